Context: an optimization exercise on an open-source flow, tuned for small area and a short achievable clock period. The choices shown serve that exercise and are no tape-out recipe.
Function was checked by simulation only, so behaviour that the tests miss may differ from the original.
Runs are listed by start time; runs that overlapped did not see each other's results, and the first one shown may already differ from the original design.
Some runs may be left out. An edit can pass the tests and still lose a function that they never use.
Power is estimated from default activity; no workload was simulated.

## flow/config.mk

```make
export PLATFORM = sky130hd
export DESIGN_NAME = rv_core
export DESIGN_NICKNAME = rv_core
export VERILOG_FILES = /design/flow/design.v
export SDC_FILE = /design/flow/constraint.sdc
export NUM_CORES = 4
export LEC_CHECK = 0
export CAP_MARGIN = 20
export CORE_MARGIN = 2
export CORE_UTILIZATION = 30
export SETUP_SLACK_MARGIN = 0.5
export SLEW_MARGIN = 20
```

## flow/constraint.sdc

```tcl
create_clock -name core_clock -period 8.0 [get_ports {i_clk}]
set_input_delay 1.6000 -clock core_clock [delete_from_list [all_inputs] [get_ports {i_clk}]]
set_output_delay 1.6000 -clock core_clock [all_outputs]
set_load 0.01 [all_outputs]
```

## flow/design.v

```verilog
package rv_pkg;
  localparam int XLEN    = 32;
  localparam int NREGS   = 32;
  localparam int SHAMT_W = $clog2(XLEN);
  typedef logic [XLEN-1:0]           word_t;
  typedef logic [31:0]               instr_t;
  typedef logic [$clog2(NREGS)-1:0]  reg_addr_t;
  typedef logic [6:0]                opcode_t;
  typedef logic [6:0]                funct7_t;
  localparam opcode_t OPC_OP     = 7'b0110011;
  localparam opcode_t OPC_OP_IMM = 7'b0010011;
  localparam opcode_t OPC_LUI    = 7'b0110111;
  localparam funct7_t F7_BASE = 7'b0000000;
  localparam funct7_t F7_ALT  = 7'b0100000;
  typedef struct packed {
    logic sub;      
    logic r_add;    
    logic r_lt;     
    logic lt_u;     
    logic r_xor;
    logic r_or;
    logic r_and;
    logic r_sll;    
    logic r_sr;     
    logic arith;    
  } alu_ctl_t;
  typedef struct packed {
    logic f1;
    logic f2;
    logic rf;
  } fwd_t;
endpackage
`timescale 1ns/1ps
module rv_regfile (
  input  logic              i_clk,
  input  logic              i_rst_n,
  input  logic              i_wr_en,
  input  rv_pkg::reg_addr_t i_wr_addr,
  input  rv_pkg::word_t     i_wr_data,
  input  logic              i_rs1_en,
  input  rv_pkg::reg_addr_t i_rs1_addr,
  input  logic              i_rs2_en,
  input  rv_pkg::reg_addr_t i_rs2_addr,
  output rv_pkg::word_t     o_rs1_data,
  output rv_pkg::word_t     o_rs2_data
);
  rv_pkg::word_t regs [1:rv_pkg::NREGS-1];
  logic [rv_pkg::NREGS-1:1] valid;
  logic [rv_pkg::NREGS-1:1] sel1;
  logic [rv_pkg::NREGS-1:1] sel2;
  logic [rv_pkg::NREGS-1:1] wsel;
  for (genvar i = 1; i < rv_pkg::NREGS; i++) begin : g_reg
    assign wsel[i] = i_wr_en && (i_wr_addr == i);
    assign sel1[i] = i_rs1_en && valid[i] && (i_rs1_addr == i);
    assign sel2[i] = i_rs2_en && valid[i] && (i_rs2_addr == i);
    always_ff @(posedge i_clk or negedge i_rst_n) begin
      if (!i_rst_n) begin
        valid[i] <= 1'b0;
      end else if (wsel[i]) begin
        valid[i] <= 1'b1;
      end
    end
    always_ff @(posedge i_clk) begin
      if (wsel[i]) begin
        regs[i] <= i_wr_data;
      end
    end
  end
  always_comb begin
    o_rs1_data = '0;
    o_rs2_data = '0;
    for (int i = 1; i < rv_pkg::NREGS; i++) begin
      o_rs1_data = o_rs1_data | ({rv_pkg::XLEN{sel1[i]}} & regs[i]);
      o_rs2_data = o_rs2_data | ({rv_pkg::XLEN{sel2[i]}} & regs[i]);
    end
  end
endmodule
`timescale 1ns/1ps
module rv_decode (
  input  logic              i_clk,
  input  logic              i_rst_n,
  input  logic              i_instr_vld,
  input  rv_pkg::instr_t    i_instr,
  output logic              o_rs1_en,
  output rv_pkg::reg_addr_t o_rs1_addr,
  output logic              o_rs2_en,
  output rv_pkg::reg_addr_t o_rs2_addr,
  input  rv_pkg::word_t     i_rs1_data,
  input  rv_pkg::word_t     i_rs2_data,
  input  logic              i_res_wen,
  input  rv_pkg::reg_addr_t i_res_rd,
  output logic              o_ex_wen,
  output rv_pkg::reg_addr_t o_ex_rd,
  output rv_pkg::alu_ctl_t  o_ex_ctl,
  output rv_pkg::fwd_t      o_ex_fa,
  output rv_pkg::fwd_t      o_ex_fb,
  output rv_pkg::word_t     o_ex_a,
  output rv_pkg::word_t     o_ex_b,
  output logic              o_illegal
);
  rv_pkg::opcode_t   opcode;
  logic [2:0]        funct3;
  rv_pkg::funct7_t   funct7;
  rv_pkg::reg_addr_t rd;
  rv_pkg::reg_addr_t rs1;
  rv_pkg::reg_addr_t rs2;
  logic              is_op;
  logic              is_imm;
  logic              is_lui;
  logic              f7_base;
  logic              f7_alt;
  logic              legal;
  logic              alt;
  logic              use_rs1;
  logic              use_rs2;
  logic              a1, a2, b1, b2;
  rv_pkg::word_t     imm;
  rv_pkg::alu_ctl_t  ctl;
  assign opcode = i_instr[6:0];
  assign rd     = i_instr[11:7];
  assign funct3 = i_instr[14:12];
  assign rs1    = i_instr[19:15];
  assign rs2    = i_instr[24:20];
  assign funct7 = i_instr[31:25];
  assign is_op   = (opcode == rv_pkg::OPC_OP);
  assign is_imm  = (opcode == rv_pkg::OPC_OP_IMM);
  assign is_lui  = (opcode == rv_pkg::OPC_LUI);
  assign f7_base = (funct7 == rv_pkg::F7_BASE);
  assign f7_alt  = (funct7 == rv_pkg::F7_ALT);
  always_comb begin
    case (funct3)
      3'b000:  legal = is_imm || (is_op && (f7_base || f7_alt));
      3'b001:  legal = (is_imm || is_op) && f7_base;
      3'b101:  legal = (is_imm || is_op) && (f7_base || f7_alt);
      default: legal = is_imm || (is_op && f7_base);
    endcase
    legal = legal || is_lui;
  end
  assign alt = f7_alt && (is_op || funct3 == 3'b101);
  always_comb begin
    ctl       = '0;
    ctl.sub   = !is_lui && ((funct3 == 3'b000 && alt && is_op) ||
                            funct3 == 3'b010 || funct3 == 3'b011);
    ctl.r_add = is_lui || funct3 == 3'b000;
    ctl.r_lt  = !is_lui && (funct3 == 3'b010 || funct3 == 3'b011);
    ctl.lt_u  = funct3[0];
    ctl.r_xor = !is_lui && funct3 == 3'b100;
    ctl.r_or  = !is_lui && funct3 == 3'b110;
    ctl.r_and = !is_lui && funct3 == 3'b111;
    ctl.r_sll = !is_lui && funct3 == 3'b001;
    ctl.r_sr  = !is_lui && funct3 == 3'b101;
    ctl.arith = alt;
  end
  assign imm = is_lui ? {i_instr[31:12], 12'b0} : {{20{i_instr[31]}}, i_instr[31:20]};
  assign use_rs1 = !is_lui;
  assign use_rs2 = is_op;
  assign o_rs1_en   = use_rs1;
  assign o_rs1_addr = rs1;
  assign o_rs2_en   = use_rs2;
  assign o_rs2_addr = rs2;
  assign a1 = use_rs1 && o_ex_wen && (o_ex_rd == rs1);
  assign a2 = use_rs1 && i_res_wen && (i_res_rd == rs1);
  assign b1 = use_rs2 && o_ex_wen && (o_ex_rd == rs2);
  assign b2 = use_rs2 && i_res_wen && (i_res_rd == rs2);
  always_ff @(posedge i_clk or negedge i_rst_n) begin
    if (!i_rst_n) begin
      o_ex_wen  <= 1'b0;
      o_illegal <= 1'b0;
    end else begin
      o_ex_wen  <= i_instr_vld && legal && (rd != '0);
      o_illegal <= i_instr_vld && !legal;
    end
  end
  always_ff @(posedge i_clk) begin
    o_ex_rd  <= rd;
    o_ex_ctl <= ctl;
    o_ex_fa  <= {a1, a2 && !a1, !a1 && !a2};
    o_ex_fb  <= {b1, b2 && !b1, !b1 && !b2};
    o_ex_a   <= i_rs1_data;
    o_ex_b   <= use_rs2 ? i_rs2_data : imm;
  end
endmodule
`timescale 1ns/1ps
module rv_execute (
  input  logic              i_clk,
  input  logic              i_rst_n,
  input  logic              i_ex_wen,
  input  rv_pkg::reg_addr_t i_ex_rd,
  input  rv_pkg::alu_ctl_t  i_ex_ctl,
  input  rv_pkg::fwd_t      i_ex_fa,
  input  rv_pkg::fwd_t      i_ex_fb,
  input  rv_pkg::word_t     i_ex_a,
  input  rv_pkg::word_t     i_ex_b,
  output logic              o_res_wen,
  output rv_pkg::reg_addr_t o_res_rd,
  output rv_pkg::word_t     o_res_data,
  output rv_pkg::word_t     o_res2_data
);
  rv_pkg::word_t a;
  rv_pkg::word_t b;
  rv_pkg::word_t b_x;
  logic [32:0]   sum_c;
  rv_pkg::word_t sum;
  logic          cout;
  logic          lt;
  rv_pkg::word_t sh_in;
  rv_pkg::word_t sh;
  rv_pkg::word_t sh_rev;
  logic          fill;
  rv_pkg::word_t alu;
  function automatic rv_pkg::word_t rev(input rv_pkg::word_t x);
    for (int i = 0; i < rv_pkg::XLEN; i++) rev[i] = x[rv_pkg::XLEN-1-i];
  endfunction
  assign a = ({rv_pkg::XLEN{i_ex_fa.f1}} & o_res_data) |
             ({rv_pkg::XLEN{i_ex_fa.f2}} & o_res2_data) |
             ({rv_pkg::XLEN{i_ex_fa.rf}} & i_ex_a);
  assign b = ({rv_pkg::XLEN{i_ex_fb.f1}} & o_res_data) |
             ({rv_pkg::XLEN{i_ex_fb.f2}} & o_res2_data) |
             ({rv_pkg::XLEN{i_ex_fb.rf}} & i_ex_b);
  assign b_x = b ^ {rv_pkg::XLEN{i_ex_ctl.sub}};
  logic [33:0] sum_w;
  assign sum_w = {1'b0, a, 1'b1} + {1'b0, b_x, i_ex_ctl.sub};
  assign sum_c = sum_w[33:1];
  assign sum   = sum_c[31:0];
  assign cout  = sum_c[32];
  assign lt = i_ex_ctl.lt_u ? !cout : ((a[31] ^ b[31]) ? a[31] : sum[31]);
  assign fill  = i_ex_ctl.arith && a[31];
  assign sh_in = i_ex_ctl.r_sll ? rev(a) : a;
  always_comb begin
    sh = sh_in;
    for (int k = 0; k < rv_pkg::SHAMT_W; k++) begin
      if (b[k]) sh = (sh >> (1 << k)) | ({rv_pkg::XLEN{fill}} & ~({rv_pkg::XLEN{1'b1}} >> (1 << k)));
    end
  end
  assign sh_rev = rev(sh);
  assign alu = ({rv_pkg::XLEN{i_ex_ctl.r_add}} & sum) |
               ({rv_pkg::XLEN{i_ex_ctl.r_lt}}  & {31'b0, lt}) |
               ({rv_pkg::XLEN{i_ex_ctl.r_xor}} & (a ^ b)) |
               ({rv_pkg::XLEN{i_ex_ctl.r_or}}  & (a | b)) |
               ({rv_pkg::XLEN{i_ex_ctl.r_and}} & (a & b)) |
               ({rv_pkg::XLEN{i_ex_ctl.r_sll}} & sh_rev) |
               ({rv_pkg::XLEN{i_ex_ctl.r_sr}}  & sh);
  always_ff @(posedge i_clk or negedge i_rst_n) begin
    if (!i_rst_n) begin
      o_res_wen <= 1'b0;
    end else begin
      o_res_wen <= i_ex_wen;
    end
  end
  always_ff @(posedge i_clk) begin
    o_res_rd    <= i_ex_rd;
    o_res_data  <= alu;
    o_res2_data <= o_res_data;
  end
endmodule
`timescale 1ns/1ps
module rv_result (
  input  logic              i_clk,
  input  logic              i_rst_n,
  input  logic              i_res_wen,
  input  rv_pkg::reg_addr_t i_res_rd,
  input  rv_pkg::word_t     i_res_data,
  output logic              o_wr_en,
  output rv_pkg::reg_addr_t o_wr_addr,
  output rv_pkg::word_t     o_wr_data,
  output logic              o_wb_vld,
  output rv_pkg::reg_addr_t o_wb_rd,
  output rv_pkg::word_t     o_wb_data,
  output rv_pkg::word_t     o_retired
);
  assign o_wr_en   = i_res_wen;
  assign o_wr_addr = i_res_rd;
  assign o_wr_data = i_res_data;
  assign o_wb_vld  = i_res_wen;
  assign o_wb_rd   = i_res_rd;
  assign o_wb_data = i_res_data;
  always_ff @(posedge i_clk or negedge i_rst_n) begin
    if (!i_rst_n) begin
      o_retired <= '0;
    end else if (i_res_wen) begin
      o_retired <= o_retired + 1'b1;
    end
  end
endmodule
`timescale 1ns/1ps
module rv_core (
  input  logic              i_clk,
  input  logic              i_rst_n,
  input  logic              i_instr_vld,
  input  rv_pkg::instr_t    i_instr,
  output logic              o_wb_vld,
  output rv_pkg::reg_addr_t o_wb_rd,
  output rv_pkg::word_t     o_wb_data,
  output logic              o_illegal,
  output rv_pkg::word_t     o_retired
);
  logic              rs1_en;
  rv_pkg::reg_addr_t rs1_addr;
  logic              rs2_en;
  rv_pkg::reg_addr_t rs2_addr;
  rv_pkg::word_t     rs1_data;
  rv_pkg::word_t     rs2_data;
  logic              ex_wen;
  rv_pkg::reg_addr_t ex_rd;
  rv_pkg::alu_ctl_t  ex_ctl;
  rv_pkg::fwd_t      ex_fa;
  rv_pkg::fwd_t      ex_fb;
  rv_pkg::word_t     ex_a;
  rv_pkg::word_t     ex_b;
  logic              res_wen;
  rv_pkg::reg_addr_t res_rd;
  rv_pkg::word_t     res_data;
  rv_pkg::word_t     res2_data;
  logic              wr_en;
  rv_pkg::reg_addr_t wr_addr;
  rv_pkg::word_t     wr_data;
  rv_decode rv_decode_inst (
    .i_clk       (i_clk),
    .i_rst_n     (i_rst_n),
    .i_instr_vld (i_instr_vld),
    .i_instr     (i_instr),
    .o_rs1_en    (rs1_en),
    .o_rs1_addr  (rs1_addr),
    .o_rs2_en    (rs2_en),
    .o_rs2_addr  (rs2_addr),
    .i_rs1_data  (rs1_data),
    .i_rs2_data  (rs2_data),
    .i_res_wen   (res_wen),
    .i_res_rd    (res_rd),
    .o_ex_wen    (ex_wen),
    .o_ex_rd     (ex_rd),
    .o_ex_ctl    (ex_ctl),
    .o_ex_fa     (ex_fa),
    .o_ex_fb     (ex_fb),
    .o_ex_a      (ex_a),
    .o_ex_b      (ex_b),
    .o_illegal   (o_illegal)
  );
  rv_regfile rv_regfile_inst (
    .i_clk      (i_clk),
    .i_rst_n    (i_rst_n),
    .i_wr_en    (wr_en),
    .i_wr_addr  (wr_addr),
    .i_wr_data  (wr_data),
    .i_rs1_en   (rs1_en),
    .i_rs1_addr (rs1_addr),
    .i_rs2_en   (rs2_en),
    .i_rs2_addr (rs2_addr),
    .o_rs1_data (rs1_data),
    .o_rs2_data (rs2_data)
  );
  rv_execute rv_execute_inst (
    .i_clk       (i_clk),
    .i_rst_n     (i_rst_n),
    .i_ex_wen    (ex_wen),
    .i_ex_rd     (ex_rd),
    .i_ex_ctl    (ex_ctl),
    .i_ex_fa     (ex_fa),
    .i_ex_fb     (ex_fb),
    .i_ex_a      (ex_a),
    .i_ex_b      (ex_b),
    .o_res_wen   (res_wen),
    .o_res_rd    (res_rd),
    .o_res_data  (res_data),
    .o_res2_data (res2_data)
  );
  rv_result rv_result_inst (
    .i_clk      (i_clk),
    .i_rst_n    (i_rst_n),
    .i_res_wen  (res_wen),
    .i_res_rd   (res_rd),
    .i_res_data (res_data),
    .o_wr_en    (wr_en),
    .o_wr_addr  (wr_addr),
    .o_wr_data  (wr_data),
    .o_wb_vld   (o_wb_vld),
    .o_wb_rd    (o_wb_rd),
    .o_wb_data  (o_wb_data),
    .o_retired  (o_retired)
  );
endmodule
```

## flow/run.sh

```bash
#!/bin/bash
# synth_recipe.tcl (not shown) runs the flow's synth.tcl, then flattens the netlist and writes it again
# the make line also repeats each setting of config.mk as NAME=value (left out here)
make -C /OpenROAD-flow-scripts/flow DESIGN_CONFIG=/design/flow/config.mk WORK_HOME=/design/flow/orfs CLKGATE_MAP_FILE= SYNTH_SCRIPT=/design/flow/synth_recipe.tcl finish
```

==> results.sh, run 1 <==
export IMPL_outcome="finished clean"
export IMPL_routed_wirelength_um=274000
export IMPL_path_max_fanout=23
export IMPL_vias=47700
export IMPL_timing_worst_slew_pin_value_ns=1.34
export IMPL_wl_per_cell_um=40.1
export IMPL_slew_headroom=0.102
export IMPL_area_of_the_core_um2=183000
export IMPL_leakagePower_nw=23.2
export IMPL_worst_endpoint_required_ns=8.70
export IMPL_slew_violations=0
export IMPL_yosys_top_cells_area="edfxtp_1 54%, a22oi_1 6.5%, dfxtp_1 5.6%"
export IMPL_mean_post_synth_cell_area_um2=13.2
export IMPL_finClkSkew_ns=0.0444
export IMPL_syn_cell_area_um2=55100
export IMPL_antenna_found_initial=12
export IMPL_synth_nets=4304
export IMPL_netlist_instances=4172
export IMPL_async_flop_share=0.0545
export IMPL_grtUsageTotal=0.282
export IMPL_period_minus_slack_ns=5.52
export IMPL_synth_largest_area_cell="edfxtp_1"
export IMPL_post_synth_xor_area_fraction=0.0176
export IMPL_synthMuxAreaShare=0.0291
export IMPL_yosys_area_share_simple=0.0769
export IMPL_holdWs_ns=0.400
export IMPL_grt_overflow_total=0
export IMPL_crit_path_cell_trace="clkdlybuf4s50_1 > nand4b_1 > or4_2 > nor3_1 > and3_2 > buf_4 > a22o_1 > a221oi_1 > and4_1 > a21oi_1"
export IMPL_power_density_relative_to_cell_area_nw_per_um2=219
export IMPL_final_period_utilization=0.690
export IMPL_post_route_cells_drive_above_1_share=0.134
export IMPL_die_height_um=433
export IMPL_synth_most_common_cell="edfxtp_1"
export IMPL_via_count_of_the_first_global_routing_pass=43800
export IMPL_crit_arrival_ns=6.23
export IMPL_ys_dominant_reg_cell="edfxtp_1"
export IMPL_flops_latches_synth=1212
export IMPL_fin_nets=4408
export IMPL_dp_cells=6607
export IMPL_die_area_um2=187000
export IMPL_ff_latch_area_um2=34500
export IMPL_grt_busiest_layer="met2"
export IMPL_finalWeightedCongestion=0.967
export IMPL_cts_sinks=1212
export IMPL_final_setup_violations=0
export IMPL_cts_hold_repair_buffers=0
export IMPL_clock_insertion_delay_worst_skew_ns=0.80
export IMPL_h_tree_depth=4
export IMPL_synth_comb_area_leader="compound AO/OA/AOI/OAI gates"
export IMPL_synth_top_cell_area_share=0.540
export IMPL_clock_fmax_ghz=0.181
export IMPL_die_width_um=433
export IMPL_grt_start_max_net_pins=77
export IMPL_detail_route_antenna_nets=0
export IMPL_synth_compound_gate_area_share=0.199
export IMPL_yosysSeqAreaShare=0.626
export IMPL_final_non_filler_cells=6851
export IMPL_port_buffers=105
export IMPL_setup_worst_path_end_class="register"
export IMPL_clk_pin_slew_worst_paths_ns=0.06
export IMPL_count_of_cell_types_in_the_netlist=76
export IMPL_wire_length_of_the_first_global_routing_pass_um=366000
export IMPL_grtUsageMet1=0.340
export IMPL_multi_input_area_um2=19500
export IMPL_drv_max_cap_violation_count=0
export IMPL_fin_setup_tns_ns=0
export IMPL_critical_path_slowest_cell="and3_2"
export IMPL_first_iter_violations=13200
export IMPL_cts_post_setup_buffers_inserted=0
export IMPL_grt_met2_usage=0.397
export IMPL_final_core_utilization=0.352
export IMPL_synth_fa_ha_area_frac=0.0220
export IMPL_timing_hold_worst_class="reg -> reg"
export IMPL_cts_repair_resize_count=0
export IMPL_drc_errors=0
export IMPL_maximum_ir_drop_on_the_vdd_rail_v=0.000160
export IMPL_crit_path_start_kind="input pin"
export IMPL_crit_type="in -> reg"
export IMPL_num_fill_cells=17500
export IMPL_syn_to_final_growth_pct=16.7
export IMPL_tritoncts="done"
export IMPL_worst_r2r_setup_slack_ns=3.08
export IMPL_number_of_flops_mapped_to_enable_cells_by_yosys=992
export IMPL_hpwlAfterDp_um=149000
export IMPL_detail_route_first_pass_iterations=15
export IMPL_hold_viol=0
export IMPL_synth_common_cells="992 x edfxtp_1, 479 x a22oi_1, 256 x clkbuf_1, 221 x a221oi_1, 191 x a22o_1"
export IMPL_fp_row_count=157
export IMPL_clk_root_buffer_cell="clkbuf_16"
export IMPL_synth_warnings=5
export IMPL_rsz0062_at_grt="no"
export IMPL_cts_inserted_buffers=130
export IMPL_io_pins=106
export IMPL_viasPerCell=6.96
export IMPL_critPathBufInv=2
export IMPL_initial_core_util=0.301
export IMPL_critical_path_top_delay_family="simple AND/OR/NAND/NOR gates"
export IMPL_max_clock_path_buffers=3
export IMPL_gr_usage_met3=0.144
export IMPL_crit_path_max_incr_delay_ns=1.15
==> metrics by stage <==
stage	instance area, µm²	worst slack (ns)	total power [mW]
after floorplan	55100	3.93	7.49
after global placement	59900	2.14	7.85
after detailed placement	59900	2.05	7.86
after CTS	64300	2.84	14.0
after global routing	64300	2.64	14.3
final	64300	2.48	14.1
==> report_power, final <==
part / total, mW / switching, mW / leakage, nW / internal, mW
registers: 7.02 / 0.0612 / 12.7 / 6.96
clock network: 6.30 / 2.63 / 2.13 / 3.67
logic: 0.741 / 0.532 / 8.39 / 0.209
==> final timing paths <==
path,to,startpoint,depth (start not counted)
setup / recovery,rv_decode_inst.o_ex_b[17]$_DFF_P_,i_instr[1],10
hold / removal,rv_execute_inst.o_res_rd[4]$_DFF_P_,rv_decode_inst.o_ex_rd[4]$_DFF_P_,0
setup reg to reg,rv_execute_inst.o_res_data[20]$_DFF_P_,rv_execute_inst.o_res_data[3]$_DFF_P_,16
hold reg to reg,rv_execute_inst.o_res_rd[4]$_DFF_P_,rv_decode_inst.o_ex_rd[4]$_DFF_P_,0
max in group asynchronous,rv_result_inst.o_retired[31]$_DFFE_PN0P_,i_rst_n,1
min in group asynchronous,rv_decode_inst.o_illegal$_DFF_PN0_,i_rst_n,1
==> kinds of logic (layout without fill, tap and decap cells) <==
family | count (synthesis) | count (layout)
AO/OA/AOI/OAI | 1382 | 1382
XOR/XNOR | 111 | 111
adder cells (fa/ha/maj) | 97 | 97
buffers and inverters | 409 | 617
flip-flops | 1212 | 1212
multiplexers | 126 | 126
other | 0 | 7
AND/OR/NAND/NOR | 835 | 835
==> worst reg2reg max path, cell delays in order, from the launching register on <==
cell	delay (ns)
dfxtp_1	0.32
buf_4	0.37
a22oi_1	0.18
nand2_1	0.10
buf_4	0.33
inv_2	0.37
xnor2_1	0.24
ha_1	0.39
a21oi_1	0.16
o21ai_0	0.10
buf_4	0.18
o21ai_0	0.25
o22ai_1	0.20
a211oi_1	0.74
o21bai_1	0.16
xnor2_1	0.18
o221ai_1	0.47
==> state kept, by name, summed over array words and instances, names as in the netlist <==
register,flops
rv_decode_inst.o_ex_fb,3
rv_decode_inst.o_ex_b,32
rv_decode_inst.o_ex_rd,5
rv_decode_inst.o_ex_fa,3
rv_decode_inst.o_ex_wen,1
rv_result_inst.o_retired,32
rv_execute_inst.o_res_data,32
rv_decode_inst.o_illegal,1
rv_regfile_inst.valid,31
rv_execute_inst.o_res_rd,5
rv_execute_inst.o_res_wen,1
rv_execute_inst.o_res2_data,32
rv_decode_inst.o_ex_ctl,10
rv_regfile_inst.regs,992
rv_decode_inst.o_ex_a,32
==> cell type report <==
cell class,instances,area share
Sequential cell,1212,0.537
Tap cell,2464,0.0479
Multi-Input combinational cell,2551,0.303
Clock inverter,72,0.0120
Antenna cell,7,0.000272
Timing Repair Buffer,298,0.0389
Inverter,83,0.00484
Clock buffer,164,0.0563
==> layout by cell type (no fill, tap or decap), drive strengths merged, types with 19 or more instances in the layout <==
| cell type | instances |
|---|---|
| edfxtp | 992 |
| a22oi | 479 |
| a221oi | 221 |
| buf | 194 |
| a22o | 191 |
| nand2 | 186 |
| nand3 | 177 |
| clkbuf | 164 |
| dfxtp | 154 |
| nor2 | 142 |
| a222oi | 130 |
| clkdlybuf4s50 | 104 |
| ha | 97 |
| a21oi | 95 |
| inv | 91 |
| nand4 | 88 |
| xnor2 | 78 |
| mux2i | 71 |
| o21ai | 68 |
| dfrtp | 66 |
| nor3 | 43 |
| clkinv | 40 |
| or4 | 35 |
| and3 | 35 |
| or2 | 34 |
| xor2 | 33 |
| mux2 | 31 |
| o211ai | 31 |
| a221o | 26 |
| mux4 | 24 |
| nor4 | 19 |
==> per-layer routing <==
layer,part of all wire,wire length (µm)
met1,0.34,92700
met2,0.40,109000
met3,0.18,49600
met4,0.083,22700
met5,0.00092,253
==> run 2, diff against run 1 <==
--- a/flow/design.v
+++ b/flow/design.v
@@ -26,7 +26,2 @@
   } alu_ctl_t;
-  typedef struct packed {
-    logic f1;
-    logic f2;
-    logic rf;
-  } fwd_t;
 endpackage
@@ -39,2 +34,4 @@
   input  rv_pkg::word_t     i_wr_data,
+  input  logic              i_pend_en,
+  input  rv_pkg::reg_addr_t i_pend_addr,
   input  logic              i_rs1_en,
@@ -48,9 +45,13 @@
   logic [rv_pkg::NREGS-1:1] valid;
+  logic [rv_pkg::NREGS-1:1] wsel;
+  logic [rv_pkg::NREGS-1:1] cur;
   logic [rv_pkg::NREGS-1:1] sel1;
   logic [rv_pkg::NREGS-1:1] sel2;
-  logic [rv_pkg::NREGS-1:1] wsel;
+  logic                     fwd1;
+  logic                     fwd2;
   for (genvar i = 1; i < rv_pkg::NREGS; i++) begin : g_reg
     assign wsel[i] = i_wr_en && (i_wr_addr == i);
-    assign sel1[i] = i_rs1_en && valid[i] && (i_rs1_addr == i);
-    assign sel2[i] = i_rs2_en && valid[i] && (i_rs2_addr == i);
+    assign cur[i]  = valid[i] && !wsel[i] && !(i_pend_en && (i_pend_addr == i));
+    assign sel1[i] = i_rs1_en && cur[i] && (i_rs1_addr == i);
+    assign sel2[i] = i_rs2_en && cur[i] && (i_rs2_addr == i);
     always_ff @(posedge i_clk or negedge i_rst_n) begin
@@ -68,5 +69,9 @@
   end
+  assign fwd1 = i_rs1_en && i_wr_en && (i_wr_addr == i_rs1_addr) &&
+                !(i_pend_en && (i_pend_addr == i_rs1_addr));
+  assign fwd2 = i_rs2_en && i_wr_en && (i_wr_addr == i_rs2_addr) &&
+                !(i_pend_en && (i_pend_addr == i_rs2_addr));
   always_comb begin
-    o_rs1_data = '0;
-    o_rs2_data = '0;
+    o_rs1_data = {rv_pkg::XLEN{fwd1}} & i_wr_data;
+    o_rs2_data = {rv_pkg::XLEN{fwd2}} & i_wr_data;
     for (int i = 1; i < rv_pkg::NREGS; i++) begin
@@ -89,4 +94,2 @@
   input  rv_pkg::word_t     i_rs2_data,
-  input  logic              i_res_wen,
-  input  rv_pkg::reg_addr_t i_res_rd,
   output logic              o_ex_wen,
@@ -94,4 +97,5 @@
   output rv_pkg::alu_ctl_t  o_ex_ctl,
-  output rv_pkg::fwd_t      o_ex_fa,
-  output rv_pkg::fwd_t      o_ex_fb,
+  output logic              o_ex_fa,
+  output logic              o_ex_fbp,
+  output logic              o_ex_fbn,
   output rv_pkg::word_t     o_ex_a,
@@ -115,3 +119,3 @@
   logic              use_rs2;
-  logic              a1, a2, b1, b2;
+  logic              a1, b1;
   rv_pkg::word_t     imm;
@@ -153,5 +157,5 @@
   end
-  assign imm = is_lui ? {i_instr[31:12], 12'b0} : {{20{i_instr[31]}}, i_instr[31:20]};
-  assign use_rs1 = !is_lui;
-  assign use_rs2 = is_op;
+  assign imm = i_instr[2] ? {i_instr[31:12], 12'b0} : {{20{i_instr[31]}}, i_instr[31:20]};
+  assign use_rs1 = !i_instr[2];
+  assign use_rs2 = i_instr[5] && !i_instr[2];
   assign o_rs1_en   = use_rs1;
@@ -161,5 +165,3 @@
   assign a1 = use_rs1 && o_ex_wen && (o_ex_rd == rs1);
-  assign a2 = use_rs1 && i_res_wen && (i_res_rd == rs1);
   assign b1 = use_rs2 && o_ex_wen && (o_ex_rd == rs2);
-  assign b2 = use_rs2 && i_res_wen && (i_res_rd == rs2);
   always_ff @(posedge i_clk or negedge i_rst_n) begin
@@ -176,6 +178,7 @@
     o_ex_ctl <= ctl;
-    o_ex_fa  <= {a1, a2 && !a1, !a1 && !a2};
-    o_ex_fb  <= {b1, b2 && !b1, !b1 && !b2};
+    o_ex_fa  <= a1;
+    o_ex_fbp <= b1 && !ctl.sub;
+    o_ex_fbn <= b1 && ctl.sub;
     o_ex_a   <= i_rs1_data;
-    o_ex_b   <= use_rs2 ? i_rs2_data : imm;
+    o_ex_b   <= (i_rs2_data | (imm & {rv_pkg::XLEN{!use_rs2}})) ^ {rv_pkg::XLEN{ctl.sub && !b1}};
   end
@@ -189,4 +192,5 @@
   input  rv_pkg::alu_ctl_t  i_ex_ctl,
-  input  rv_pkg::fwd_t      i_ex_fa,
-  input  rv_pkg::fwd_t      i_ex_fb,
+  input  logic              i_ex_fa,
+  input  logic              i_ex_fbp,
+  input  logic              i_ex_fbn,
   input  rv_pkg::word_t     i_ex_a,
@@ -195,4 +199,3 @@
   output rv_pkg::reg_addr_t o_res_rd,
-  output rv_pkg::word_t     o_res_data,
-  output rv_pkg::word_t     o_res2_data
+  output rv_pkg::word_t     o_res_data
 );
@@ -213,9 +216,6 @@
   endfunction
-  assign a = ({rv_pkg::XLEN{i_ex_fa.f1}} & o_res_data) |
-             ({rv_pkg::XLEN{i_ex_fa.f2}} & o_res2_data) |
-             ({rv_pkg::XLEN{i_ex_fa.rf}} & i_ex_a);
-  assign b = ({rv_pkg::XLEN{i_ex_fb.f1}} & o_res_data) |
-             ({rv_pkg::XLEN{i_ex_fb.f2}} & o_res2_data) |
-             ({rv_pkg::XLEN{i_ex_fb.rf}} & i_ex_b);
-  assign b_x = b ^ {rv_pkg::XLEN{i_ex_ctl.sub}};
+  assign a = ({rv_pkg::XLEN{i_ex_fa}} & o_res_data) | i_ex_a;
+  assign b_x = ({rv_pkg::XLEN{i_ex_fbp}} & o_res_data) |
+               ({rv_pkg::XLEN{i_ex_fbn}} & ~o_res_data) | i_ex_b;
+  assign b   = b_x;
   logic [33:0] sum_w;
@@ -225,3 +225,3 @@
   assign cout  = sum_c[32];
-  assign lt = i_ex_ctl.lt_u ? !cout : ((a[31] ^ b[31]) ? a[31] : sum[31]);
+  assign lt = i_ex_ctl.lt_u ? !cout : ((a[31] == b_x[31]) ? a[31] : sum[31]);
   assign fill  = i_ex_ctl.arith && a[31];
@@ -252,3 +252,2 @@
     o_res_data  <= alu;
-    o_res2_data <= o_res_data;
   end
@@ -305,4 +304,5 @@
   rv_pkg::alu_ctl_t  ex_ctl;
-  rv_pkg::fwd_t      ex_fa;
-  rv_pkg::fwd_t      ex_fb;
+  logic              ex_fa;
+  logic              ex_fbp;
+  logic              ex_fbn;
   rv_pkg::word_t     ex_a;
@@ -312,3 +312,2 @@
   rv_pkg::word_t     res_data;
-  rv_pkg::word_t     res2_data;
   logic              wr_en;
@@ -327,4 +326,2 @@
     .i_rs2_data  (rs2_data),
-    .i_res_wen   (res_wen),
-    .i_res_rd    (res_rd),
     .o_ex_wen    (ex_wen),
@@ -333,3 +330,4 @@
     .o_ex_fa     (ex_fa),
-    .o_ex_fb     (ex_fb),
+    .o_ex_fbp    (ex_fbp),
+    .o_ex_fbn    (ex_fbn),
     .o_ex_a      (ex_a),
@@ -344,2 +342,4 @@
     .i_wr_data  (wr_data),
+    .i_pend_en  (ex_wen),
+    .i_pend_addr(ex_rd),
     .i_rs1_en   (rs1_en),
@@ -358,3 +358,4 @@
     .i_ex_fa     (ex_fa),
-    .i_ex_fb     (ex_fb),
+    .i_ex_fbp    (ex_fbp),
+    .i_ex_fbn    (ex_fbn),
     .i_ex_a      (ex_a),
@@ -363,4 +364,3 @@
     .o_res_rd    (res_rd),
-    .o_res_data  (res_data),
-    .o_res2_data (res2_data)
+    .o_res_data  (res_data)
   );
--- a/flow/config.mk
+++ b/flow/config.mk
@@ -9,4 +9,6 @@
 export CORE_MARGIN = 2
-export CORE_UTILIZATION = 30
-export SETUP_SLACK_MARGIN = 0.5
+export CORE_UTILIZATION = 50
+export CTS_CLUSTER_DIAMETER = 100
+export CTS_CLUSTER_SIZE = 24
+export SETUP_SLACK_MARGIN = 4.5
 export SLEW_MARGIN = 20
==> run 2 against run 1 <==
Still clean. Final area up 0.13%. Area after synthesis down 0.67%. Synthesized cell count increased by 1.9%. Clock power down 43%. Highest routed layer unchanged. Utilization rose by 24 points. Total power fell by 17%. Register-to-register slack improved by 1.2 ns. First-iteration DRC count increased by 0.14%.
==> results.sh, run 2 <==
export IMPL_rsz0062_at_grt="yes"
export IMPL_ys_dominant_reg_cell="edfxtp_1"
export IMPL_crit_type="reg -> reg"
export IMPL_finClkSkew_ns=0.0692
export IMPL_finalWorstSetupSlack_ns=4.24
export IMPL_synth_nets=4354
export IMPL_maximum_ir_drop_on_the_vdd_rail_v=0.000212
export IMPL_timing_worst_slew_pin_value_ns=1.31
export IMPL_number_of_flops_mapped_to_enable_cells_by_yosys=992
export IMPL_setup_worst_path_end_class="register"
export IMPL_grt_overflow_total=0
export IMPL_critical_path_startpoint="rv_decode_inst.o_ex_fa$_DFF_P_"
export IMPL_dpl_instance_area_um2=58900
export IMPL_holdWs_ns=0.473
export IMPL_critical_path_top_delay_family="compound AO/OA/AOI/OAI gates"
export IMPL_crit_path_max_incr_delay_ns=0.61
export IMPL_max_clock_path_buffers=3
export IMPL_clock_insertion_delay_worst_skew_ns=0.79
export IMPL_crit_path_start_kind="register"
export IMPL_flops_latches_synth=1177
export IMPL_drc_errors=0
export IMPL_final_setup_violations=0
export IMPL_outcome="finished clean"
export IMPL_async_flop_share=0.0561
export IMPL_area_of_the_core_um2=109000
export IMPL_synth_largest_area_cell="edfxtp_1"
export IMPL_power_density_relative_to_cell_area_nw_per_um2=181
export IMPL_netlist_instances=4253
export IMPL_slew_headroom=0.129
export IMPL_port_buffers=105
export IMPL_synth_most_common_cell="edfxtp_1"
export IMPL_vias=50100
export IMPL_mostFrequentLayoutCell="edfxtp_1"
export IMPL_yosys_top_cells_area="edfxtp_1 54%, a22oi_1 7.3%, dfxtp_1 4.4%"
export IMPL_leakagePower_nw=23.7
export IMPL_critPathBufInv=3
export IMPL_synth_common_cells="992 x edfxtp_1, 535 x a22oi_1, 282 x clkbuf_1, 249 x a221oi_1, 239 x a22o_1"
export IMPL_layout_common_cells="992 x edfxtp_1, 515 x a22oi_1, 246 x buf_4"
export IMPL_detail_route_first_pass_iterations=12
export IMPL_die_width_um=335
export IMPL_grt_start_max_net_pins=67
export IMPL_wl_per_cell_um=50.5
export IMPL_count_of_cell_types_in_the_netlist=78
export IMPL_wire_length_of_the_first_global_routing_pass_um=395000
export IMPL_largest_register_ff_count=992
export IMPL_final_core_utilization=0.593
export IMPL_fp_row_count=121
export IMPL_die_area_um2=112000
export IMPL_hold_viol=0
export IMPL_critical_path_slowest_cell="o21ai_0"
export IMPL_crit_arrival_ns=4.33
export IMPL_fin_nets=4567
export IMPL_regToRegStartpoint="rv_decode_inst.o_ex_fa$_DFF_P_"
export IMPL_cts_inserted_buffers=58
export IMPL_syn_cell_area_um2=54800
export IMPL_slew_violations=0
export IMPL_grtUsageTotal=0.520
export IMPL_post_route_cells_drive_above_1_share=0.184
export IMPL_synth_top_cell_area_share=0.544
export IMPL_holdCritStartpoint="rv_regfile_inst.valid[1]$_DFFE_PN0P_"
export IMPL_clk_root_buffer_cell="clkbuf_16"
export IMPL_hpwlAfterDp_um=166000
export IMPL_crit_path_cell_trace="buf_6 > inv_1 > buf_4 > o21ai_0 > mux2i_1 > mux2i_1 > mux2_2 > a2bb2oi_1 > o21ai_0 > o211ai_1"
export IMPL_path_max_fanout=33
export IMPL_mean_post_synth_cell_area_um2=12.9
export IMPL_via_count_of_the_first_global_routing_pass=45700
export IMPL_largest_register="rv_regfile_inst.regs"
export IMPL_tritoncts="done"
export IMPL_period_minus_slack_ns=3.76
export IMPL_clk_pin_slew_worst_paths_ns=0.09
export IMPL_worst_r2r_setup_slack_ns=4.24
export IMPL_syn_to_final_growth_pct=17.7
export IMPL_antenna_found_initial=20
export IMPL_ff_latch_area_um2=33900
export IMPL_first_iter_violations=13200
export IMPL_initial_core_util=0.504
export IMPL_yosysSeqAreaShare=0.618
export IMPL_timing_hold_worst_class="reg -> reg"
export IMPL_multi_input_area_um2=21200
export IMPL_routed_wirelength_um=300000
export IMPL_num_fill_cells=8653
export IMPL_post_place_ws_ns=2.21
export IMPL_final_period_utilization=0.470
export IMPL_die_height_um=335
export IMPL_cts_sinks=1177
export IMPL_worst_endpoint_required_ns=8.57
export IMPL_io_pins=106
export IMPL_viasPerCell=8.43
export IMPL_cts_hold_repair_buffers=0
export IMPL_fin_setup_tns_ns=0
export IMPL_detail_route_antenna_nets=0
export IMPL_final_cell_area_um2=64400
export IMPL_clock_fmax_ghz=0.266
export IMPL_drv_max_cap_violation_count=0
export IMPL_finalWeightedCongestion=1.02
export IMPL_synth_warnings=5
export IMPL_h_tree_depth=2
## run 2: timing repair
item,4_1_cts,5_1_grt
pin swaps,55,39
cloned,20,6
setup buffers,113,48
endpoints found under the setup margin,127,88
gates resized for setup,358,119
## run 2: kinds of logic after synthesis
| logic type | count (synthesis) | synth area share |
|---|---|---|
| flops | 1177 | 0.618 |
| xor+xnor | 104 | 0.0166 |
| fa+ha+maj | 66 | 0.0152 |
| buf+inv | 424 | 0.0298 |
| mux | 130 | 0.0249 |
| compound gates | 1475 | 0.209 |
| simple gates | 877 | 0.0866 |
## run 2: final cells by class
type                    instances  share of cell area
flip-flops and latches       1177               0.526
multi-input cells            2657               0.329
repair buffers                484              0.0831
well taps                    1414              0.0275
clock buffers                  98              0.0249
inverters                      87             0.00538
clock inverters                11             0.00289
diodes                         15            0.000583
repair inverters                1           0.0000777
## run 2: where the power goes
part / switching [mW] / internal, mW
logic: 0.790 / 0.415
clock network: 2.14 / 1.42
registers: 0.0796 / 6.80
total: 3.01 / 8.63
## run 2: metal layers
layer / up-vias / GRT usage / routed length (µm)
met5: - / 0.0195 / 656
met4: 32 / 0.395 / 31400
met3: 1946 / 0.249 / 55600
met2: 6227 / 0.707 / 116000
met1: 24000 / 0.634 / 96300
li1: 17900 / - / -
## run 2: final timing paths
kind,cells after the start,to
setup / recovery,10,rv_execute_inst.o_res_data[21]$_DFF_P_
hold / removal,1,rv_regfile_inst.valid[1]$_DFFE_PN0P_
setup reg to reg,10,rv_execute_inst.o_res_data[21]$_DFF_P_
hold reg to reg,1,rv_regfile_inst.valid[1]$_DFFE_PN0P_
max in group asynchronous,2,rv_execute_inst.o_res_wen$_DFF_PN0_
min in group asynchronous,2,rv_result_inst.o_retired[17]$_DFFE_PN0P_
## run 2: through the flow
step                power (mW)  cells
finish                    11.6   5944
global route              11.8   5929
CTS                       11.5   5875
detailed placement        7.88   5633
global placement          7.88   5632
floorplan                 7.46   4253
==> run 3, diff against run 2 <==
==> flow/flow/run.sh (new file) <==
#!/bin/bash
# The standard layout, with the port buffers made of buf_4 cells instead of
# the default delay buffer (every input and output port is still buffered).
set -euo pipefail
bash standard.sh "BUFFER_PORTS_ARGS=-buffer_cell sky130_fd_sc_hd__buf_4" finish > orfs_make.log 2>&1
==> flow/standard.sh (new file) <==
#!/bin/bash
# synth_recipe.tcl (not shown) runs the flow's synth.tcl, then flattens the netlist and writes it again
# the make line also repeats each setting of config.mk as NAME=value (left out here)
make -C /OpenROAD-flow-scripts/flow DESIGN_CONFIG=/design/flow/config.mk WORK_HOME=/design/flow/orfs CLKGATE_MAP_FILE= SYNTH_SCRIPT=/design/flow/synth_recipe.tcl "${@:-finish}"
removed: flow/run.sh
==> run 3 against run 2 <==
Synthesized cell count unchanged. Utilization down 1.6 points. Sequential share of layout area up 1.4 points. Critical path type unchanged. Highest routed layer unchanged. Die area unchanged.
==> results.sh, run 3 <==
export IMPL_finClkSkew_ns=0.0460
export IMPL_synth_largest_area_cell="edfxtp_1"
export IMPL_num_fill_cells=8758
export IMPL_vias=49100
export IMPL_tritoncts="done"
export IMPL_drc_errors=0
export IMPL_syn_to_final_growth_pct=14.4
export IMPL_period_minus_slack_ns=3.67
export IMPL_crit_type="reg -> reg"
export IMPL_detail_route_antenna_nets=0
export IMPL_ff_latch_area_um2=33900
export IMPL_viasPerCell=8.40
export IMPL_clk_root_buffer_cell="clkbuf_16"
export IMPL_crit_arrival_ns=4.25
export IMPL_clk_pin_slew_worst_paths_ns=0.11
export IMPL_area_of_the_core_um2=109000
export IMPL_setup_worst_path_end_class="register"
export IMPL_syn_cell_area_um2=54800
export IMPL_wire_length_of_the_first_global_routing_pass_um=381000
export IMPL_synth_warnings=5
export IMPL_netlist_instances=4253
export IMPL_maximum_ir_drop_on_the_vdd_rail_v=0.000233
export IMPL_fin_nets=4475
export IMPL_power_density_relative_to_cell_area_nw_per_um2=183
export IMPL_die_height_um=335
export IMPL_regToRegStartpoint="rv_decode_inst.o_ex_fbn$_DFF_P_"
export IMPL_leakagePower_nw=23.0
export IMPL_timing_hold_worst_class="reg -> reg"
export IMPL_final_period_utilization=0.459
export IMPL_final_setup_violations=0
export IMPL_grt_start_max_net_pins=67
export IMPL_crit_path_start_kind="register"
export IMPL_h_tree_depth=2
export IMPL_hpwlAfterDp_um=159000
export IMPL_synth_most_common_cell="edfxtp_1"
export IMPL_fp_row_count=121
export IMPL_largest_register_ff_count=992
export IMPL_wl_per_cell_um=49.7
export IMPL_drv_max_cap_violation_count=0
export IMPL_post_route_cells_drive_above_1_share=0.182
export IMPL_synth_nets=4354
export IMPL_grtUsageTotal=0.497
export IMPL_critical_path_startpoint="rv_decode_inst.o_ex_fbn$_DFF_P_"
export IMPL_cts_sinks=1177
export IMPL_async_flop_share=0.0561
export IMPL_outcome="finished clean"
export IMPL_synth_common_cells="992 x edfxtp_1, 535 x a22oi_1, 282 x clkbuf_1, 249 x a221oi_1, 239 x a22o_1"
export IMPL_via_count_of_the_first_global_routing_pass=45000
export IMPL_holdCritStartpoint="rv_regfile_inst.valid[13]$_DFFE_PN0P_"
export IMPL_slew_headroom=0.171
export IMPL_detail_route_first_pass_iterations=13
export IMPL_number_of_flops_mapped_to_enable_cells_by_yosys=992
export IMPL_count_of_cell_types_in_the_netlist=78
export IMPL_port_buffers=105
export IMPL_io_pins=106
export IMPL_first_iter_violations=12700
export IMPL_worst_endpoint_required_ns=8.58
export IMPL_layout_common_cells="992 x edfxtp_1, 515 x a22oi_1, 283 x buf_4"
export IMPL_fin_setup_tns_ns=0
export IMPL_holdWs_ns=0.473
export IMPL_die_width_um=335
export IMPL_hold_viol=0
export IMPL_slew_violations=0
export IMPL_mean_post_synth_cell_area_um2=12.9
export IMPL_yosys_top_cells_area="edfxtp_1 54%, a22oi_1 7.3%, dfxtp_1 4.4%"
export IMPL_synth_top_cell_area_share=0.544
export IMPL_die_area_um2=112000
export IMPL_yosysSeqAreaShare=0.618
export IMPL_grt_overflow_total=0
export IMPL_multi_input_area_um2=21000
export IMPL_flops_latches_synth=1177
export IMPL_timing_worst_slew_pin_value_ns=1.24
export IMPL_mostFrequentLayoutCell="edfxtp_1"
export IMPL_rsz0062_at_grt="yes"
export IMPL_path_max_fanout=6
export IMPL_routed_wirelength_um=290000
export IMPL_antenna_found_initial=12
export IMPL_largest_register="rv_regfile_inst.regs"
export IMPL_cts_inserted_buffers=58
export IMPL_clock_fmax_ghz=0.272
export IMPL_max_clock_path_buffers=3
export IMPL_ys_dominant_reg_cell="edfxtp_1"
export IMPL_cts_hold_repair_buffers=0
export IMPL_finalWeightedCongestion=0.990
export IMPL_initial_core_util=0.504
export IMPL_clock_insertion_delay_worst_skew_ns=0.76
run 3: cell counts after synthesis:
No cell type changed its count.
run 3: per-stage QoR:
step	total power [mW]	cells	setup slack, ns	cell area [µm²]	utilization
after floorplan	7.46	4253	4.26	56000	-
after global routing	11.7	5837	4.28	62600	0.576
after detailed placement	7.86	5602	2.69	58400	0.537
final	11.5	5848	4.33	62600	0.576
after global placement	7.86	5601	2.75	58400	0.537
after CTS	11.3	5790	4.40	61600	0.567
run 3: layer usage:
layer | vias to the layer above | share of wire | global-route usage
met5 | - | 0.0013 | 0.00955
met4 | 23 | 0.10 | 0.353
met3 | 1853 | 0.18 | 0.228
met2 | 5886 | 0.39 | 0.684
met1 | 23600 | 0.32 | 0.615
li1 | 17700 | - | -
run 3: logic make-up (layout without fill, tap and decap cells):
| group | after synthesis | in the layout | share of synthesized area |
|---|---|---|---|
| simple gates | 877 | 884 | 0.0866 |
| flops | 1177 | 1177 | 0.618 |
| buf+inv | 424 | 587 | 0.0298 |
| mux | 130 | 130 | 0.0249 |
| other cells | 0 | 11 | 0 |
| fa+ha+maj | 66 | 66 | 0.0152 |
| compound gates | 1475 | 1475 | 0.209 |
| xor+xnor | 104 | 104 | 0.0166 |
run 3: power by group:
group | switching [mW] | total [mW] | internal (mW)
Combinational | 0.730 | 1.04 | 0.306
Clock | 2.11 | 3.55 | 1.43
Sequential | 0.0823 | 6.88 | 6.80
run 3: final cells by class:
type	count	share of cell area
Sequential cell	1177	0.541
Clock buffer	100	0.0260
Tap cell	1414	0.0282
Inverter	87	0.00535
Antenna cell	11	0.000440
Timing Repair Buffer	391	0.0610
Multi-Input combinational cell	2659	0.336
Clock inverter	9	0.00242
run 3: critical path, cell delays in order, from the launching register on:
cell	delay (ns)
dfxtp_4	0.38
buf_12	0.15
buf_8	0.14
mux2i_4	0.24
nand2_8	0.11
fa_2	0.39
a21o_1	0.23
a221o_2	0.45
a21oi_2	0.18
nand2_1	0.08
nor3b_4	0.18
mux2i_1	0.16
a2111oi_4	0.62
o211ai_1	0.18
run 3: final timing paths:
| path | to | slack (ns) | cells past startpoint |
|---|---|---|---|
| worst max-delay path | rv_execute_inst.o_res_data[21]$_DFF_P_ | 4.33 | 13 |
| worst min-delay path | rv_regfile_inst.valid[13]$_DFFE_PN0P_ | 0.47 | 1 |
| worst max register to register | rv_execute_inst.o_res_data[21]$_DFF_P_ | 4.33 | 13 |
| worst min register to register | rv_regfile_inst.valid[13]$_DFFE_PN0P_ | 0.47 | 1 |
| max in group asynchronous | rv_execute_inst.o_res_wen$_DFF_PN0_ | 6.29 | 1 |
| min in group asynchronous | rv_result_inst.o_retired[16]$_DFFE_PN0P_ | 0.98 | 1 |
run 3: what timing repair did:
item / 4_1_cts / 5_1_grt
hold endpoints to repair: 0 / 0
setup endpoints to repair: 103 / 79
gates cloned: 6 / 8
resized for setup: 170 / 128
pin swaps: 28 / 30
setup buffers: 73 / 39
==> run 4, diff against run 3 <==
--- a/flow/design.v
+++ b/flow/design.v
@@ -46,2 +46,3 @@
   logic [rv_pkg::NREGS-1:1] wsel;
+  logic [rv_pkg::NREGS-1:1] pend;
   logic [rv_pkg::NREGS-1:1] cur;
@@ -53,3 +54,4 @@
     assign wsel[i] = i_wr_en && (i_wr_addr == i);
-    assign cur[i]  = valid[i] && !wsel[i] && !(i_pend_en && (i_pend_addr == i));
+    assign pend[i] = i_pend_en && (i_pend_addr == i);
+    assign cur[i]  = valid[i] && !pend[i];
     assign sel1[i] = i_rs1_en && cur[i] && (i_rs1_addr == i);
@@ -59,4 +61,4 @@
         valid[i] <= 1'b0;
-      end else if (wsel[i]) begin
-        valid[i] <= 1'b1;
+      end else begin
+        valid[i] <= (valid[i] || wsel[i]) && !pend[i];
       end
@@ -98,4 +100,3 @@
   output logic              o_ex_fa,
-  output logic              o_ex_fbp,
-  output logic              o_ex_fbn,
+  output logic              o_ex_fb,
   output rv_pkg::word_t     o_ex_a,
@@ -179,6 +180,5 @@
     o_ex_fa  <= a1;
-    o_ex_fbp <= b1 && !ctl.sub;
-    o_ex_fbn <= b1 && ctl.sub;
+    o_ex_fb  <= b1;
     o_ex_a   <= i_rs1_data;
-    o_ex_b   <= (i_rs2_data | (imm & {rv_pkg::XLEN{!use_rs2}})) ^ {rv_pkg::XLEN{ctl.sub && !b1}};
+    o_ex_b   <= i_rs2_data | (imm & {rv_pkg::XLEN{!use_rs2}});
   end
@@ -193,4 +193,3 @@
   input  logic              i_ex_fa,
-  input  logic              i_ex_fbp,
-  input  logic              i_ex_fbn,
+  input  logic              i_ex_fb,
   input  rv_pkg::word_t     i_ex_a,
@@ -217,5 +216,4 @@
   assign a = ({rv_pkg::XLEN{i_ex_fa}} & o_res_data) | i_ex_a;
-  assign b_x = ({rv_pkg::XLEN{i_ex_fbp}} & o_res_data) |
-               ({rv_pkg::XLEN{i_ex_fbn}} & ~o_res_data) | i_ex_b;
-  assign b   = b_x;
+  assign b = ({rv_pkg::XLEN{i_ex_fb}} & o_res_data) | i_ex_b;
+  assign b_x = b ^ {rv_pkg::XLEN{i_ex_ctl.sub}};
   logic [33:0] sum_w;
@@ -225,3 +223,3 @@
   assign cout  = sum_c[32];
-  assign lt = i_ex_ctl.lt_u ? !cout : ((a[31] == b_x[31]) ? a[31] : sum[31]);
+  assign lt = i_ex_ctl.lt_u ? !cout : ((a[31] ^ b[31]) ? a[31] : sum[31]);
   assign fill  = i_ex_ctl.arith && a[31];
@@ -305,4 +303,3 @@
   logic              ex_fa;
-  logic              ex_fbp;
-  logic              ex_fbn;
+  logic              ex_fb;
   rv_pkg::word_t     ex_a;
@@ -330,4 +327,3 @@
     .o_ex_fa     (ex_fa),
-    .o_ex_fbp    (ex_fbp),
-    .o_ex_fbn    (ex_fbn),
+    .o_ex_fb     (ex_fb),
     .o_ex_a      (ex_a),
@@ -358,4 +354,3 @@
     .i_ex_fa     (ex_fa),
-    .i_ex_fbp    (ex_fbp),
-    .i_ex_fbn    (ex_fbn),
+    .i_ex_fb     (ex_fb),
     .i_ex_a      (ex_a),
==> run 4 against run 3 <==
Clock-buffer cell count shrank 4. Clock skew shrank 0.014 ns. Hold slack gained 0.018 ns. Fmax grew 1.9%. Final cell count shrank 0.82%. Area after synthesis is essentially flat. Largest cell class unchanged. Worst setup slack gained 0.069 ns. Register-to-register slack gained 0.13 ns. Highest routed layer unchanged. Flip-flop and latch count shrank 1. Total power shrank 3.4%. First-iteration DRC count shrank 3.8%. Utilization shrank 1.1 points.
==> results.sh, run 4 <==
export IMPL_outcome="finished clean"
export IMPL_layout_common_cells="992 x edfxtp_1, 521 x a22oi_1, 277 x buf_4"
export IMPL_die_width_um=335
export IMPL_post_place_ws_ns=3.07
export IMPL_wl_per_cell_um=47.8
export IMPL_tritoncts="done"
export IMPL_worst_endpoint_required_ns=8.65
export IMPL_clk_root_buffer_cell="clkbuf_16"
export IMPL_count_of_cell_types_in_the_netlist=78
export IMPL_synth_common_cells="992 x edfxtp_1, 522 x a22oi_1, 256 x a221oi_1, 244 x clkbuf_1, 238 x nand2_1"
export IMPL_power_density_relative_to_cell_area_nw_per_um2=180
export IMPL_fin_setup_tns_ns=0
export IMPL_number_of_flops_mapped_to_enable_cells_by_yosys=992
export IMPL_detail_route_first_pass_iterations=14
export IMPL_power_switching_mw=2.68
export IMPL_viasPerCell=8.27
export IMPL_maximum_ir_drop_on_the_vdd_rail_v=0.000205
export IMPL_crit_type="in -> reg"
export IMPL_first_iter_violations=12200
export IMPL_flops_latches_synth=1176
export IMPL_largest_register="rv_regfile_inst.regs"
export IMPL_clk_pin_slew_worst_paths_ns=0.10
export IMPL_detail_route_antenna_nets=0
export IMPL_wire_length_of_the_first_global_routing_pass_um=366000
export IMPL_netlist_instances=4233
export IMPL_final_core_utilization=0.565
export IMPL_seq_power_share=0.612
export IMPL_syn_to_final_growth_pct=12.3
export IMPL_clock_fmax_ghz=0.277
export IMPL_clock_insertion_delay_worst_skew_ns=0.75
export IMPL_setup_worst_path_end_class="register"
export IMPL_ys_dominant_reg_cell="edfxtp_1"
export IMPL_final_cell_area_um2=61500
export IMPL_max_clock_path_buffers=3
export IMPL_power_clock_fraction=0.318
export IMPL_fin_nets=4460
export IMPL_slew_headroom=0.192
export IMPL_port_buffers=105
export IMPL_hold_viol=0
export IMPL_period_minus_slack_ns=3.61
export IMPL_initial_core_util=0.503
export IMPL_final_setup_violations=0
export IMPL_drv_max_cap_violation_count=0
export IMPL_mean_post_synth_cell_area_um2=12.9
export IMPL_synth_warnings=5
export IMPL_io_pins=106
export IMPL_synth_nets=4365
export IMPL_synth_top_cell_area_share=0.544
export IMPL_grtUsageTotal=0.479
export IMPL_vias=47900
export IMPL_async_flop_share=0.0561
export IMPL_die_area_um2=112000
export IMPL_cts_sinks=1176
export IMPL_h_tree_depth=2
export IMPL_syn_cell_area_um2=54700
export IMPL_drc_errors=0
export IMPL_rsz0062_at_grt="yes"
export IMPL_crit_path_start_kind="input pin"
export IMPL_area_of_the_core_um2=109000
export IMPL_antenna_found_initial=14
export IMPL_finalWorstSetupSlack_ns=4.39
export IMPL_yosys_top_cells_area="edfxtp_1 54%, a22oi_1 7.2%, dfxtp_1 4.3%"
export IMPL_mostFrequentLayoutCell="edfxtp_1"
export IMPL_netSwitchingFraction=0.242
export IMPL_yosysSeqAreaShare=0.618
export IMPL_grt_start_max_net_pins=67
export IMPL_fp_row_count=121
export IMPL_p_total_mw=11.1
export IMPL_routed_wirelength_um=277000
export IMPL_num_fill_cells=8883
export IMPL_path_max_fanout=19
export IMPL_timing_worst_slew_pin_value_ns=1.21
export IMPL_via_count_of_the_first_global_routing_pass=43800
export IMPL_final_period_utilization=0.451
export IMPL_timing_hold_worst_class="reg -> reg"
export IMPL_cts_inserted_buffers=57
export IMPL_power_report_internal_total_mw=8.40
export IMPL_leakagePower_nw=22.7
export IMPL_dpl_instance_area_um2=58100
export IMPL_crit_arrival_ns=4.26
export IMPL_hpwlAfterDp_um=144000
export IMPL_finalWeightedCongestion=0.965
export IMPL_largest_register_ff_count=992
export IMPL_synth_most_common_cell="edfxtp_1"
export IMPL_die_height_um=335
export IMPL_synth_largest_area_cell="edfxtp_1"
export IMPL_slew_violations=0
export IMPL_power_frac_comb=0.070
export IMPL_post_route_cells_drive_above_1_share=0.151
export IMPL_grt_overflow_total=0
export IMPL_finClkSkew_ns=0.0322
-- run 4: worst max-delay path, cell delays in order --
cell	delay, ns
buf_4	0.22
nor2b_1	0.32
nand2_1	0.27
nor3_2	0.16
buf_4	0.53
buf_4	0.49
a22oi_1	0.16
nand4_1	0.12
a2111oi_0	0.07
nand3_1	0.25
-- run 4: path summary, 6_finish.rpt --
kind,slack [ns],end,from,cells past startpoint
worst min-delay path,0.49,rv_result_inst.o_retired[31]$_DFFE_PN0P_,rv_result_inst.o_retired[31]$_DFFE_PN0P_,1
worst max register to register,4.46,rv_execute_inst.o_res_data[1]$_DFF_P_,rv_decode_inst.o_ex_fb$_DFF_P_,12
min in group asynchronous,0.94,rv_regfile_inst.valid[31]$_DFF_PN0_,i_rst_n,1
worst min register to register,0.49,rv_result_inst.o_retired[31]$_DFFE_PN0P_,rv_result_inst.o_retired[31]$_DFFE_PN0P_,1
max in group asynchronous,6.40,rv_decode_inst.o_ex_wen$_DFF_PN0_,i_rst_n,1
worst max-delay path,4.39,rv_decode_inst.o_ex_a[18]$_DFF_P_,i_instr[17],10
-- run 4: repair_timing --
item	4_1_cts	5_1_grt
gates resized for setup	107	93
pin swaps	15	19
cloned	5	4
setup buffers	33	34
setup endpoints to repair	96	79
hold buffers	0	0
-- run 4: power groups by stage --
stage | clock [mW] | combinational, mW | sequential (mW)
4_1_cts | 3.48 | 0.713 | 6.78
5_1_grt | 3.69 | 0.790 | 6.78
6_report | 3.52 | 0.770 | 6.78
2_1_floorplan | 0 | 0.277 | 6.97
3_3_place_gp | 0 | 0.633 | 6.93
3_5_place_dp | 0 | 0.635 | 6.93
-- run 4: final cells by class --
type | instances | area (µm²) | area share
Antenna cell | 12 | 30.0 | 0.000489
Clock inverter | 9 | 143 | 0.00232
Clock buffer | 96 | 1600 | 0.0261
Inverter | 80 | 359 | 0.00584
Timing Repair Buffer | 347 | 3230 | 0.0526
Tap cell | 1414 | 1770 | 0.0288
Sequential cell | 1176 | 33800 | 0.551
Multi-Input combinational cell | 2666 | 20500 | 0.333
-- run 4: cells by family (layout without fill, tap and decap cells) --
kind of cell | count (synthesis) | count (layout) | synth area share
XOR/XNOR | 107 | 107 | 0.0171
other | 0 | 12 | 0
AND/OR/NAND/NOR | 853 | 853 | 0.0788
multiplexers | 108 | 108 | 0.0246
AO/OA/AOI/OAI | 1501 | 1501 | 0.212
adder cells (fa/ha/maj) | 97 | 97 | 0.0222
flip-flops | 1176 | 1176 | 0.618
buffers and inverters | 391 | 532 | 0.0278
-- run 4: routing by layer --
layer  up-vias  wire [µm]  part of all wire  global-route usage
met5         -        427            0.0015              0.0217
met4        22      25400             0.092               0.315
met3      1661      51100              0.18               0.231
met2      5459     110000              0.40               0.667
met1     23200      90500              0.33               0.587
li1      17600          -                 -                   -
-- run 4: stage by stage --
stage | hold slack [ns] | instances
floorplan | 0.326 | 4233
global placement | 0.465 | 5607
detailed placement | 0.469 | 5607
CTS | 0.493 | 5750
global route | 0.507 | 5793
finish | 0.491 | 5800
==> run 5, diff against run 4 <==
--- a/flow/config.mk
+++ b/flow/config.mk
@@ -12,3 +12,3 @@
 export CTS_CLUSTER_SIZE = 24
-export SETUP_SLACK_MARGIN = 4.5
+export SETUP_SLACK_MARGIN = 4.8
 export SLEW_MARGIN = 20
==> run 5 against run 4 <==
Still clean. Sequential share of layout area fell by 2.8 points. First-iteration DRC count fell by 0.75%. Register-to-register slack improved by 0.20 ns. Clock power barely moved. Utilization rose by 3.1 points. Via count rose by 3.9%. Global-route usage rose by 2.1 points.
==> results.sh, run 5 <==
export IMPL_viasPerCell=8.43
export IMPL_timing_worst_slew_pin_value_ns=1.36
export IMPL_crit_type="reg -> reg"
export IMPL_regToRegEndpoint="rv_regfile_inst.regs[13][7]$_DFFE_PP_"
export IMPL_first_iter_violations=12100
export IMPL_worst_r2r_setup_slack_ns=4.66
export IMPL_clock_fmax_ghz=0.299
export IMPL_cts_inserted_buffers=57
export IMPL_num_fill_cells=8627
export IMPL_setup_worst_path_end_class="register"
export IMPL_ys_dominant_reg_cell="edfxtp_1"
export IMPL_drc_errors=0
export IMPL_syn_cell_area_um2=54700
export IMPL_finalWeightedCongestion=1.01
export IMPL_grt_overflow_total=0
export IMPL_drv_max_cap_violation_count=0
export IMPL_final_period_utilization=0.418
export IMPL_holdWs_ns=0.481
export IMPL_largest_register_ff_count=992
export IMPL_grtUsageTotal=0.500
export IMPL_synth_most_common_cell="edfxtp_1"
export IMPL_routed_wirelength_um=291000
export IMPL_synth_largest_area_cell="edfxtp_1"
export IMPL_holdCritStartpoint="rv_result_inst.o_retired[31]$_DFFE_PN0P_"
export IMPL_path_max_fanout=19
export IMPL_fp_row_count=121
export IMPL_finClkSkew_ns=0.0673
export IMPL_via_count_of_the_first_global_routing_pass=45100
export IMPL_p_total_mw=11.2
export IMPL_hold_path_end="rv_result_inst.o_retired[31]$_DFFE_PN0P_"
export IMPL_die_height_um=335
export IMPL_worst_endpoint_required_ns=8.38
export IMPL_mean_post_synth_cell_area_um2=12.9
export IMPL_period_minus_slack_ns=3.34
export IMPL_flops_latches_synth=1176
export IMPL_crit_path_start_kind="register"
export IMPL_antenna_found_initial=15
export IMPL_outcome="finished clean"
export IMPL_wl_per_cell_um=49.2
export IMPL_crit_arrival_ns=3.72
export IMPL_detail_route_antenna_nets=0
export IMPL_vias=49800
export IMPL_die_area_um2=112000
export IMPL_yosysSeqAreaShare=0.618
export IMPL_mostFrequentLayoutCell="edfxtp_1"
export IMPL_wire_length_of_the_first_global_routing_pass_um=382000
export IMPL_timing_hold_worst_class="reg -> reg"
export IMPL_hpwlAfterDp_um=156000
export IMPL_slew_headroom=0.0914
export IMPL_detail_route_first_pass_iterations=12
export IMPL_regToRegStartpoint="rv_execute_inst.o_res_rd[0]$_DFF_P_"
export IMPL_clk_root_buffer_cell="clkbuf_16"
export IMPL_count_of_cell_types_in_the_netlist=78
export IMPL_timing_reg2reg_worst_path_depth=3
export IMPL_hold_viol=0
export IMPL_maximum_ir_drop_on_the_vdd_rail_v=0.000194
export IMPL_async_flop_share=0.0561
export IMPL_area_of_the_core_um2=109000
export IMPL_synth_nets=4365
export IMPL_power_density_relative_to_cell_area_nw_per_um2=173
export IMPL_tritoncts="done"
export IMPL_fin_setup_tns_ns=0
export IMPL_layout_common_cells="992 x edfxtp_1, 512 x a22oi_1, 313 x buf_4"
export IMPL_synth_warnings=5
export IMPL_crit_path_max_incr_delay_ns=1.21
export IMPL_largest_register="rv_regfile_inst.regs"
export IMPL_max_clock_path_buffers=3
export IMPL_crit_path_cell_trace="nand2b_1 > nor2_4 > buf_4"
export IMPL_fin_nets=4569
export IMPL_clk_pin_slew_worst_paths_ns=0.11
export IMPL_initial_core_util=0.503
export IMPL_post_route_cells_drive_above_1_share=0.218
export IMPL_critical_path_slowest_cell="nor2_4"
export IMPL_netlist_instances=4233
export IMPL_h_tree_depth=2
export IMPL_worst_hold_path_num_cells=1
export IMPL_cts_sinks=1176
export IMPL_synth_common_cells="992 x edfxtp_1, 522 x a22oi_1, 256 x a221oi_1, 244 x clkbuf_1, 238 x nand2_1"
export IMPL_clock_insertion_delay_worst_skew_ns=0.79
export IMPL_synth_top_cell_area_share=0.544
export IMPL_rsz0062_at_grt="yes"
export IMPL_final_setup_violations=0
export IMPL_grt_start_max_net_pins=57
export IMPL_port_buffers=105
export IMPL_io_pins=106
export IMPL_yosys_top_cells_area="edfxtp_1 54%, a22oi_1 7.2%, dfxtp_1 4.3%"
export IMPL_syn_to_final_growth_pct=18.5
export IMPL_cts_hold_repair_buffers=0
export IMPL_leakagePower_nw=24.2
export IMPL_die_width_um=335
export IMPL_slew_violations=0
export IMPL_number_of_flops_mapped_to_enable_cells_by_yosys=992
[run 5: logic make-up (layout without fill, tap and decap cells)]
logic type      count (synthesis)  count (layout)  share of synthesized area
compound gates               1501            1502                      0.212
xor+xnor                      107             107                     0.0171
fa+ha+maj                      97              97                     0.0222
buf+inv                       391             641                     0.0278
flops                        1176            1176                      0.618
mux                           108             108                     0.0246
other cells                     0              14                          0
simple gates                  853             854                     0.0788
[run 5: metrics by stage]
step	std cells	setup WS [ns]	utilization	instance area, µm²
6_report	5913	4.66	0.597	64900
5_1_grt	5899	4.68	0.596	64800
4_1_cts	5810	4.67	0.581	63200
3_5_place_dp	5598	3.03	0.543	59000
3_3_place_gp	5595	2.75	0.542	59000
2_1_floorplan	4233	4.63	-	56200
[run 5: metal layers]
layer / part of all wire / GRT usage / up-vias
met5: 0.0016 / 0.0161 / -
met4: 0.095 / 0.334 / 20
met3: 0.19 / 0.255 / 1795
met2: 0.38 / 0.667 / 5980
met1: 0.33 / 0.629 / 24100
li1: - / - / 17900
[run 5: how the worst max path moves through the flow]
stage,startpoint,end,cells after the start
5_1_grt,rv_decode_inst.o_ex_fb$_DFF_P_,rv_execute_inst.o_res_data[20]$_DFF_P_,14
6_report,rv_execute_inst.o_res_rd[0]$_DFF_P_,rv_regfile_inst.regs[13][7]$_DFFE_PP_,3
2_1_floorplan,i_instr[24],rv_decode_inst.o_ex_b[23]$_DFF_P_,10
3_5_place_dp,i_instr[2],rv_decode_inst.o_ex_b[0]$_DFF_P_,9
3_3_place_gp,i_instr[2],rv_decode_inst.o_ex_b[21]$_DFF_P_,8
4_1_cts,i_instr[20],rv_decode_inst.o_ex_b[14]$_DFF_P_,9
[run 5: final cells by class]
class / count / area (µm²) / share of cell area
well taps: 1414 / 1770 / 0.0273
clock inverters: 7 / 151 / 0.00233
inverters: 80 / 402 / 0.00619
diodes: 14 / 35.0 / 0.000540
flip-flops and latches: 1176 / 33900 / 0.522
repair inverters: 3 / 26.3 / 0.000405
repair buffers: 451 / 4790 / 0.0738
multi-input cells: 2668 / 22200 / 0.342
clock buffers: 100 / 1620 / 0.0250
[run 5: worst max-delay path, delay by kind of cell, from the launching register on]
kind	cells	cell delay (ns)
AND/OR/NAND/NOR	2	1.74
buffers and inverters	1	0.68
flip-flops	1	0.51
[run 5: timing repair]
item | 4_1_cts | 5_1_grt
gates resized for setup | 302 | 195
gates cloned | 14 | 6
setup endpoints to repair | 168 | 109
setup buffers | 91 | 83
pin swaps | 45 | 74
[run 5: power by group]
part / switching, mW / total [mW] / internal [mW]
registers: 0.0797 / 6.80 / 6.72
clock network: 2.10 / 3.52 / 1.42
logic: 0.587 / 0.881 / 0.294
total: 2.77 / 11.2 / 8.43
==> run 6, diff against run 5 <==
--- a/flow/design.v
+++ b/flow/design.v
@@ -17,4 +17,4 @@
     logic r_add;    
-    logic r_lt;     
-    logic lt_u;     
+    logic r_lts;    
+    logic r_ltu;    
     logic r_xor;
@@ -149,4 +149,4 @@
     ctl.r_add = is_lui || funct3 == 3'b000;
-    ctl.r_lt  = !is_lui && (funct3 == 3'b010 || funct3 == 3'b011);
-    ctl.lt_u  = funct3[0];
+    ctl.r_lts = !is_lui && funct3 == 3'b010;
+    ctl.r_ltu = !is_lui && funct3 == 3'b011;
     ctl.r_xor = !is_lui && funct3 == 3'b100;
@@ -223,3 +223,4 @@
   assign cout  = sum_c[32];
-  assign lt = i_ex_ctl.lt_u ? !cout : ((a[31] ^ b[31]) ? a[31] : sum[31]);
+  assign lt = (i_ex_ctl.r_ltu && !cout) ||
+              (i_ex_ctl.r_lts && ((a[31] ^ b[31]) ? a[31] : sum[31]));
   assign fill  = i_ex_ctl.arith && a[31];
@@ -234,3 +235,3 @@
   assign alu = ({rv_pkg::XLEN{i_ex_ctl.r_add}} & sum) |
-               ({rv_pkg::XLEN{i_ex_ctl.r_lt}}  & {31'b0, lt}) |
+               {31'b0, lt} |
                ({rv_pkg::XLEN{i_ex_ctl.r_xor}} & (a ^ b)) |
==> run 6 against run 5 <==
Wire length is 2.4% lower. Global-route usage is 0.65 points lower. Combinational power is 1% higher. Clock skew is 0.026 ns lower. Register-to-register slack worse by 0.03 ns. Total power is 0.16% higher. Clock-buffer cell count is 1 lower. Largest cell class unchanged. Largest power group unchanged.
==> results.sh, run 6 <==
export IMPL_final_period_utilization=0.424
export IMPL_critical_path_startpoint="i_instr[17]"
export IMPL_via_count_of_the_first_global_routing_pass=44200
export IMPL_logic_depth_of_the_worst_path_buffers_included=7
export IMPL_flops_latches_synth=1176
export IMPL_hpwlAfterDp_um=154000
export IMPL_yosysSeqAreaShare=0.621
export IMPL_crit_type="in -> reg"
export IMPL_synth_comb_area_leader="compound AO/OA/AOI/OAI gates"
export IMPL_synth_compound_gate_area_share=0.214
export IMPL_post_synth_xor_area_fraction=0.0177
export IMPL_crit_end="rv_decode_inst.o_ex_a[23]$_DFF_P_"
export IMPL_max_clock_path_buffers=3
export IMPL_synth_fa_ha_area_frac=0.0223
export IMPL_regToRegEndpoint="rv_decode_inst.o_ex_a[26]$_DFF_P_"
export IMPL_finalWeightedCongestion=0.990
export IMPL_worst_endpoint_required_ns=8.52
export IMPL_clk_root_buffer_cell="clkbuf_16"
export IMPL_h_tree_depth=2
export IMPL_viasPerCell=8.28
export IMPL_netlist_instances=4184
export IMPL_finClkSkew_ns=0.0409
export IMPL_grtUsageTotal=0.494
export IMPL_die_height_um=334
export IMPL_synth_top_cell_area_share=0.547
export IMPL_cts_sinks=1176
export IMPL_period_minus_slack_ns=3.39
export IMPL_synth_largest_area_cell="edfxtp_1"
export IMPL_crit_path_start_kind="input pin"
export IMPL_largest_register_ff_count=992
export IMPL_power_density_relative_to_cell_area_nw_per_um2=175
export IMPL_clock_fmax_ghz=0.295
export IMPL_syn_to_final_growth_pct=17.5
export IMPL_antenna_found_initial=17
export IMPL_yosys_area_share_simple=0.0763
export IMPL_synth_nets=4316
export IMPL_crit_arrival_ns=3.91
export IMPL_crit_path_max_incr_delay_ns=0.55
export IMPL_leakagePower_nw=23.7
export IMPL_crit_path_cell_trace="buf_4 > xor2_1 > nor4_1 > nand3_1 > and3_4 > a2111oi_2 > nand3_1"
export IMPL_final_setup_violations=0
export IMPL_synth_most_common_cell="edfxtp_1"
export IMPL_wire_length_of_the_first_global_routing_pass_um=376000
export IMPL_tritoncts="done"
export IMPL_post_route_cells_drive_above_1_share=0.215
export IMPL_timing_reg2reg_worst_path_depth=9
export IMPL_maximum_ir_drop_on_the_vdd_rail_v=0.000194
export IMPL_initial_core_util=0.502
export IMPL_path_max_fanout=32
export IMPL_port_buffers=105
export IMPL_fin_nets=4501
export IMPL_clock_insertion_delay_worst_skew_ns=0.74
export IMPL_layout_common_cells="992 x edfxtp_1, 509 x a22oi_1, 294 x buf_4"
export IMPL_wl_per_cell_um=48.6
export IMPL_detail_route_first_pass_iterations=13
export IMPL_fin_setup_tns_ns=0
export IMPL_synthMuxAreaShare=0.0207
export IMPL_slew_headroom=0.192
export IMPL_regToRegStartpoint="rv_decode_inst.o_ex_wen$_DFF_PN0_"
export IMPL_detail_route_antenna_nets=0
export IMPL_grt_start_max_net_pins=67
export IMPL_synth_common_cells="992 x edfxtp_1, 511 x a22oi_1, 262 x a221oi_1, 224 x clkbuf_1, 221 x a22o_1"
export IMPL_io_pins=106
export IMPL_cell_type_with_the_highest_occurrence_count_on_the_critical_path="nand3_1"
export IMPL_outcome="finished clean"
export IMPL_final_non_filler_cells=5842
export IMPL_largest_register="rv_regfile_inst.regs"
export IMPL_critical_path_slowest_cell="a2111oi_2"
export IMPL_critical_path_top_delay_family="simple AND/OR/NAND/NOR gates"
export IMPL_die_width_um=334
export IMPL_timing_hold_worst_class="reg -> reg"
export IMPL_num_fill_cells=8578
export IMPL_slew_violations=0
export IMPL_hold_viol=0
export IMPL_count_of_cell_types_in_the_netlist=77
export IMPL_fp_row_count=121
export IMPL_mostFrequentLayoutCell="edfxtp_1"
export IMPL_first_iter_violations=11800
export IMPL_rsz0062_at_grt="yes"
export IMPL_drv_max_cap_violation_count=0
export IMPL_drc_errors=0
export IMPL_mean_post_synth_cell_area_um2=13.0
export IMPL_die_area_um2=112000
export IMPL_worst_r2r_setup_slack_ns=4.63
export IMPL_critPathBufInv=1
export IMPL_cts_inserted_buffers=58
export IMPL_async_flop_share=0.0561
export IMPL_number_of_flops_mapped_to_enable_cells_by_yosys=992
export IMPL_clk_pin_slew_worst_paths_ns=0.11
export IMPL_synth_warnings=5
export IMPL_yosys_top_cells_area="edfxtp_1 55%, a22oi_1 7.0%, dfxtp_1 4.3%"
export IMPL_routed_wirelength_um=284000
export IMPL_timing_worst_slew_pin_value_ns=1.21
export IMPL_vias=48400
export IMPL_grt_overflow_total=0
export IMPL_area_of_the_core_um2=108000
export IMPL_dp_cells=5562
export IMPL_setup_worst_path_end_class="register"
export IMPL_ys_dominant_reg_cell="edfxtp_1"
export IMPL_syn_cell_area_um2=54500
-- run 6: worst min path at each step --
stage / from / to / slack [ns] / cells past startpoint
after global placement: rv_decode_inst.o_ex_rd[3]$_DFF_P_ / rv_execute_inst.o_res_rd[3]$_DFF_P_ / 0.46 / 0
after detailed placement: rv_decode_inst.o_ex_rd[3]$_DFF_P_ / rv_execute_inst.o_res_rd[3]$_DFF_P_ / 0.46 / 0
after floorplan: rv_decode_inst.o_ex_rd[0]$_DFF_P_ / rv_execute_inst.o_res_rd[0]$_DFF_P_ / 0.33 / 0
final: rv_decode_inst.o_ex_rd[1]$_DFF_P_ / rv_execute_inst.o_res_rd[1]$_DFF_P_ / 0.46 / 0
after global routing: rv_decode_inst.o_ex_rd[1]$_DFF_P_ / rv_execute_inst.o_res_rd[1]$_DFF_P_ / 0.47 / 0
after CTS: rv_decode_inst.o_ex_rd[1]$_DFF_P_ / rv_execute_inst.o_res_rd[1]$_DFF_P_ / 0.46 / 0
-- run 6: layer usage --
layer	vias to the layer above	track usage	routed length, µm
met1	23300	0.617	92100
met3	1671	0.211	50400
li1	17700	-	-
met5	-	0	381
met2	5660	0.692	115000
met4	16	0.338	26200
-- run 6: cell families (layout without fill, tap and decap cells) --
family / Yosys count / in the layout
flops: 1176 / 1176
buf+inv: 388 / 619
xor+xnor: 110 / 110
compound gates: 1503 / 1504
fa+ha+maj: 97 / 97
mux: 88 / 88
simple gates: 822 / 822
other cells: 0 / 12
-- run 6: worst register-to-register path, stage by stage, from the launching register on --
cell and delay [ns]:
dfrtp_2 0.51, nor2b_2 0.28, nand2_1 0.28, o21ai_2 0.39, nor3_4 0.08, buf_4 0.33, a22oi_1 0.43, nand4_1 0.18
a2111oi_2 0.38, nand3_2 0.32
-- run 6: what timing repair did --
| action | 4_1_cts | 5_1_grt |
|---|---|---|
| hold buffers | 0 | 0 |
| endpoints found under the setup margin | 130 | 106 |
| gates cloned | 12 | 2 |
| endpoints found under the hold margin | 0 | 0 |
| resized for setup | 347 | 160 |
| pin swaps | 67 | 49 |
| setup buffers | 104 | 43 |
-- run 6: stage by stage --
| stage | hold slack, ns | instance area (µm²) | setup WS [ns] | total power, mW | util |
|---|---|---|---|---|---|
| 3_5_place_dp | 0.459 | 58400 | 3.16 | 7.59 | 0.539 |
| 5_1_grt | 0.469 | 64000 | 4.64 | 11.4 | 0.590 |
| 3_3_place_gp | 0.459 | 58400 | 3.21 | 7.58 | 0.539 |
| 4_1_cts | 0.460 | 62900 | 4.65 | 11.1 | 0.580 |
| 2_1_floorplan | 0.326 | 55900 | 4.74 | 7.28 | - |
| 6_report | 0.464 | 64000 | 4.61 | 11.2 | 0.590 |
-- run 6: where the power goes --
part | internal [mW] | switching [mW]
Sequential | 6.73 | 0.0719
Combinational | 0.292 | 0.600
Clock | 1.45 | 2.08
Total | 8.47 | 2.75
-- run 6: area by class of cell --
cell class | instances | area [µm²] | area share
well taps | 1414 | 1770 | 0.0276
repair buffers | 428 | 4410 | 0.0688
clock buffers | 99 | 1660 | 0.0259
repair inverters | 2 | 13.8 | 0.000215
multi-input cells | 2621 | 21800 | 0.341
flip-flops and latches | 1176 | 33900 | 0.529
inverters | 82 | 343 | 0.00536
clock inverters | 8 | 113 | 0.00176
diodes | 12 | 30.0 | 0.000469
==> run 7, diff against run 6 <==
--- a/flow/design.v
+++ b/flow/design.v
@@ -36,2 +36,4 @@
   input  rv_pkg::reg_addr_t i_pend_addr,
+  input  logic              i_dec_en,
+  input  rv_pkg::reg_addr_t i_dec_addr,
   input  logic              i_rs1_en,
@@ -47,3 +49,3 @@
   logic [rv_pkg::NREGS-1:1] pend;
-  logic [rv_pkg::NREGS-1:1] cur;
+  logic [rv_pkg::NREGS-1:1] dpnd;
   logic [rv_pkg::NREGS-1:1] sel1;
@@ -55,5 +57,5 @@
     assign pend[i] = i_pend_en && (i_pend_addr == i);
-    assign cur[i]  = valid[i] && !pend[i];
-    assign sel1[i] = i_rs1_en && cur[i] && (i_rs1_addr == i);
-    assign sel2[i] = i_rs2_en && cur[i] && (i_rs2_addr == i);
+    assign dpnd[i] = i_dec_en && (i_dec_addr == i);
+    assign sel1[i] = i_rs1_en && valid[i] && (i_rs1_addr == i);
+    assign sel2[i] = i_rs2_en && valid[i] && (i_rs2_addr == i);
     always_ff @(posedge i_clk or negedge i_rst_n) begin
@@ -62,3 +64,3 @@
       end else begin
-        valid[i] <= (valid[i] || wsel[i]) && !pend[i];
+        valid[i] <= (valid[i] || wsel[i]) && !pend[i] && !dpnd[i];
       end
@@ -96,2 +98,4 @@
   input  rv_pkg::word_t     i_rs2_data,
+  output logic              o_dec_wen,
+  output rv_pkg::reg_addr_t o_dec_rd,
   output logic              o_ex_wen,
@@ -167,2 +171,4 @@
   assign b1 = use_rs2 && o_ex_wen && (o_ex_rd == rs2);
+  assign o_dec_wen = i_instr_vld && legal && (rd != '0);
+  assign o_dec_rd  = rd;
   always_ff @(posedge i_clk or negedge i_rst_n) begin
@@ -172,3 +178,3 @@
     end else begin
-      o_ex_wen  <= i_instr_vld && legal && (rd != '0);
+      o_ex_wen  <= o_dec_wen;
       o_illegal <= i_instr_vld && !legal;
@@ -300,2 +306,4 @@
   rv_pkg::word_t     rs2_data;
+  logic              dec_wen;
+  rv_pkg::reg_addr_t dec_rd;
   logic              ex_wen;
@@ -324,2 +332,4 @@
     .i_rs2_data  (rs2_data),
+    .o_dec_wen   (dec_wen),
+    .o_dec_rd    (dec_rd),
     .o_ex_wen    (ex_wen),
@@ -341,2 +351,4 @@
     .i_pend_addr(ex_rd),
+    .i_dec_en   (dec_wen),
+    .i_dec_addr (dec_rd),
     .i_rs1_en   (rs1_en),
==> run 7 against run 6 <==
Clock skew is 0.025 ns higher. Synthesized cell count grew 2.7%. Hold slack gained 0.020 ns. Clock power about the same. Worst setup slack worse by 0.062 ns. Sequential share of layout area down 0.35 points. Flip-flop and latch count unchanged. Global-route usage up 0.59 points. Total power up 18%. Combinational power grew to 2.7 times the previous value. Die area is 0.84% higher. Clock-buffer cell count shrank 1.
==> results.sh, run 7 <==
export IMPL_layout_common_cells="992 x edfxtp_1, 650 x a22oi_1, 313 x buf_4"
export IMPL_hold_viol=0
export IMPL_detail_route_antenna_nets=0
export IMPL_wl_per_cell_um=49.3
export IMPL_power_report_internal_total_mw=9.29
export IMPL_synth_top_cell_area_share=0.542
export IMPL_synth_largest_area_cell="edfxtp_1"
export IMPL_netlist_instances=4297
export IMPL_io_pins=106
export IMPL_num_fill_cells=8536
export IMPL_antenna_found_initial=20
export IMPL_slew_headroom=0.147
export IMPL_tritoncts="done"
export IMPL_detail_route_first_pass_iterations=17
export IMPL_mean_post_synth_cell_area_um2=12.8
export IMPL_netSwitchingFraction=0.296
export IMPL_post_route_cells_drive_above_1_share=0.224
export IMPL_final_cell_area_um2=64400
export IMPL_largest_register="rv_regfile_inst.regs"
export IMPL_path_max_fanout=4
export IMPL_timing_worst_slew_pin_value_ns=1.28
export IMPL_count_of_cell_types_in_the_netlist=83
export IMPL_max_clock_path_buffers=3
export IMPL_finalWeightedCongestion=0.977
export IMPL_flops_latches_synth=1176
export IMPL_initial_core_util=0.505
export IMPL_final_setup_violations=0
export IMPL_viasPerCell=8.46
export IMPL_crit_type="reg -> reg"
export IMPL_finalWorstSetupSlack_ns=4.55
export IMPL_synth_most_common_cell="edfxtp_1"
export IMPL_post_place_ws_ns=2.64
export IMPL_crit_end="rv_execute_inst.o_res_data[0]$_DFF_P_"
export IMPL_power_frac_comb=0.184
export IMPL_number_of_flops_mapped_to_enable_cells_by_yosys=992
export IMPL_port_buffers=105
export IMPL_rsz0062_at_grt="yes"
export IMPL_regToRegEndpoint="rv_execute_inst.o_res_data[0]$_DFF_P_"
export IMPL_clock_fmax_ghz=0.290
export IMPL_wire_length_of_the_first_global_routing_pass_um=382000
export IMPL_seq_power_share=0.550
export IMPL_worst_r2r_setup_slack_ns=4.55
export IMPL_setup_worst_path_end_class="register"
export IMPL_largest_register_ff_count=992
export IMPL_finClkSkew_ns=0.0658
export IMPL_synth_warnings=5
export IMPL_power_clock_fraction=0.266
export IMPL_yosys_top_cells_area="edfxtp_1 54%, a22oi_1 9.2%, dfxtp_1 4.3%"
export IMPL_grt_overflow_total=0
export IMPL_clock_insertion_delay_worst_skew_ns=0.77
export IMPL_leakagePower_nw=21.9
export IMPL_regToRegStartpoint="rv_decode_inst.o_ex_fb$_DFF_P_"
export IMPL_power_density_relative_to_cell_area_nw_per_um2=205
export IMPL_grt_start_max_net_pins=67
export IMPL_syn_cell_area_um2=54900
export IMPL_hpwlAfterDp_um=152000
export IMPL_yosysSeqAreaShare=0.615
export IMPL_die_area_um2=113000
export IMPL_via_count_of_the_first_global_routing_pass=45500
export IMPL_outcome="finished clean"
export IMPL_vias=50200
export IMPL_mostFrequentLayoutCell="edfxtp_1"
export IMPL_dpl_instance_area_um2=58400
export IMPL_area_of_the_core_um2=109000
export IMPL_die_height_um=335
export IMPL_clk_pin_slew_worst_paths_ns=0.11
export IMPL_ys_dominant_reg_cell="edfxtp_1"
export IMPL_worst_endpoint_required_ns=8.61
export IMPL_multi_input_area_um2=21900
export IMPL_power_switching_mw=3.91
export IMPL_first_iter_violations=14100
export IMPL_cts_hold_repair_buffers=0
export IMPL_slew_violations=0
export IMPL_fin_nets=4583
export IMPL_routed_wirelength_um=292000
export IMPL_period_minus_slack_ns=3.45
export IMPL_drc_errors=0
export IMPL_cts_inserted_buffers=58
export IMPL_cts_sinks=1176
export IMPL_timing_hold_worst_class="reg -> reg"
export IMPL_crit_path_start_kind="register"
export IMPL_syn_to_final_growth_pct=17.3
export IMPL_crit_arrival_ns=4.06
export IMPL_drv_max_cap_violation_count=0
export IMPL_die_width_um=335
export IMPL_fp_row_count=121
export IMPL_ff_latch_area_um2=33900
export IMPL_maximum_ir_drop_on_the_vdd_rail_v=0.000191
export IMPL_fin_setup_tns_ns=0
export IMPL_synth_nets=4429
export IMPL_timing_reg2reg_worst_path_depth=17
export IMPL_synth_common_cells="992 x edfxtp_1, 671 x a22oi_1, 273 x clkbuf_1, 199 x a221oi_1, 177 x nand2_1"
export IMPL_final_period_utilization=0.431
export IMPL_critical_path_startpoint="rv_decode_inst.o_ex_fb$_DFF_P_"
export IMPL_async_flop_share=0.0561
export IMPL_clk_root_buffer_cell="clkbuf_16"
export IMPL_h_tree_depth=2
export IMPL_grtUsageTotal=0.500
==> run 7: cell count changes in the layout (fill, tap and decap cells not counted), sizes merged, moves of 24 or more <==
cell    previous run  this run
a21oi            118       150
o22a              32         1
nand2            204       177
and3              42        98
a221oi           265       200
nand4            146       170
or3               40         4
a22oi            511       671
a22o             221       140
==> run 7: routing by layer <==
layer	vias up	GRT usage	wire (µm)	part of all wire
met5	-	0.0200	709	0.0024
met4	28	0.387	32000	0.11
met3	2040	0.255	55800	0.19
met2	6145	0.653	109000	0.37
met1	24000	0.617	94700	0.32
li1	18000	-	-	-
==> run 7: power groups by stage <==
stage / Combinational [mW] / Sequential [mW] / Clock, mW
6_report: 2.42 / 7.25 / 3.51
2_1_floorplan: 0.952 / 7.42 / 0
3_5_place_dp: 1.77 / 7.41 / 0
5_1_grt: 2.49 / 7.25 / 3.67
3_3_place_gp: 1.76 / 7.40 / 0
4_1_cts: 2.18 / 7.23 / 3.47
==> run 7: area by class of cell <==
class                      count  share of cell area
timing repair buffer         448              0.0729
clock buffer                  98              0.0250
sequential                  1176               0.526
tap                         1414              0.0275
timing repair inverter         2            0.000272
inverter                      78             0.00507
antenna                       21            0.000816
clock inverter                10             0.00249
multi-input combinational   2687               0.340
==> run 7: worst max-delay path, cell delays in order, from the launching register on <==
cell and delay, ns:
dfxtp_4 0.40, buf_12 0.14, buf_16 0.16, a21oi_4 0.20
xnor2_2 0.10, ha_4 0.31, buf_6 0.11, nand3_4 0.08
buf_4 0.15, o22ai_4 0.32, o211ai_1 0.18, o221ai_4 0.11
buf_12 0.15, o211ai_1 0.08, buf_4 0.17, a31oi_4 0.19
mux2i_1 0.11, a221o_1 0.33
==> run 7: worst min-delay path by stage <==
stage	start	end	cells after the start
global placement	rv_result_inst.o_retired[31]$_DFFE_PN0P_	rv_result_inst.o_retired[31]$_DFFE_PN0P_	1
finish	rv_result_inst.o_retired[31]$_DFFE_PN0P_	rv_result_inst.o_retired[31]$_DFFE_PN0P_	1
CTS	rv_decode_inst.o_ex_rd[4]$_DFF_P_	rv_execute_inst.o_res_rd[4]$_DFF_P_	0
detailed placement	rv_result_inst.o_retired[31]$_DFFE_PN0P_	rv_result_inst.o_retired[31]$_DFFE_PN0P_	1
floorplan	rv_decode_inst.o_ex_rd[2]$_DFF_P_	rv_execute_inst.o_res_rd[2]$_DFF_P_	0
global route	rv_result_inst.o_retired[31]$_DFFE_PN0P_	rv_result_inst.o_retired[31]$_DFFE_PN0P_	1
==> run 7: logic make-up after synthesis <==
family	count (synthesis)	share of synthesized area
AO/OA/AOI/OAI	1521	0.210
XOR/XNOR	105	0.0167
adder cells (fa/ha/maj)	97	0.0221
buffers and inverters	447	0.0327
flip-flops	1176	0.615
multiplexers	95	0.0229
AND/OR/NAND/NOR	856	0.0801
==> run 7: metrics by stage <==
stage	hold WS, ns	instances	total power [mW]	util
after floorplan	0.329	4297	8.38	-
after global placement	0.468	5586	9.16	0.536
after detailed placement	0.466	5587	9.17	0.536
after CTS	0.484	5825	12.9	0.579
after global routing	0.504	5917	13.4	0.592
final	0.484	5934	13.2	0.592
==> run 7: timing repair <==
| item | in CTS | in global routing |
|---|---|---|
| setup endpoints to repair | 157 | 125 |
| gates cloned | 21 | 7 |
| setup buffers | 109 | 80 |
| pin swaps | 80 | 64 |
| gates resized for setup | 329 | 138 |

-- static timing again, ports no longer ideal --
The flow's constraints put no driver on any port. The routed layouts listed below were extracted and timed again, unchanged, in two steps.
Step 1 (the two cells are an assumption about what drives the block):
set clk [get_ports {i_clk}]
set_driving_cell -lib_cell sky130_fd_sc_hd__clkbuf_16 $clk
set_driving_cell -lib_cell sky130_fd_sc_hd__buf_2 [delete_from_list [all_inputs] $clk]
Step 2, shift: input delay + t, output delay - t, t = (earliest + latest rising clock arrival at the registers) / 2. This alone moves slack from input paths to output paths.
Slacks: no drivers / after step 1 / after step 2; pairs: no drivers / after step 1.
run | t (ns) | setup slack, ns | worst hold slack (ns) | slew at the worst register clock pin (ns)
run 1 | 0.881 | 2.478 / 2.547 / 1.666 | 0.400 / 0.400 / 0.400 | 0.07 / 0.07
run 2 | 0.833 | 4.241 / 4.241 / 3.478 | 0.473 / 0.473 / 0.473 | 0.11 / 0.11
run 3 | 0.814 | 4.325 / 4.289 / 3.475 | 0.473 / 0.473 / 0.473 | 0.11 / 0.11
run 4 | 0.816 | 4.394 / 4.267 / 3.451 | 0.491 / 0.491 / 0.491 | 0.12 / 0.12
run 5 | 0.836 | 4.659 / 4.583 / 3.747 | 0.481 / 0.481 / 0.481 | 0.11 / 0.11
run 6 | 0.780 | 4.612 / 4.528 / 3.747 | 0.464 / 0.464 / 0.464 | 0.11 / 0.11
run 7 | 0.812 | 4.550 / 4.550 / 3.847 | 0.484 / 0.484 / 0.484 | 0.11 / 0.11
After both steps setup and hold are still met in every run listed. The setup slack of run 4, which loses most, moves by -0.127 ns with the drivers and by -0.943 ns with both steps.
